This design comes from an exercise in tuning for a short achievable clock period and few clock cycles per item on the open sky130 flow, not from production work. The RTL was checked by simulation tests, not by an equivalence proof against the original design. Order is by start time. A run may have started before the one above it ended, and the first run may already hold edits. The series may have gaps, and a smaller design here may also do less where the tests do not look. Power is estimated from default activity; no workload was simulated.

`flow/config.mk`:
```
export PLATFORM = sky130hd
export DESIGN_NAME = routex_source
export DESIGN_NICKNAME = routex_source
export VERILOG_FILES = /design/flow/design.v
export SDC_FILE = /design/flow/constraint.sdc
export NUM_CORES = 4
export LEC_CHECK = 0
export CAP_MARGIN = 20
export CORE_AREA = 10 10 590 590
export DIE_AREA = 0 0 600 600
export SLEW_MARGIN = 20
```
`flow/constraint.sdc`:
```
create_clock -name core_clock -period 5.0 [get_ports {CLK}]
set_input_delay 1.0000 -clock core_clock [delete_from_list [all_inputs] [get_ports {CLK}]]
set_output_delay 1.0000 -clock core_clock [all_outputs]
set_load 0.01 [all_outputs]
```
`flow/design.v`:
```
module routex_source
#(
    parameter int LEN_W     = 32,
    parameter int HDR_CNT_W = 8
) (
    input  logic                 CLK,
    input  logic                 RST_N,
    input  logic                 START,
    output logic                 START_READY,
    input  logic [3:0]           DEST_NUM,
    input  logic [447:0]         DEST_IN,
    input  logic [HDR_CNT_W-1:0] HDR_NUM,
    input  logic [LEN_W-1:0]     PLD_LEN,
    input  logic [55:0]          HDR_IN,
    input  logic                 HDR_VALID,
    output logic                 HDR_READY,
    input  logic [511:0]         PLD_IN,
    input  logic                 PLD_VALID,
    output logic                 PLD_READY,
    output logic [511:0]         D,
    output logic                 D_VALID,
    output logic                 SOF,
    output logic                 EOF,
    output logic                 DONE
);
    localparam int LANES = 8;
    localparam logic [7:0] TAG_DEST = 8'h2;
    localparam logic [7:0] TAG_HDR  = 8'h1;
    localparam logic [7:0] TAG_LEN  = 8'h0;
    localparam logic [1:0] ST_IDLE = 2'd0;
    localparam logic [1:0] ST_HDR  = 2'd1;
    localparam logic [1:0] ST_PLD  = 2'd2;
    localparam logic [63:0] PAD_WORD = {TAG_HDR, 56'h0};
    logic [1:0]             state_q, state_d;
    logic [511:0]           asm_q, asm_d;
    logic [2:0]             ptr_q, ptr_d;
    logic                   full_q, full_d;
    logic [HDR_CNT_W-1:0]   hdr_rem_q, hdr_rem_d;
    logic [LEN_W-1:0]       pld_rem_q, pld_rem_d;
    logic [LEN_W-1:0]       pld_len_q, pld_len_d;
    logic                   sof_pend_q, sof_pend_d;
    logic                   emit;
    logic                   last_beat;
    logic [511:0]           beat;
    logic                   hdr_ready_d;
    logic                   pld_ready_d;
    logic                   start_ready_d;
    logic [63:0]            len_word;
    assign len_word = {TAG_LEN, 56'(pld_len_q)};
    always_comb begin
        state_d    = state_q;
        asm_d      = asm_q;
        ptr_d      = ptr_q;
        full_d     = full_q;
        hdr_rem_d  = hdr_rem_q;
        pld_rem_d  = pld_rem_q;
        pld_len_d  = pld_len_q;
        sof_pend_d = sof_pend_q;
        emit       = 1'b0;
        last_beat  = 1'b0;
        beat       = asm_q;
        case (state_q)
            ST_IDLE: begin
                if (START && START_READY) begin
                    for (int i = 0; i < LANES; i++) begin
                        if (4'(i) < DEST_NUM) begin
                            asm_d[64*i +: 64] = {TAG_DEST, DEST_IN[56*i +: 56]};
                        end
                    end
                    ptr_d      = DEST_NUM[2:0];
                    full_d     = (DEST_NUM == 4'd8);
                    hdr_rem_d  = HDR_NUM;
                    pld_rem_d  = PLD_LEN;
                    pld_len_d  = PLD_LEN;
                    sof_pend_d = 1'b1;
                    state_d    = ST_HDR;
                end
            end
            ST_HDR: begin
                if (full_q) begin
                    emit   = 1'b1;
                    beat   = asm_q;
                    full_d = 1'b0;
                end else if (hdr_rem_q != '0) begin
                    if (HDR_READY && HDR_VALID) begin
                        for (int i = 0; i < LANES; i++) begin
                            if (3'(i) == ptr_q) begin
                                asm_d[64*i +: 64] = {TAG_HDR, HDR_IN};
                            end
                        end
                        hdr_rem_d    = hdr_rem_q - HDR_CNT_W'(1);
                        ptr_d        = ptr_q + 3'd1;
                        if (ptr_q == 3'd7) begin
                            emit = 1'b1;
                            beat = asm_d;
                        end
                    end
                end else begin
                    for (int i = 0; i < LANES - 1; i++) begin
                        if (3'(i) >= ptr_q) begin
                            beat[64*i +: 64] = PAD_WORD;
                        end
                    end
                    beat[64*(LANES-1) +: 64] = len_word;
                    emit          = 1'b1;
                    ptr_d         = 3'd0;
                    if (pld_len_q == '0) begin
                        last_beat = 1'b1;
                        state_d   = ST_IDLE;
                    end else begin
                        state_d   = ST_PLD;
                    end
                end
            end
            ST_PLD: begin
                if (PLD_READY && PLD_VALID) begin
                    emit = 1'b1;
                    beat = PLD_IN;
                    if (pld_rem_q <= LEN_W'(LANES)) begin
                        for (int k = 0; k < LANES; k++) begin
                            if (LEN_W'(k) >= pld_rem_q) begin
                                beat[64*k +: 64] = '0;
                            end
                        end
                        last_beat = 1'b1;
                        state_d   = ST_IDLE;
                    end else begin
                        pld_rem_d = pld_rem_q - LEN_W'(LANES);
                    end
                end
            end
            default: begin
                state_d = ST_IDLE;
            end
        endcase
        if (emit) begin
            sof_pend_d = 1'b0;
        end
        hdr_ready_d   = (state_d == ST_HDR) && !full_d && (hdr_rem_d != '0);
        pld_ready_d   = (state_d == ST_PLD);
        start_ready_d = (state_d == ST_IDLE) && !last_beat;
    end
    always_ff @(posedge CLK or negedge RST_N) begin
        if (!RST_N) begin
            state_q    <= ST_IDLE;
            asm_q      <= '0;
            ptr_q      <= 3'd0;
            full_q     <= 1'b0;
            hdr_rem_q  <= '0;
            pld_rem_q  <= '0;
            pld_len_q  <= '0;
            sof_pend_q <= 1'b0;
        end else begin
            state_q    <= state_d;
            asm_q      <= asm_d;
            ptr_q      <= ptr_d;
            full_q     <= full_d;
            hdr_rem_q  <= hdr_rem_d;
            pld_rem_q  <= pld_rem_d;
            pld_len_q  <= pld_len_d;
            sof_pend_q <= sof_pend_d;
        end
    end
    always_ff @(posedge CLK or negedge RST_N) begin
        if (!RST_N) begin
            D           <= '0;
            D_VALID     <= 1'b0;
            SOF         <= 1'b0;
            EOF         <= 1'b0;
            DONE        <= 1'b0;
            HDR_READY   <= 1'b0;
            PLD_READY   <= 1'b0;
            START_READY <= 1'b1;
        end else begin
            if (emit) begin
                D <= beat;
            end
            D_VALID     <= emit;
            SOF         <= emit && sof_pend_q;
            EOF         <= last_beat;
            DONE        <= last_beat;
            HDR_READY   <= hdr_ready_d;
            PLD_READY   <= pld_ready_d;
            START_READY <= start_ready_d;
        end
    end
endmodule
```
`flow/run.sh`:
```
#!/bin/bash
# synth_recipe.tcl (not shown) runs the flow's synth.tcl, then flattens the netlist and writes it again
# the make line also repeats each setting of config.mk as NAME=value (left out here)
make -C /OpenROAD-flow-scripts/flow DESIGN_CONFIG=/design/flow/config.mk WORK_HOME=/design/flow/orfs CLKGATE_MAP_FILE= SYNTH_SCRIPT=/design/flow/synth_recipe.tcl finish
```
==> impl_metrics.json, run 1 <==
{
  "status": "complete, no violations",
  "vias_per_cell": 5.205,
  "firstDrtPassIters": 14,
  "rows": 212,
  "endpoint_kind": "flop",
  "p_per_area_nw_per_um2": 622.9,
  "synth_xor_area_frac": 0.0004889,
  "syn_area_um2": 53750,
  "cts_buffers": 148,
  "portBuffers": 1583,
  "yosys.area_share.adder": 0.002793,
  "cts_root_buf": "clkbuf_16",
  "path_class": "flop to flop",
  "internal_power_uw": 28400,
  "period_share": 0.8526,
  "tns_ps": 0,
  "clk_pin_slew_worst_paths_ps": 60,
  "maxSlewHeadroom": 0.1723,
  "min_period_ps": 4263,
  "io-pin-count": 1584,
  "layout_commonest_cell": "clkdlybuf4s50_1",
  "irDropWorstVdd_v": 0.0002792,
  "gp_congestion": 0.9391,
  "final_cell_mix": "clkdlybuf4s50_1, dfrtp_1, a21oi_1",
  "post_cts_buffers": 0,
  "clock.fmax_mhz": 234.6,
  "switching_power_uw": 21560,
  "synth_compound_area_frac": 0.3002,
  "r2r-start": "state_q[1]$_DFF_PN0_",
  "r2r-end": "D[70]$_DFFE_PN0P_",
  "grt_pass1_vias": 58144,
  "worst_pin_slew_ps": 1242,
  "antenna_found_initial": 266,
  "wl_um": 466800,
  "area_delta_synth_final_pct": 49.22,
  "synth-seq-cells": 1109,
  "hold_buffers": 0,
  "synth_warnings": 1,
  "clock_sinks": 1109,
  "ctsHtreeMaxLevel": 4,
  "core-area_um2": 334200,
  "grt_util_all_layers": 0.2441,
  "dieArea_um2": 360000,
  "synth-simple-area-share": 0.1282,
  "min_path_type": "input pin to async pin",
  "grt_pass1_wl_um": 594800,
  "drive_gt1_frac": 0.09176,
  "regToRegSetupSlack_ps": 740,
  "rsz0062_at_grt": "false",
  "hold_viol_final": 0,
  "placed_area_um2": 74880,
  "yosysSeqAreaShare": 0.5164,
  "drc": 0,
  "start_util": 0.1608,
  "maxCapViolCount": 0,
  "clkLatencyLatePin_ps": 870,
  "vias": 61653,
  "synth_cell_types": 89,
  "yosysTopAreaCellShare": 0.5159,
  "wl_per_cell_um": 39.41,
  "clock_path_buffers": 4,
  "syn_avg_cell_area_um2": 9.147,
  "synth_edf_count": 0,
  "cts_resized": 0,
  "crit_path_max_fanout": 50,
  "clkPwrFrac": 0.223,
  "cts_tree": "done",
  "gr-total-overflow": 0,
  "die_h_um": 600,
  "synth_comb_area_leader": "compound AO/OA/AOI/OAI gates",
  "grt_max_degree": 129,
  "worstPathRequired_ps": 5750,
  "pwr-share-seq": 0.320,
  "die_w_um": 600,
  "crit_arrival_ps": 5010,
  "synthTopCellsByArea": "dfrtp_1, o22ai_1, a21oi_1",
  "final_nets": 8261,
  "p_comb_frac": 0.456,
  "fin_area_um2": 80200,
  "synth_cells": 5876,
  "syn_nets": 6953,
  "final-setup-viol-count": 0,
  "r2r_cells": 9,
  "async_flop_share": 1.000,
  "hold_slack_ps": 121.6,
  "synth_top_area_cell": "dfrtp_1",
  "ant_nets": 0,
  "muxShareOfSynthArea": 0.0007682,
  "startpoint_type": "flop",
  "utilization": 0.2400,
  "drtIter0Drc": 8416,
  "finalClockSkew_ps": 70.43,
  "switching_share": 0.4316,
  "drv_slew": 0,
  "leakagePower_uw": 0.03106,
  "ys.flop_type": "dfrtp_1",
  "hpwl_um": 360900
}
## cell usage after synthesis, drive strengths merged (4+ instances only)
cell / instances
a211o: 4
a2bb2oi: 5
and2: 22
a222oi: 102
o21a: 22
nand2b: 7
nor3: 55
nor2b: 43
o22a: 4
o22ai: 682
a21boi: 8
nand2: 743
or3: 62
or2: 4
nand4: 6
nor2: 539
a211oi: 4
nand3: 71
o31ai: 5
a31oi: 33
ha: 12
o221a: 92
a22o: 28
clkbuf: 436
nor4: 18
dfrtp: 1108
o211ai: 16
inv: 22
o21ai: 259
and3: 34
buf: 218
a221oi: 367
a21oi: 763
a22oi: 30
and4: 5
## final cells by class
cell class,count,area [µm²]
timing repair buffer,1812,17860
tap,4387,5489
inverter,24,98.84
multi-input combinational,4089,23700
clock buffer,206,4233
clock inverter,51,646.9
fill,36168,254000
sequential,1109,27750
antenna,166,415.4
## kinds of logic (layout without fill, tap and decap cells)
kind of cell             count (synthesis)  after routing
AO/OA/AOI/OAI                         2447           2447
AND/OR/NAND/NOR                       1623           1623
flip-flops                            1109           1109
buffers and inverters                  678           2093
adder cells (fa/ha/maj)                 12             12
multiplexers                             4              4
XOR/XNOR                                 3              3
other                                    0            166
## worst max-delay path: stages (launching register included)
cell      delay, ps
dfrtp_1         410
inv_1           140
ha_4            480
buf_4           670
o31ai_2         350
o21ai_0         580
o21bai_4        250
buf_4           590
a222oi_1        310
o21ai_0         220
## metrics by stage
step / total power, µW / instances / worst slack, ps
after global routing: 52230 / 11802 / 565.3
after floorplan: 26450 / 5876 / 2145
after detailed placement: 38580 / 11420 / 683.2
after CTS: 49860 / 11677 / 812.1
final: 49960 / 11844 / 737.2
after global placement: 38220 / 11420 / 650.3
## sequential cells by signal, indices dropped and copies added, names as in the netlist, named ones only
name,flops
D,512
D_VALID,1
EOF,1
HDR_READY,1
PLD_READY,1
SOF,1
START_READY,1
asm_q,456
full_q,1
hdr_rem_q,8
pld_len_q,32
pld_rem_q,32
ptr_q,3
sof_pend_q,1
state_q,2
## per-layer routing
| layer | vias up | wire [µm] | track usage |
|---|---|---|---|
| met4 | 90 | 27930 | 0.1368 |
| met5 | - | 609 | 0 |
| met2 | 4719 | 203800 | 0.3642 |
| met1 | 30844 | 176400 | 0.2949 |
| met3 | 1060 | 58140 | 0.1032 |
| li1 | 24940 | - | - |
## how the worst max path moves through the flow
stage                               from                     end  slack, ps  depth (start not counted)
floorplan                          START  asm_q[287]$_DFFE_PN0P_       2140                         10
global placement               HDR_VALID       D[89]$_DFFE_PN0P_        650                          9
detailed placement             HDR_VALID       D[89]$_DFFE_PN0P_        680                          9
CTS                 state_q[1]$_DFF_PN0_       D[89]$_DFFE_PN0P_        810                          9
global route        state_q[1]$_DFF_PN0_       D[74]$_DFFE_PN0P_        570                          9
finish              state_q[1]$_DFF_PN0_       D[70]$_DFFE_PN0P_        740                          9
## power by group through the flow
stage / clock network [µW] / registers (µW) / logic (µW)
after floorplan: 0 / 15800 / 10600
after CTS: 11300 / 15900 / 22700
after global routing: 11600 / 16400 / 24200
final: 11200 / 16000 / 22800
after detailed placement: 0 / 16000 / 22600
after global placement: 0 / 15900 / 22400
Testbench counts, summed over its fixed seeds: cycles 52,416, frames 3,200.
==> run 2, diff against run 1 <==
==> flow/design.v (replaced) <==
module routex_source
#(
    parameter int LEN_W     = 32,
    parameter int HDR_CNT_W = 8
) (
    input  logic                 CLK,
    input  logic                 RST_N,
    input  logic                 START,
    output logic                 START_READY,
    input  logic [3:0]           DEST_NUM,
    input  logic [447:0]         DEST_IN,
    input  logic [HDR_CNT_W-1:0] HDR_NUM,
    input  logic [LEN_W-1:0]     PLD_LEN,
    input  logic [55:0]          HDR_IN,
    input  logic                 HDR_VALID,
    output logic                 HDR_READY,
    input  logic [511:0]         PLD_IN,
    input  logic                 PLD_VALID,
    output logic                 PLD_READY,
    output logic [511:0]         D,
    output logic                 D_VALID,
    output logic                 SOF,
    output logic                 EOF,
    output logic                 DONE
);
    localparam int LANES = 8;
    localparam int NB    = 8;               
    localparam logic [7:0] TAG_DEST = 8'h2;
    localparam logic [7:0] TAG_HDR  = 8'h1;
    localparam logic [7:0] TAG_LEN  = 8'h0;
    logic                 hold_v;
    logic [3:0]           hold_dn;
    logic [447:0]         hold_dest;
    logic [HDR_CNT_W-1:0] hold_hn;
    logic [HDR_CNT_W-1:0] hold_hn_m1;   
    logic                 hold_hz;      
    logic                 hold_h1;      
    logic                 hold_d8;      
    logic                 hold_d7;      
    logic [LEN_W-1:0]     hold_len;
    logic                 hold_len0;    
    logic                 hold_len1;    
    logic                 take_start;
    assign take_start = START && START_READY;
    always_ff @(posedge CLK) begin
        if (take_start) begin
            hold_dn    <= DEST_NUM;
            hold_dest  <= DEST_IN;
            hold_hn    <= HDR_NUM;
            hold_hn_m1 <= HDR_NUM - HDR_CNT_W'(1);
            hold_hz    <= (HDR_NUM == '0);
            hold_h1    <= (HDR_NUM == HDR_CNT_W'(1));
            hold_d8    <= (DEST_NUM == 4'd8);
            hold_d7    <= (DEST_NUM == 4'd7);
            hold_len   <= PLD_LEN;
            hold_len0  <= (PLD_LEN == '0);
            hold_len1  <= (PLD_LEN != '0) && (PLD_LEN <= LEN_W'(LANES));
        end
    end
    logic                 act;          
    logic [3:0]           ptr;          
    logic [HDR_CNT_W-1:0] rem;          
    logic                 alen0;
    logic                 alen1;
    logic [LEN_W-1:0]     alen;
    logic                 afirst;       
    logic [447:0]         asm_q;        
    logic [LANES-1:0]     asm_dst;      
    logic [447:0]         fd   [NB];
    logic [LANES-1:0]     fdst [NB];
    logic                 fcls [NB];    
    logic                 fsof [NB];
    logic                 feof [NB];
    logic                 fone [NB];    
    logic [NB-1:0]        occ;          
    logic [NB-1:0]        f_en;         
    logic [NB-1:0]        f_wr;         
    logic                 pop_r;        
    logic                 omode;        
    logic                 a_go;
    logic                 take;
    logic                 full_push;
    logic                 close;
    logic                 push;
    logic                 load;
    logic                 pop;
    logic                 rz;
    logic                 r1;
    assign a_go      = !occ[NB-1];
    assign take      = HDR_VALID && HDR_READY;
    assign rz        = (rem == '0);
    assign r1        = (rem == HDR_CNT_W'(1));
    assign full_push = act && a_go && ptr[3];
    assign close     = act && a_go && !ptr[3] && rz;
    assign push      = full_push || close;
    assign load      = hold_v && (!act || close);
    assign pop       = !omode && occ[0];
    logic                 act_d;
    logic [3:0]           ptr_d;
    logic                 ptr3_d;
    logic [HDR_CNT_W-1:0] rem_d;
    logic                 remz_d;
    logic                 hold_v_d;
    logic                 hnz_d;
    logic                 hd8_d;
    logic [NB-1:0]        occ_d;
    logic                 full_d;
    logic                 can_cur;
    logic                 can_next;
    logic                 push_d;
    logic                 pop_d;
    logic                 omode_d;
    logic [NB-1:0]        f_wr_d;
    logic [NB-1:0]        f_en_d;
    always_comb begin
        act_d = load || (act && !close);
        if (load) begin
            ptr_d  = take ? hold_dn + 4'd1 : hold_dn;
            ptr3_d = hold_d8 || (hold_d7 && take);
            rem_d  = take ? hold_hn_m1 : hold_hn;
            remz_d = take ? hold_h1 : hold_hz;
        end else begin
            ptr_d  = full_push ? {3'b0, take} : (take ? ptr + 4'd1 : ptr);
            ptr3_d = full_push ? 1'b0 : (ptr[3] || ((ptr[2:0] == 3'd7) && take));
            rem_d  = take ? rem - HDR_CNT_W'(1) : rem;
            remz_d = take ? r1 : rz;
        end
        hold_v_d = (hold_v && !load) || take_start;
        hnz_d    = take_start ? (HDR_NUM != '0) : !hold_hz;
        hd8_d    = take_start ? (DEST_NUM == 4'd8) : hold_d8;
        case ({push, pop})
            2'b10:   occ_d = {occ[NB-2:0], 1'b1};
            2'b01:   occ_d = {1'b0, occ[NB-1:1]};
            default: occ_d = occ;
        endcase
        full_d = occ_d[NB-1];
        can_cur  = act_d && !remz_d && (!ptr3_d || !full_d);
        can_next = hold_v_d && hnz_d && !hd8_d &&
                   (!act_d || (remz_d && !ptr3_d && !full_d));
        push_d = act_d && !full_d && (ptr3_d || remz_d);
        pop_d  = !omode_d && occ_d[0];
        for (int k = 0; k < NB; k++) begin
            if (pop_d)
                f_wr_d[k] = push_d && occ_d[k] && (k == NB - 1 || !occ_d[(k+1) % NB]);
            else
                f_wr_d[k] = push_d && !occ_d[k] && (k == 0 || occ_d[(k+NB-1) % NB]);
            f_en_d[k] = f_wr_d[k] || pop_d;
        end
    end
    always_ff @(posedge CLK or negedge RST_N) begin
        if (!RST_N) begin
            act    <= 1'b0;
            ptr    <= 4'd0;
            rem    <= '0;
            hold_v <= 1'b0;
            occ    <= '0;
            f_en   <= '0;
            f_wr   <= '0;
            pop_r  <= 1'b0;
        end else begin
            act    <= act_d;
            ptr    <= ptr_d;
            rem    <= rem_d;
            hold_v <= hold_v_d;
            occ    <= occ_d;
            f_en   <= f_en_d;
            f_wr   <= f_wr_d;
            pop_r  <= pop_d;
        end
    end
    always_ff @(posedge CLK) begin
        if (!RST_N) begin
            START_READY <= 1'b1;
            HDR_READY   <= 1'b0;
        end else begin
            START_READY <= !hold_v_d;
            HDR_READY   <= can_cur || can_next;
        end
    end
    always_ff @(posedge CLK) begin
        if (load) begin
            alen   <= hold_len;
            alen0  <= hold_len0;
            alen1  <= hold_len1;
            afirst <= 1'b1;
            for (int i = 0; i < LANES; i++) begin
                asm_dst[i] <= (4'(i) < hold_dn);
                if (take && (4'(i) == hold_dn))
                    asm_q[56*i +: 56] <= HDR_IN;
                else if (4'(i) < hold_dn)
                    asm_q[56*i +: 56] <= hold_dest[56*i +: 56];
                else if (i == LANES - 1)
                    asm_q[56*i +: 56] <= 56'(hold_len);
                else
                    asm_q[56*i +: 56] <= 56'h0;
            end
        end else begin
            if (push) begin
                afirst  <= 1'b0;
                asm_dst <= '0;
            end
            for (int i = 0; i < LANES; i++) begin
                if (take && (3'(i) == ptr[2:0]))
                    asm_q[56*i +: 56] <= HDR_IN;
                else if (full_push)
                    asm_q[56*i +: 56] <= (i == LANES - 1) ? 56'(alen) : 56'h0;
            end
        end
    end
    logic cls_w;
    assign cls_w = !ptr[3];    
    always_ff @(posedge CLK) begin
        for (int k = 0; k < NB; k++) begin
            if (f_en[k]) begin
                if (f_wr[k] || k == NB - 1) begin
                    fd[k]   <= asm_q;
                    fdst[k] <= asm_dst;
                    fcls[k] <= cls_w;
                    fsof[k] <= afirst;
                    feof[k] <= cls_w && alen0;
                    fone[k] <= alen1;
                end else begin
                    fd[k]   <= fd[(k+1) % NB];
                    fdst[k] <= fdst[(k+1) % NB];
                    fcls[k] <= fcls[(k+1) % NB];
                    fsof[k] <= fsof[(k+1) % NB];
                    feof[k] <= feof[(k+1) % NB];
                    fone[k] <= fone[(k+1) % NB];
                end
            end
        end
    end
    logic [LEN_W-1:0] pw;           
    logic             olast;        
    logic [2:0]       flen;         
    logic [LANES-1:0] omask;        
    logic             take_pld;
    logic             emit;
    logic [511:0]     hbeat;
    logic [511:0]     pbeat;
    logic [LEN_W-1:0] hlen;
    logic [LANES-1:0] hmask;
    logic [LANES-1:0] fmask;
    logic [LEN_W-4:0] pw_hi_dec;
    logic             pw_le16;
    assign take_pld = omode && PLD_VALID;
    assign emit     = pop_r || take_pld;
    assign hlen     = LEN_W'(fd[0][56*(LANES-1) +: 56]);
    always_comb begin
        for (int i = 0; i < LANES; i++) begin
            if (i == LANES - 1 && fcls[0])
                hbeat[64*i +: 64] = {TAG_LEN, fd[0][56*i +: 56]};
            else
                hbeat[64*i +: 64] = {fdst[0][i] ? TAG_DEST : TAG_HDR, fd[0][56*i +: 56]};
            pbeat[64*i +: 64] = omask[i] ? PLD_IN[64*i +: 64] : 64'h0;
            hmask[i] = (hlen[2:0] == 3'd0) || (3'(i) < hlen[2:0]);
            fmask[i] = (flen == 3'd0) || (3'(i) < flen);
        end
        for (int b = 0; b < LEN_W - 3; b++)
            pw_hi_dec[b] = pw[b+3] ^ ~|(pw[LEN_W-1:3] & (((LEN_W-3)'(1) << b) - (LEN_W-3)'(1)));
        pw_le16 = (pw[LEN_W-1:5] == '0) && !(pw[4] && (pw[3:0] != 4'd0));
        omode_d = omode;
        if (pop && fcls[0] && !feof[0]) omode_d = 1'b1;
        if (take_pld && olast)          omode_d = 1'b0;
    end
    always_ff @(posedge CLK or negedge RST_N) begin
        if (!RST_N) omode <= 1'b0;
        else        omode <= omode_d;
    end
    always_ff @(posedge CLK) begin
        if (!RST_N) begin
            PLD_READY <= 1'b0;
            D         <= '0;
            D_VALID   <= 1'b0;
            SOF       <= 1'b0;
            EOF       <= 1'b0;
            DONE      <= 1'b0;
        end else begin
            PLD_READY <= omode_d;
            if (emit) D <= omode ? pbeat : hbeat;
            D_VALID   <= emit;
            SOF       <= pop_r && fsof[0];
            EOF       <= (pop_r && feof[0]) || (take_pld && olast);
            DONE      <= (pop_r && feof[0]) || (take_pld && olast);
        end
    end
    always_ff @(posedge CLK) begin
        if (pop_r) begin
            pw    <= hlen;
            olast <= fone[0];
            flen  <= hlen[2:0];
            omask <= fone[0] ? hmask : '1;
        end else if (take_pld) begin
            pw    <= {pw_hi_dec, pw[2:0]};
            olast <= pw_le16;
            omask <= pw_le16 ? fmask : '1;
        end
    end
endmodule
--- a/flow/config.mk
+++ b/flow/config.mk
@@ -5,7 +5,10 @@
 export SDC_FILE = /design/flow/constraint.sdc
 export NUM_CORES = 4
 export LEC_CHECK = 0
+export ABC_CLOCK_PERIOD_IN_PS = 2000
 export CAP_MARGIN = 20
 export CORE_AREA = 10 10 590 590
 export DIE_AREA = 0 0 600 600
+export SETUP_SLACK_MARGIN = 2.5
 export SLEW_MARGIN = 20
+export TNS_END_PERCENT = 5
==> run 2 against run 1 <==
  * Still clean
  * Die area unchanged
  * Non-clock buffer count increased by 96
  * Register-to-register slack improved by 1500 ps
  * First-iteration DRC count increased by 94%
  * Via count increased by 100%
==> impl_metrics.json, run 2 <==
{
  "status": "complete, no violations",
  "clock_sinks": 5278,
  "firstDrtPassIters": 6,
  "muxShareOfSynthArea": 0.1752,
  "grt_util_all_layers": 0.3804,
  "dieArea_um2": 360000,
  "cts_tree": "done",
  "grt_max_degree": 164,
  "rows": 212,
  "drtIter0Drc": 16368,
  "p_per_area_nw_per_um2": 519.2,
  "start_util": 0.6264,
  "clkLatencyLatePin_ps": 1050,
  "rsz0062_at_grt": "true",
  "ys.flop_type": "edfxtp_1",
  "path_class": "input pin to flop",
  "leakagePower_uw": 0.08309,
  "clk_pin_slew_worst_paths_ps": 60,
  "core-area_um2": 334200,
  "cts_buffers": 546,
  "portBuffers": 1583,
  "hold_viol_final": 0,
  "pwr-share-seq": 0.506,
  "gp_congestion": 0.9623,
  "drive_gt1_frac": 0.3196,
  "die_w_um": 600,
  "maxCapViolCount": 0,
  "ctsHtreeMaxLevel": 6,
  "drv_slew": 0,
  "clock.fmax_mhz": 356.7,
  "regToRegSetupSlack_ps": 2280,
  "grt_pass1_vias": 121368,
  "clock_path_buffers": 4,
  "min_period_ps": 2804,
  "tns_ps": 0,
  "synth_cells": 12338,
  "worstPathRequired_ps": 5860,
  "clkPwrFrac": 0.306,
  "top_register": "fd",
  "r2r-end": "asm_q[177]$_DFFE_PP_",
  "fin_area_um2": 250200,
  "switching_share": 0.2888,
  "vias": 124469,
  "endpoint_kind": "flop",
  "worst_pin_slew_ps": 1256,
  "async_flop_share": 0.007389,
  "vias_per_cell": 6.541,
  "switching_power_uw": 37510,
  "hold_slack_ps": 361.1,
  "largest_reg_flops": 3584,
  "wl_um": 709100,
  "synth_warnings": 7,
  "synth-seq-cells": 5278,
  "yosysSeqAreaShare": 0.7313,
  "area_delta_synth_final_pct": 19.49,
  "synth_common_cells": "edfxtp_1, mux2_2, nand2_1",
  "hpwl_um": 448000,
  "finalClockSkew_ps": 44.69,
  "period_share": 0.5607,
  "drc": 0,
  "yosys.area_share.adder": 0.001255,
  "syn_nets": 13424,
  "synth_comb_area_leader": "multiplexers",
  "io-pin-count": 1584,
  "antenna_found_initial": 131,
  "r2r_cells": 5,
  "syn_area_um2": 209300,
  "synth_compound_area_frac": 0.04405,
  "place_ws_ps": 1097,
  "min_path_type": "input pin to async pin",
  "setup_slack_ps": 2196,
  "final_cell_mix": "edfxtp_1, mux2_2, clkdlybuf4s50_1",
  "ant_nets": 0,
  "p_comb_frac": 0.188,
  "synth_xor_area_frac": 0.001506,
  "placed_area_um2": 231200,
  "crit_path_max_fanout": 13,
  "layout_commonest_cell": "edfxtp_1",
  "r2r-start": "occ[7]$_DFF_PN0_",
  "wl_per_cell_um": 37.27,
  "synth.most_common_cell": "edfxtp_1",
  "cts_root_buf": "clkbuf_16",
  "irDropWorstVdd_v": 0.0004870,
  "synth_top_area_cell": "edfxtp_1",
  "synthTopCellsByArea": "edfxtp_1, mux2_2, dfxtp_1",
  "synth_cell_types": 65,
  "gr-total-overflow": 0,
  "yosysTopAreaCellShare": 0.6769,
  "synth-simple-area-share": 0.03284,
  "grt_pass1_wl_um": 965800,
  "crit_arrival_ps": 3670,
  "reg_top3": "fd: 3584 flops, D: 512 flops",
  "final-setup-viol-count": 0,
  "startpoint_type": "input pin",
  "internal_power_uw": 92370,
  "die_h_um": 600,
  "maxSlewHeadroom": 0.1624,
  "synth_edf_count": 4719,
  "final_nets": 15177,
  "syn_avg_cell_area_um2": 16.97
}
## run 2: metrics by stage
stage                     instances    util  power [µW]
after CTS                     18867  0.7456      129200
after floorplan               12338       -       78900
after global placement        17806  0.6917       89300
after detailed placement      17808  0.6918       90140
final                         19029  0.7485      129900
after global routing          18950  0.7479      133400
## run 2: metal layers
metal,wire (µm),share of wire,up-vias,global-route usage
met3,83060,0.12,1602,0.1072
met2,324100,0.46,8289,0.5729
met1,251800,0.36,63607,0.4925
met4,49750,0.070,54,0.2377
li1,-,-,50917,-
met5,367,0.00052,-,0
## run 2: how the worst max path moves through the flow
| stage | slack (ps) | depth (start not counted) | startpoint | end |
|---|---|---|---|---|
| 2_1_floorplan | -4690 | 5 | START | HDR_READY$_SDFF_PN0_ |
| 3_3_place_gp | 1210 | 4 | HDR_VALID | asm_q[356]$_DFFE_PP_ |
| 3_5_place_dp | 1100 | 8 | rem[1]$_DFFE_PN0P_ | asm_q[100]$_DFFE_PP_ |
| 4_1_cts | 2260 | 1 | D[12]$_SDFFE_PN0P_ | D[12] |
| 5_1_grt | 2260 | 12 | rem[1]$_DFFE_PN0P_ | f_wr[1]$_DFF_PN0_ |
| 6_report | 2200 | 5 | HDR_VALID | asm_q[169]$_DFFE_PP_ |
## run 2: power by group through the flow
stage               registers [µW]  clock network (µW)  logic (µW)
global placement             65900                   0       23400
detailed placement           66400                   0       23800
floorplan                    69500                   0        9350
finish                       65700               39800       24400
CTS                          65600               39800       23800
global route                 66400               41600       25500
## run 2: repair_timing
action / in CTS / in global routing
cloned: 19 / 6
hold buffers: 0 / 0
setup endpoints to repair: 2070 / 1823
pin swaps: 13 / 19
setup buffers: 64 / 33
resized for setup: 897 / 317
## run 2: area by class of cell
| class | instances | area [µm²] |
|---|---|---|
| multi-input cells | 6319 | 54610 |
| diodes | 123 | 307.8 |
| fillers | 19974 | 84070 |
| repair inverters | 1 | 3.754 |
| well taps | 4387 | 5489 |
| clock inverters | 216 | 1677 |
| flip-flops and latches | 5278 | 153200 |
| clock buffers | 760 | 15470 |
| inverters | 37 | 161.4 |
| repair buffers | 1908 | 19190 |
## run 2: cells by family (layout without fill, tap and decap cells)
kind of cell	after synthesis	count (layout)
muxes	3261	3261
adders and majority gates	21	21
DFF	5278	5278
and+or+nand+nor	1436	1440
xor gates and xnor gates	36	36
buffers and inverters	756	2922
other	1	124
AOI/OAI and AO/OA	1549	1560
## run 2: critical path: stages
cell and delay, ps:
clkdlybuf4s50_1 790, and2_2 770, nand2_1 520, buf_8 320
o21ai_0 210
Testbench counts for the RTL of run 2, summed over its fixed seeds: cycles 29,398, frames 3,200.
==> run 3, diff against run 2 <==
==> flow/flow/run.sh (new file) <==
#!/bin/bash
# Standard ORFS layout, with one extra step between placement and CTS:
# flow/tweak.tcl pulls each output port's buffer next to its pin and the
# register driving it (with its enable logic) next to the buffer, then
# legalizes. Each tool's output goes to a log file of its own here.
set -euo pipefail
RES=orfs/results/${FLOW_PLATFORM}/routex_source/base
bash standard.sh place > std_place.log 2>&1
TWEAK_IN=$RES/3_place.odb TWEAK_OUT=$RES/3_place.odb \
    openroad -no_init -exit flow/tweak.tcl > tweak.log 2>&1
bash standard.sh finish > std_finish.log 2>&1
test -f out/final.def
==> flow/flow/tweak.tcl (new file) <==
# Pull each output port's buffer next to its pin, and the register that drives
# the buffer next to the buffer, then legalize. Runs between ORFS's place and
# cts steps on results/3_place.odb.
set odb_in  $::env(TWEAK_IN)
set odb_out $::env(TWEAK_OUT)
read_db $odb_in
set block [ord::get_db_block]
set core  [$block getCoreArea]
set cx0 [$core xMin]; set cy0 [$core yMin]; set cx1 [$core xMax]; set cy1 [$core yMax]

proc clamp {v lo hi} { expr {$v < $lo ? $lo : ($v > $hi ? $hi : $v)} }

# Driver instance of a net (first output iterm), or "" if none.
proc net_driver {net} {
  foreach it [$net getITerms] {
    if {[[$it getMTerm] getIoType] == "OUTPUT" && [[$it getMTerm] getSigType] == "SIGNAL"} { return [$it getInst] }
  }
  return ""
}

set moved 0
foreach bt [$block getBTerms] {
  if {[$bt getIoType] != "OUTPUT"} { continue }
  set net [$bt getNet]
  if {$net == "NULL"} { continue }
  set buf [net_driver $net]
  if {$buf == ""} { continue }
  set bb [$bt getBBox]
  set px [expr {([$bb xMin] + [$bb xMax]) / 2}]
  set py [expr {([$bb yMin] + [$bb yMax]) / 2}]
  set tx [clamp $px $cx0 [expr {$cx1 - 4000}]]
  set ty [clamp $py $cy0 [expr {$cy1 - 3000}]]
  $buf setLocation $tx $ty
  $buf setPlacementStatus PLACED
  incr moved
  # walk back through at most two single-fanout stages (buffers, then the register)
  set cur $buf
  for {set k 0} {$k < 2} {incr k} {
    set in ""
    foreach it [$cur getITerms] {
      if {[[$it getMTerm] getIoType] == "INPUT" && [[$it getMTerm] getSigType] == "SIGNAL"} { set in $it; break }
    }
    if {$in == ""} { break }
    set n2 [$in getNet]
    if {$n2 == "NULL"} { break }
    if {[llength [$n2 getITerms]] > 4} { break }
    set drv [net_driver $n2]
    if {$drv == ""} { break }
    $drv setLocation $tx $ty
    $drv setPlacementStatus PLACED
    incr moved
    set cur_prev $cur
    set cur $drv
    if {[regexp {__(e?dfx|dfr|dfs|dfb|edfx|sdf)} [[$drv getMaster] getName]]} {
      # also the register's own enable / reset logic: the gates its output
      # feeds back into, the gate driving its D input, and the gates that
      # drive only that one
      set local {}
      foreach it [[[$drv findITerm Q] getNet] getITerms] {
        set g [$it getInst]
        if {$g != $drv && $g != $cur_prev} { lappend local $g }
      }
      set n3 [[$drv findITerm D] getNet]
      if {$n3 != "NULL"} {
        set g [net_driver $n3]
        if {$g != "" && [llength [$n3 getITerms]] == 2} {
          lappend local $g
          foreach it [$g getITerms] {
            if {[[$it getMTerm] getIoType] != "INPUT" || [[$it getMTerm] getSigType] != "SIGNAL"} { continue }
            set n4 [$it getNet]
            if {$n4 == "NULL" || [llength [$n4 getITerms]] != 2} { continue }
            set g4 [net_driver $n4]
            if {$g4 != ""} { lappend local $g4 }
          }
        }
      }
      foreach g $local {
        if {[regexp {__(e?dfx|dfr|dfs|dfb|edfx|sdf)} [[$g getMaster] getName]]} { continue }
        $g setLocation $tx $ty
        $g setPlacementStatus PLACED
        incr moved
      }
      break
    }
  }
}
puts "tweak: moved $moved instances"
detailed_placement
check_placement -verbose
write_db $odb_out
==> flow/standard.sh (new file) <==
#!/bin/bash
# synth_recipe.tcl (not shown) runs the flow's synth.tcl, then flattens the netlist and writes it again
# the make line also repeats each setting of config.mk as NAME=value (left out here)
make -C /OpenROAD-flow-scripts/flow DESIGN_CONFIG=/design/flow/config.mk WORK_HOME=/design/flow/orfs CLKGATE_MAP_FILE= SYNTH_SCRIPT=/design/flow/synth_recipe.tcl "${@:-finish}"
--- a/flow/config.mk
+++ b/flow/config.mk
@@ -8,6 +8,8 @@
 export ABC_CLOCK_PERIOD_IN_PS = 2000
 export CAP_MARGIN = 20
 export CORE_AREA = 10 10 590 590
+export CTS_CLUSTER_DIAMETER = 100
+export CTS_CLUSTER_SIZE = 20
 export DIE_AREA = 0 0 600 600
 export SETUP_SLACK_MARGIN = 2.5
 export SLEW_MARGIN = 20
removed: flow/run.sh
==> run 3 against run 2 <==
  * The run now fails in global routing (5_1_grt)
  * Synthesized area unchanged
  * Synthesized cell count unchanged
==> impl_metrics.json, run 3 <==
{
  "syn_avg_cell_area_um2": 16.97,
  "grt_max_degree": 164,
  "syn_area_um2": 209300,
  "muxShareOfSynthArea": 0.1752,
  "status": "stopped before the end",
  "portBuffers": 1583,
  "hpwl_um": 448000,
  "clock_path_buffers": 4,
  "synth_edf_count": 4719,
  "synth-simple-area-share": 0.03284,
  "async_flop_share": 0.007389,
  "synth_comb_area_leader": "multiplexers",
  "die_w_um": 600,
  "synth_top_area_cell": "edfxtp_1",
  "ys.flop_type": "edfxtp_1",
  "synth.most_common_cell": "edfxtp_1",
  "die_h_um": 600,
  "yosysSeqAreaShare": 0.7313,
  "cts_root_buf": "clkbuf_16",
  "synth_compound_area_frac": 0.04405,
  "grt_pass1_vias": 132852,
  "synth_common_cells": "edfxtp_1, mux2_2, nand2_1",
  "yosys.area_share.adder": 0.001255,
  "ctsHtreeMaxLevel": 5,
  "syn_nets": 13424,
  "grt_pass1_wl_um": 1052000,
  "yosysTopAreaCellShare": 0.6769,
  "error": "[ERROR GRT-0116] Global routing finished with congestion. Check the congestion regions in the DRC Viewer.",
  "synth_cell_types": 65,
  "start_util": 0.6264,
  "synth_cells": 12338,
  "clock_sinks": 5278,
  "gp_congestion": 0.9623,
  "io-pin-count": 1584,
  "rows": 212,
  "synthTopCellsByArea": "edfxtp_1, mux2_2, dfxtp_1",
  "synth_xor_area_frac": 0.001506,
  "cts_buffers": 302,
  "gr-total-overflow": 1,
  "synth_warnings": 7,
  "hold_buffers": 0,
  "grt_util_all_layers": 0.4237,
  "synth-seq-cells": 5278,
  "place_ws_ps": 1097,
  "failing_step": "global routing (5_1_grt)"
}
## run 3: cell counts after synthesis
No cell type changed its count.
## run 3: cells by family after synthesis
group | count (synthesis)
simple gates | 1436
fa+ha+maj | 21
other cells | 1
mux | 3261
flops | 5278
compound gates | 1549
xor+xnor | 36
buf+inv | 756
## run 3: metal layers
metal  track usage  GRT overflow
met5       0.02300             0
met4        0.2945             0
met3        0.1680             0
met2        0.6227             1
met1        0.5134             0
## run 3: how the worst min path moves through the flow
stage,cells after the start,startpoint,endpoint
2_1_floorplan,0,hold_len0$_DFFE_PP_,alen0$_DFFE_PN_
3_3_place_gp,0,hold_len1$_DFFE_PP_,alen1$_DFFE_PN_
3_5_place_dp,0,hold_len1$_DFFE_PP_,alen1$_DFFE_PN_
4_1_cts,2,RST_N,rem[6]$_DFFE_PN0P_
## run 3: power by group through the flow
stage	combinational (µW)	sequential, µW	clock, µW
after floorplan	9350	69500	0
after global placement	23400	65900	0
after detailed placement	23800	66400	0
after CTS	25400	65500	25800
## run 3: repair_timing
item                                    4_1_cts
gates cloned                                 20
pin swaps                                    23
setup buffers                                67
endpoints found under the setup margin     2119
resized for setup                           108
## run 3: stage by stage
stage                     hold WS, ps  cell area (µm²)  std cells
after detailed placement        426.6           231200      17808
after floorplan                 400.3           209400      12338
after CTS                       417.0           241100      18371
after global placement          423.3           231200      17806
==> run 4, diff against run 3 <==
--- a/flow/design.v
+++ b/flow/design.v
@@ -35,13 +35,18 @@
     logic [HDR_CNT_W-1:0] hold_hn_m1;   
     logic                 hold_hz;      
     logic                 hold_h1;      
+    logic                 hold_h2;      
+    logic [7:0]           hold_hl;      
+    logic [7:0]           hold_dstm;    
     logic                 hold_d8;      
     logic                 hold_d7;      
     logic [LEN_W-1:0]     hold_len;
     logic                 hold_len0;    
     logic                 hold_len1;    
     logic                 take_start;
-    assign take_start = START && START_READY;
+    logic                 srdy;         
+    logic                 hrdy;         
+    assign take_start = START && srdy;
     always_ff @(posedge CLK) begin
         if (take_start) begin
             hold_dn    <= DEST_NUM;
@@ -50,6 +55,11 @@
             hold_hn_m1 <= HDR_NUM - HDR_CNT_W'(1);
             hold_hz    <= (HDR_NUM == '0);
             hold_h1    <= (HDR_NUM == HDR_CNT_W'(1));
+            hold_h2    <= (HDR_NUM == HDR_CNT_W'(2));
+            for (int i = 0; i < 8; i++) begin
+                hold_hl[i]   <= (DEST_NUM == 4'(i));
+                hold_dstm[i] <= (4'(i) < DEST_NUM);
+            end
             hold_d8    <= (DEST_NUM == 4'd8);
             hold_d7    <= (DEST_NUM == 4'd7);
             hold_len   <= PLD_LEN;
@@ -84,22 +94,31 @@
     logic                 push;
     logic                 load;
     logic                 pop;
-    logic                 rz;
-    logic                 r1;
+    logic                 rz;           
+    logic                 r1;           
+    logic                 r2;
+    logic                 load_r;
+    logic                 close_r;
+    logic                 fpush_r;
+    logic                 push_r;
+    logic [7:0]           wl_q;         
     assign a_go      = !occ[NB-1];
-    assign take      = HDR_VALID && HDR_READY;
-    assign rz        = (rem == '0);
-    assign r1        = (rem == HDR_CNT_W'(1));
-    assign full_push = act && a_go && ptr[3];
-    assign close     = act && a_go && !ptr[3] && rz;
-    assign push      = full_push || close;
-    assign load      = hold_v && (!act || close);
-    assign pop       = !omode && occ[0];
+    assign take      = HDR_VALID && hrdy;
+    assign r2        = (rem == HDR_CNT_W'(2));
+    assign full_push = fpush_r;
+    assign close     = close_r;
+    assign push      = push_r;
+    assign load      = load_r;
+    assign pop       = pop_r;
     logic                 act_d;
     logic [3:0]           ptr_d;
     logic                 ptr3_d;
     logic [HDR_CNT_W-1:0] rem_d;
     logic                 remz_d;
+    logic                 rem1_d;
+    logic                 close_d;
+    logic                 fpush_d;
+    logic                 load_d;
     logic                 hold_v_d;
     logic                 hnz_d;
     logic                 hd8_d;
@@ -119,11 +138,13 @@
             ptr3_d = hold_d8 || (hold_d7 && take);
             rem_d  = take ? hold_hn_m1 : hold_hn;
             remz_d = take ? hold_h1 : hold_hz;
+            rem1_d = take ? hold_h2 : hold_h1;
         end else begin
             ptr_d  = full_push ? {3'b0, take} : (take ? ptr + 4'd1 : ptr);
             ptr3_d = full_push ? 1'b0 : (ptr[3] || ((ptr[2:0] == 3'd7) && take));
             rem_d  = take ? rem - HDR_CNT_W'(1) : rem;
             remz_d = take ? r1 : rz;
+            rem1_d = take ? r2 : r1;
         end
         hold_v_d = (hold_v && !load) || take_start;
         hnz_d    = take_start ? (HDR_NUM != '0) : !hold_hz;
@@ -137,7 +158,10 @@
         can_cur  = act_d && !remz_d && (!ptr3_d || !full_d);
         can_next = hold_v_d && hnz_d && !hd8_d &&
                    (!act_d || (remz_d && !ptr3_d && !full_d));
-        push_d = act_d && !full_d && (ptr3_d || remz_d);
+        push_d  = act_d && !full_d && (ptr3_d || remz_d);
+        close_d = act_d && !full_d && !ptr3_d && remz_d;
+        fpush_d = act_d && !full_d && ptr3_d;
+        load_d  = hold_v_d && (!act_d || close_d);
         pop_d  = !omode_d && occ_d[0];
         for (int k = 0; k < NB; k++) begin
             if (pop_d)
@@ -157,6 +181,15 @@
             f_en   <= '0;
             f_wr   <= '0;
             pop_r  <= 1'b0;
+            srdy   <= 1'b1;
+            hrdy   <= 1'b0;
+            rz     <= 1'b1;
+            r1     <= 1'b0;
+            load_r <= 1'b0;
+            close_r <= 1'b0;
+            fpush_r <= 1'b0;
+            push_r <= 1'b0;
+            wl_q   <= 8'd1;
         end else begin
             act    <= act_d;
             ptr    <= ptr_d;
@@ -166,6 +199,15 @@
             f_en   <= f_en_d;
             f_wr   <= f_wr_d;
             pop_r  <= pop_d;
+            srdy   <= !hold_v_d;
+            hrdy   <= can_cur || can_next;
+            rz     <= remz_d;
+            r1     <= rem1_d;
+            load_r <= load_d;
+            close_r <= close_d;
+            fpush_r <= fpush_d;
+            push_r <= push_d;
+            for (int i = 0; i < 8; i++) wl_q[i] <= (ptr_d[2:0] == 3'(i));
         end
     end
     always_ff @(posedge CLK) begin
@@ -178,16 +220,16 @@
         end
     end
     always_ff @(posedge CLK) begin
-        if (load) begin
+        if (load_r) begin
             alen   <= hold_len;
             alen0  <= hold_len0;
             alen1  <= hold_len1;
             afirst <= 1'b1;
+            asm_dst <= hold_dstm;
             for (int i = 0; i < LANES; i++) begin
-                asm_dst[i] <= (4'(i) < hold_dn);
-                if (take && (4'(i) == hold_dn))
+                if (take && hold_hl[i])
                     asm_q[56*i +: 56] <= HDR_IN;
-                else if (4'(i) < hold_dn)
+                else if (hold_dstm[i])
                     asm_q[56*i +: 56] <= hold_dest[56*i +: 56];
                 else if (i == LANES - 1)
                     asm_q[56*i +: 56] <= 56'(hold_len);
@@ -195,14 +237,14 @@
                     asm_q[56*i +: 56] <= 56'h0;
             end
         end else begin
-            if (push) begin
+            if (push_r) begin
                 afirst  <= 1'b0;
                 asm_dst <= '0;
             end
             for (int i = 0; i < LANES; i++) begin
-                if (take && (3'(i) == ptr[2:0]))
+                if (take && wl_q[i])
                     asm_q[56*i +: 56] <= HDR_IN;
-                else if (full_push)
+                else if (fpush_r)
                     asm_q[56*i +: 56] <= (i == LANES - 1) ? 56'(alen) : 56'h0;
             end
         end
@@ -274,16 +316,18 @@
             D_VALID   <= 1'b0;
             SOF       <= 1'b0;
             EOF       <= 1'b0;
-            DONE      <= 1'b0;
         end else begin
             PLD_READY <= omode_d;
             if (emit) D <= omode ? pbeat : hbeat;
             D_VALID   <= emit;
             SOF       <= pop_r && fsof[0];
             EOF       <= (pop_r && feof[0]) || (take_pld && olast);
-            DONE      <= (pop_r && feof[0]) || (take_pld && olast);
         end
     end
+    always_ff @(posedge CLK or negedge RST_N) begin
+        if (!RST_N) DONE <= 1'b0;
+        else        DONE <= (pop_r && feof[0]) || (take_pld && olast);
+    end
     always_ff @(posedge CLK) begin
         if (pop_r) begin
             pw    <= hlen;
==> flow/flow/run.sh (replaced) <==
#!/bin/bash
# Standard ORFS layout, with one extra step between placement and CTS:
# flow/tweak.tcl pulls each output port's buffer to a point just inside the
# core next to its pin, and the register driving it (with its enable logic)
# to the same point, then legalizes. Each tool's output goes to a log file of
# its own here.
set -euo pipefail
RES=orfs/results/${FLOW_PLATFORM}/routex_source/base
bash standard.sh place > std_place.log 2>&1
TWEAK_INSET_UM=20 TWEAK_IN=$RES/3_place.odb TWEAK_OUT=$RES/3_place.odb \
    openroad -no_init -exit flow/tweak.tcl > tweak.log 2>&1
bash standard.sh finish > std_finish.log 2>&1
test -f out/final.def
--- a/flow/flow/tweak.tcl
+++ b/flow/flow/tweak.tcl
@@ -18,6 +18,25 @@
   return ""
 }
 
+# Port buffers: the cells on port nets. They get a fast buffer in place of the
+# delay cell that buffer_ports picks, and are never pulled along with a register.
+set portbuf [dict create]
+set fast [[ord::get_db] findMaster sky130_fd_sc_hd__buf_4]
+set swapped 0
+foreach bt [$block getBTerms] {
+  set net [$bt getNet]
+  if {$net == "NULL" || [$net getSigType] != "SIGNAL"} { continue }
+  foreach it [$net getITerms] {
+    set g [$it getInst]
+    dict set portbuf [$g getName] 1
+    if {[[$g getMaster] getName] == "sky130_fd_sc_hd__clkdlybuf4s50_1"} {
+      $g swapMaster $fast
+      incr swapped
+    }
+  }
+}
+puts "tweak: $swapped port buffers made buf_4"
+
 set moved 0
 foreach bt [$block getBTerms] {
   if {[$bt getIoType] != "OUTPUT"} { continue }
@@ -28,8 +47,10 @@
   set bb [$bt getBBox]
   set px [expr {([$bb xMin] + [$bb xMax]) / 2}]
   set py [expr {([$bb yMin] + [$bb yMax]) / 2}]
-  set tx [clamp $px $cx0 [expr {$cx1 - 4000}]]
-  set ty [clamp $py $cy0 [expr {$cy1 - 3000}]]
+  # a point a little inside the core, in from the pin
+  set inset [expr {int($::env(TWEAK_INSET_UM) * 1000)}]
+  set tx [clamp $px [expr {$cx0 + $inset}] [expr {$cx1 - $inset}]]
+  set ty [clamp $py [expr {$cy0 + $inset}] [expr {$cy1 - $inset}]]
   $buf setLocation $tx $ty
   $buf setPlacementStatus PLACED
   incr moved
@@ -53,25 +74,17 @@
     set cur $drv
     if {[regexp {__(e?dfx|dfr|dfs|dfb|edfx|sdf)} [[$drv getMaster] getName]]} {
       # also the register's own enable / reset logic: the gates its output
-      # feeds back into, the gate driving its D input, and the gates that
-      # drive only that one
+      # feeds back into and the gate driving its D input
       set local {}
       foreach it [[[$drv findITerm Q] getNet] getITerms] {
         set g [$it getInst]
-        if {$g != $drv && $g != $cur_prev} { lappend local $g }
+        if {$g != $drv && ![dict exists $portbuf [$g getName]]} { lappend local $g }
       }
       set n3 [[$drv findITerm D] getNet]
       if {$n3 != "NULL"} {
         set g [net_driver $n3]
         if {$g != "" && [llength [$n3 getITerms]] == 2} {
           lappend local $g
-          foreach it [$g getITerms] {
-            if {[[$it getMTerm] getIoType] != "INPUT" || [[$it getMTerm] getSigType] != "SIGNAL"} { continue }
-            set n4 [$it getNet]
-            if {$n4 == "NULL" || [llength [$n4 getITerms]] != 2} { continue }
-            set g4 [net_driver $n4]
-            if {$g4 != ""} { lappend local $g4 }
-          }
         }
       }
       foreach g $local {
--- a/flow/config.mk
+++ b/flow/config.mk
@@ -11,6 +11,6 @@
 export CTS_CLUSTER_DIAMETER = 100
 export CTS_CLUSTER_SIZE = 20
 export DIE_AREA = 0 0 600 600
-export SETUP_SLACK_MARGIN = 2.5
+export SETUP_SLACK_MARGIN = 2.8
 export SLEW_MARGIN = 20
 export TNS_END_PERCENT = 5
==> run 4 against run 3 <==
  * The layout now fails its checks (antenna rules)
  * Synthesized cell count is 7.9% higher
  * Synthesized area increased by 2.8%
==> impl_metrics.json, run 4 <==
{
  "status": "finished with violations",
  "violatedChecks": "antenna rules",
  "layout_commonest_cell": "edfxtp_1",
  "start_util": 0.6438,
  "wl_um": 781100,
  "synth_top_area_cell": "edfxtp_1",
  "final_cell_mix": "edfxtp_1, mux2_2, buf_4",
  "gr-total-overflow": 0,
  "hold_viol_final": 0,
  "p_per_area_nw_per_um2": 691.9,
  "regArea_um2": 154100,
  "yosysSeqAreaShare": 0.7156,
  "syn_area_um2": 215200,
  "clk_pin_slew_worst_paths_ps": 80,
  "crit_arrival_ps": 3340,
  "drc": 0,
  "cts_tree": "done",
  "synth.most_common_cell": "edfxtp_1",
  "io-pin-count": 1584,
  "finalClockSkew_ps": 45.27,
  "grt_util_all_layers": 0.4129,
  "synthTopCellsByArea": "edfxtp_1, mux2_2, dfxtp_1",
  "die_h_um": 600,
  "endpoint_kind": "flop",
  "drtIter0Drc": 23357,
  "area_delta_synth_final_pct": 13.25,
  "maxCapViolCount": 0,
  "portBuffers": 1583,
  "rsz0062_at_grt": "true",
  "largest_reg_flops": 3584,
  "fin_cells": 19390,
  "yosysTopAreaCellShare": 0.6607,
  "ant_nets": 2,
  "synth_warnings": 7,
  "nFillCells": 20615,
  "top_register": "fd",
  "min_period_ps": 2537,
  "clkLatencyLatePin_ps": 1000,
  "async_flop_share": 0.01055,
  "synth_edf_count": 4734,
  "hpwl_um": 470100,
  "clock_sinks": 5310,
  "final-setup-viol-count": 0,
  "crit_path_max_fanout": 4,
  "syn_avg_cell_area_um2": 16.16,
  "placed_area_um2": 235700,
  "worst_pin_slew_ps": 1403,
  "clock.fmax_mhz": 394.1,
  "grt_pass1_vias": 130170,
  "final_nets": 15670,
  "ys.flop_type": "edfxtp_1",
  "fin_area_um2": 243700,
  "vias": 137649,
  "period_share": 0.5074,
  "core-area_um2": 334200,
  "reg_top3": "fd: 3584 flops, D: 512 flops",
  "maxSlewHeadroom": 0.06471,
  "drive_gt1_frac": 0.3835,
  "die_w_um": 600,
  "grt_pass1_wl_um": 1043000,
  "dieArea_um2": 360000,
  "min_path_type": "input pin to async pin",
  "grt_max_degree": 153,
  "path_class": "flop to flop",
  "synth_common_cells": "edfxtp_1, mux2_2, a21oi_1",
  "firstDrtPassIters": 11,
  "irDropWorstVdd_v": 0.0006987,
  "startpoint_type": "flop",
  "syn_nets": 14399,
  "clock_path_buffers": 4,
  "cts_buffers": 304,
  "hold_buffers": 0,
  "leakagePower_uw": 0.08536,
  "synth-seq-cells": 5310,
  "utilization": 0.7291,
  "rows": 212,
  "multi_input_area_um2": 58710,
  "dp_cells": 18564,
  "synth_cell_types": 69,
  "wl_per_cell_um": 40.29,
  "synth_cells": 13318,
  "gp_congestion": 0.9635,
  "vias_per_cell": 7.099,
  "worstPathRequired_ps": 5800,
  "cts_root_buf": "clkbuf_16",
  "antenna_found_initial": 204,
  "drv_slew": 0,
  "ctsHtreeMaxLevel": 5
}
-- run 4: changes by cell type after synthesis, sizes merged, moves of 135 or more --
cell / before / now
and3: 20 / 427
o22ai: 1 / 409
nand2: 759 / 618
clkbuf: 588 / 841
a22o: 184 / 49
o21ai: 671 / 517
a21oi: 488 / 889
-- run 4: repair_timing --
item                       4_1_cts  5_1_grt
setup endpoints to repair     4688     4780
setup buffers                   32       30
cloned                          18       26
gates resized for setup        141      120
pin swaps                        7       20
-- run 4: final cells by class --
cell class | count | share of cell area
clock inverter | 14 | 0.0006418
inverter | 40 | 0.0007651
sequential | 5310 | 0.6324
timing repair buffer | 1864 | 0.06541
multi-input combinational | 7068 | 0.2409
antenna | 222 | 0.002280
timing repair inverter | 1 | 0.00004621
tap | 4387 | 0.02253
clock buffer | 484 | 0.03495
-- run 4: path summary, 6_finish.rpt --
path                                             start  slack (ps)                        to  cells after the start
worst min-delay path                             RST_N          50            DONE$_DFF_PN0_                      1
min in group core_clock                   DEST_IN[256]         170  hold_dest[256]$_DFFE_PP_                      1
worst min register to register  hold_len[16]$_DFFE_PP_         440        alen[16]$_DFFE_PP_                      0
worst max register to register        pw[27]$_DFFE_PP_        2460          pw[29]$_DFFE_PP_                      5
max in group asynchronous                        RST_N        3660         f_en[2]$_DFF_PN0_                      2
worst max-delay path                  pw[27]$_DFFE_PP_        2460          pw[29]$_DFFE_PP_                      5
-- run 4: worst max-delay path, cell delays in order (launching register included) --
cell,delay [ps]
edfxtp_1,420
or4_4,590
or4_4,560
buf_6,160
or4_1,470
a31oi_1,190
-- run 4: cells by family after synthesis --
family	Yosys count	share of synthesized area
xor gates and xnor gates	24	0.0009769
AOI/OAI and AO/OA	1989	0.05133
adders and majority gates	16	0.0009304
other	1	0.00001743
buffers and inverters	962	0.01679
muxes	3296	0.1722
and+or+nand+nor	1720	0.04214
DFF	5310	0.7156
-- run 4: report_power, final --
group | internal (µW) | total [µW] | switching [µW]
Clock | 11800 | 26100 | 14300
Sequential | 78100 | 91000 | 13000
Combinational | 20600 | 51500 | 30800
-- run 4: metal layers --
metal	vias to the layer above	routed length, µm	GRT usage
met5	-	657	0
met4	48	76990	0.3344
met3	3135	112500	0.1452
met2	12792	332900	0.5808
met1	68011	258200	0.5187
li1	53663	-	-
-- run 4: through the flow --
stage	power [µW]	worst slack [ps]	setup TNS [ps]	hold slack, ps
6_report	168600	2463	0	51.55
2_1_floorplan	116000	-4301	-5718650	400.3
4_1_cts	165600	2492	0	21.82
3_5_place_dp	138400	1262	0	435.9
3_3_place_gp	136100	592.9	0	431.8
5_1_grt	173200	2442	0	30.92
Testbench counts for the RTL of run 4, summed over its fixed seeds: cycles 29,398, frames 3,200.
==> run 5, diff against run 4 <==
--- a/flow/design.v
+++ b/flow/design.v
@@ -43,6 +43,7 @@
     logic [LEN_W-1:0]     hold_len;
     logic                 hold_len0;    
     logic                 hold_len1;    
+    logic                 hold_len2;    
     logic                 take_start;
     logic                 srdy;         
     logic                 hrdy;         
@@ -65,6 +66,7 @@
             hold_len   <= PLD_LEN;
             hold_len0  <= (PLD_LEN == '0);
             hold_len1  <= (PLD_LEN != '0) && (PLD_LEN <= LEN_W'(LANES));
+            hold_len2  <= (PLD_LEN <= LEN_W'(2 * LANES));
         end
     end
     logic                 act;          
@@ -72,6 +74,7 @@
     logic [HDR_CNT_W-1:0] rem;          
     logic                 alen0;
     logic                 alen1;
+    logic                 alen2;
     logic [LEN_W-1:0]     alen;
     logic                 afirst;       
     logic [447:0]         asm_q;        
@@ -82,6 +85,7 @@
     logic                 fsof [NB];
     logic                 feof [NB];
     logic                 fone [NB];    
+    logic                 ftwo [NB];    
     logic [NB-1:0]        occ;          
     logic [NB-1:0]        f_en;         
     logic [NB-1:0]        f_wr;         
@@ -224,6 +228,7 @@
             alen   <= hold_len;
             alen0  <= hold_len0;
             alen1  <= hold_len1;
+            alen2  <= hold_len2;
             afirst <= 1'b1;
             asm_dst <= hold_dstm;
             for (int i = 0; i < LANES; i++) begin
@@ -261,6 +266,7 @@
                     fsof[k] <= afirst;
                     feof[k] <= cls_w && alen0;
                     fone[k] <= alen1;
+                    ftwo[k] <= alen2;
                 end else begin
                     fd[k]   <= fd[(k+1) % NB];
                     fdst[k] <= fdst[(k+1) % NB];
@@ -268,11 +274,18 @@
                     fsof[k] <= fsof[(k+1) % NB];
                     feof[k] <= feof[(k+1) % NB];
                     fone[k] <= fone[(k+1) % NB];
+                    ftwo[k] <= ftwo[(k+1) % NB];
                 end
             end
         end
     end
-    logic [LEN_W-1:0] pw;           
+    logic [LEN_W-9:0] phi;
+    logic [LEN_W-9:0] phi_m1;       
+    logic             phi_z;        
+    logic             pbor;         
+    logic [4:0]       plo;
+    logic             pfirst;       
+    logic             ptwo;         
     logic             olast;        
     logic [2:0]       flen;         
     logic [LANES-1:0] omask;        
@@ -283,7 +296,6 @@
     logic [LEN_W-1:0] hlen;
     logic [LANES-1:0] hmask;
     logic [LANES-1:0] fmask;
-    logic [LEN_W-4:0] pw_hi_dec;
     logic             pw_le16;
     assign take_pld = omode && PLD_VALID;
     assign emit     = pop_r || take_pld;
@@ -298,9 +310,8 @@
             hmask[i] = (hlen[2:0] == 3'd0) || (3'(i) < hlen[2:0]);
             fmask[i] = (flen == 3'd0) || (3'(i) < flen);
         end
-        for (int b = 0; b < LEN_W - 3; b++)
-            pw_hi_dec[b] = pw[b+3] ^ ~|(pw[LEN_W-1:3] & (((LEN_W-3)'(1) << b) - (LEN_W-3)'(1)));
-        pw_le16 = (pw[LEN_W-1:5] == '0) && !(pw[4] && (pw[3:0] != 4'd0));
+        pw_le16 = pfirst ? ptwo
+                         : (phi_z && (plo[4:2] == 3'd0) && (!plo[1] || (!plo[0] && flen == 3'd0)));
         omode_d = omode;
         if (pop && fcls[0] && !feof[0]) omode_d = 1'b1;
         if (take_pld && olast)          omode_d = 1'b0;
@@ -329,15 +340,33 @@
         else        DONE <= (pop_r && feof[0]) || (take_pld && olast);
     end
     always_ff @(posedge CLK) begin
+        phi_m1 <= phi - (LEN_W-8)'(1);
+        phi_z  <= (phi == '0);
         if (pop_r) begin
-            pw    <= hlen;
-            olast <= fone[0];
-            flen  <= hlen[2:0];
-            omask <= fone[0] ? hmask : '1;
-        end else if (take_pld) begin
-            pw    <= {pw_hi_dec, pw[2:0]};
-            olast <= pw_le16;
-            omask <= pw_le16 ? fmask : '1;
+            phi    <= hlen[LEN_W-1:8];
+            plo    <= hlen[7:3];
+            pbor   <= 1'b0;
+            pfirst <= 1'b1;
+            ptwo   <= ftwo[0];
+            olast  <= fone[0];
+            flen   <= hlen[2:0];
+            omask  <= fone[0] ? hmask : '1;
+        end else begin
+            if (pbor) begin
+                phi  <= phi_m1;
+                pbor <= 1'b0;
+            end
+            if (take_pld) begin
+                if (plo == 5'd0) begin
+                    plo  <= 5'd31;
+                    pbor <= 1'b1;
+                end else begin
+                    plo  <= plo - 5'd1;
+                end
+                pfirst <= 1'b0;
+                olast  <= pw_le16;
+                omask  <= pw_le16 ? fmask : '1;
+            end
         end
     end
 endmodule
==> run 5 against run 4 <==
  * Highest routed layer unchanged
  * Synthesized cell count rose by 3.3%
  * Now clean on timing, DRC and antenna
  * Utilization up 0.40 points
  * Sequential share of layout area about the same
  * Via count is 1.1% higher
  * Maximum frequency decreased by 5.2%
  * Synthesized area grew 0.73%
  * Clock skew grew 11 ps
  * Worst hold slack better by 120 ps
  * Combinational power is 2% higher
  * Sequential power grew 0.8%
  * Clock power about the same
  * Wire length is 0.56% higher
  * Largest power group unchanged
==> impl_metrics.json, run 5 <==
{
  "wl_um": 785500,
  "dp_cells": 19007,
  "min_path_type": "input pin to flop",
  "vias_per_cell": 7.018,
  "worst_pin_slew_ps": 1358,
  "gr-total-overflow": 0,
  "cts_root_buf": "clkbuf_16",
  "synth-seq-cells": 5345,
  "synth_cell_types": 72,
  "grt_util_all_layers": 0.4114,
  "synth_top_area_cell": "edfxtp_1",
  "io-pin-count": 1584,
  "wl_per_cell_um": 39.61,
  "worstPathRequired_ps": 5800,
  "drc": 0,
  "synth.most_common_cell": "edfxtp_1",
  "maxCapViolCount": 0,
  "crit_arrival_ps": 3480,
  "fin_cells": 19832,
  "nFillCells": 20351,
  "p_total_uw": 170100,
  "ys.flop_type": "edfxtp_1",
  "yosysTopAreaCellShare": 0.6570,
  "firstDrtPassIters": 12,
  "path_class": "flop to flop",
  "final_nets": 16113,
  "syn_area_um2": 216700,
  "grt_util_met1": 0.5194,
  "hpwl_um": 477100,
  "synth_cells": 13756,
  "final-setup-viol-count": 0,
  "irDropWorstVdd_v": 0.0007252,
  "cpLargestDelayFamily": "compound AO/OA/AOI/OAI gates",
  "die_h_um": 600,
  "critPathMaxStageDelay_ps": 720,
  "tns_ps": 0,
  "slowest_stage": "a21oi_1",
  "startpoint_type": "flop",
  "period_share": 0.5352,
  "grtUsageMet2": 0.5833,
  "grt_pass1_wl_um": 1042000,
  "drive_gt1_frac": 0.3723,
  "async_flop_share": 0.01048,
  "grt_busiest_layer": "met2",
  "multi_input_area_um2": 59200,
  "cts_tree": "done",
  "dieArea_um2": 360000,
  "ctsHtreeMaxLevel": 5,
  "crit_path_max_fanout": 102,
  "status": "complete, no violations",
  "synth_edf_count": 4742,
  "syn_avg_cell_area_um2": 15.76,
  "drtIter0Drc": 23859,
  "maxSlewHeadroom": 0.09448,
  "leakagePower_uw": 0.08592,
  "rows": 212,
  "finalClockSkew_ps": 56.48,
  "min_period_ps": 2676,
  "pwr-share-seq": 0.539,
  "grt_use_met3": 0.1372,
  "drv_slew": 0,
  "p_comb_frac": 0.307,
  "antenna_found_initial": 198,
  "switching_power_uw": 58770,
  "syn_nets": 14836,
  "synth_common_cells": "edfxtp_1, mux2_2, a21oi_1, nand2_1, clkbuf_1",
  "synthTopCellsByArea": "edfxtp_1, mux2_2, dfxtp_1",
  "clock.fmax_mhz": 373.7,
  "clock_path_buffers": 4,
  "reg_top3": "fd: 3584 flops, D: 512 flops",
  "regArea_um2": 154800,
  "yosysSeqAreaShare": 0.7140,
  "clkPwrFrac": 0.154,
  "hold_slack_ps": 167.9,
  "clkLatencyLatePin_ps": 1000,
  "top_register": "fd",
  "clk_pin_slew_worst_paths_ps": 90,
  "grt_max_degree": 143,
  "gp_congestion": 0.9831,
  "hold_viol_final": 0,
  "final_cell_mix": "edfxtp_1, mux2_2, buf_4",
  "switching_share": 0.3454,
  "area_delta_synth_final_pct": 13.05,
  "p_per_area_nw_per_um2": 694.4,
  "endpoint_kind": "flop",
  "layout_commonest_cell": "edfxtp_1",
  "synth_warnings": 8,
  "core-area_um2": 334200,
  "largest_reg_flops": 3584,
  "clock_sinks": 5345,
  "ant_nets": 0,
  "vias": 139180,
  "critPathBufInv": 2,
  "rsz0062_at_grt": "true",
  "cts_buffers": 305,
  "internal_power_uw": 111400,
  "grt_pass1_vias": 131257,
  "start_util": 0.6485,
  "worstPathCellList": "buf_12 > buf_16 > nor2b_1 > a21oi_1 > o21ai_0",
  "portBuffers": 1583,
  "die_w_um": 600
}
## run 5: cells by family (layout without fill, tap and decap cells)
logic type | after synthesis | count (layout) | share of synthesized area
multiplexers | 3299 | 3299 | 0.1713
AND/OR/NAND/NOR | 2103 | 2116 | 0.04438
XOR/XNOR | 40 | 40 | 0.001616
other | 1 | 230 | 0.00001730
buffers and inverters | 970 | 2417 | 0.01744
AO/OA/AOI/OAI | 1983 | 1983 | 0.05043
flip-flops | 5345 | 5345 | 0.7140
adder cells (fa/ha/maj) | 15 | 15 | 0.0008659
## run 5: worst paths after layout
kind                                   startpoint                  endpoint  slack, ps  depth (start not counted)
worst max-delay path              omode$_DFF_PN0_       D[412]$_SDFFE_PN0P_       2320                          5
worst min-delay path                 DEST_IN[354]  hold_dest[354]$_DFFE_PP_        170                          1
worst max register to register    omode$_DFF_PN0_       D[412]$_SDFFE_PN0P_       2320                          5
worst min register to register  ftwo[0]$_DFFE_PP_            ptwo$_DFFE_PP_        410                          0
max in group asynchronous                   RST_N         f_wr[2]$_DFF_PN0_       3760                          2
min in group asynchronous                   RST_N        rem[7]$_DFFE_PN0P_        510                          2
## run 5: layer usage
layer | share of wire | vias up
met5 | 0.00060 | -
met4 | 0.098 | 42
met3 | 0.15 | 2888
met2 | 0.43 | 12846
met1 | 0.33 | 68874
li1 | - | 54530
## run 5: power by group through the flow
stage	clock network, µW	registers [µW]	logic, µW
finish	26200	91700	52300
global route	27500	93300	54000
CTS	26000	91100	49800
detailed placement	0	91700	48400
global placement	0	90500	47200
floorplan	0	91000	25400
## run 5: cell type report
| class | instances | share of cell area |
|---|---|---|
| Timing Repair inverter | 1 | 0.00003575 |
| Tap cell | 4387 | 0.02240 |
| Clock inverter | 9 | 0.0003983 |
| Multi-Input combinational cell | 7454 | 0.2416 |
| Clock buffer | 481 | 0.03489 |
| Antenna cell | 229 | 0.002339 |
| Timing Repair Buffer | 1889 | 0.06572 |
| Sequential cell | 5345 | 0.6319 |
| Inverter | 37 | 0.0006332 |
## run 5: through the flow
step                worst slack (ps)  utilization  instance area [µm²]
floorplan                       1147            -               216800
global route                    2426       0.7322               244700
CTS                             2458       0.7280               243300
detailed placement             828.2       0.7102               237300
finish                          2324       0.7331               245000
global placement               841.3       0.7101               237300
## run 5: repair_timing
action | 4_1_cts | 5_1_grt
pin swaps | 11 | 7
setup buffers | 30 | 33
gates cloned | 9 | 30
endpoints found under the hold margin | 1 | 0
hold buffers | 1 | 0
setup endpoints to repair | 4567 | 4252
gates resized for setup | 105 | 80
Testbench counts for the RTL of run 5, summed over its fixed seeds: cycles 29,398, frames 3,200.

separate check: timing with driven ports:
Ports are ideal in the flow. The routed layouts listed here were re-timed in OpenROAD. Step 1: set_driving_cell puts a clkbuf_16 on CLK and a buf_2 on each other input, an assumption about the parent block. Step 2 also shifts input and output timing later by t, the mid clock arrival at the registers, as if the neighbouring blocks saw the same clock. Slacks: no drivers / after step 1 / after step 2; pairs: no drivers / after step 1.
run	t, ns	setup WS [ns]	hold slack, ns	clock arrival spread, ns
run 1	0.921	0.737 / 0.737 / 0.424	0.122 / 0.117 / 0.480	0.077 / 0.077
run 2	1.154	2.196 / 2.088 / 0.934	0.361 / 0.268 / 0.436	0.053 / 0.052
run 4	1.093	2.463 / 2.360 / 1.446	0.052 / -0.036 / 0.443	0.065 / 0.065
run 5	1.087	2.324 / 2.324 / 1.263	0.168 / 0.098 / 0.412	0.062 / 0.062
The setup slack of run 2, which loses most, moves by -0.108 ns with the drivers and by -1.262 ns with both steps.
